Source: an optimization exercise on an open RTL-to-GDS flow (aim: small area, a short achievable clock period and few clock cycles per item). Production flows keep margins and buffers that such runs may drop.
Where RTL was checked, it was by simulation tests only, not by an equivalence proof against the original.
The runs stand in the order in which they began. Some may have run side by side, so a run need not build on the results above it, and the first need not be the original design.
Not every run is shown, and edits may drop behaviour that the tests do not exercise.
The RTL of runs 2, 3, 5 to 7 and 11 was laid out without a check of its function.
Power and IR drop assume default switching activity.

[design/flow/design.v]
`timescale 1ns / 1ps
package pidsha_pkg;
  typedef struct packed {
    logic [63:0] process_start_time;
    logic [63:0] process_number;
  } pidsha_in_t;
  typedef struct packed {
    logic [31:0] uuid_time_low;
    logic [15:0] uuid_mid;
    logic [15:0] uuid_hi_version;
    logic [63:0] uuid_tail;
  } pidsha_out_t;
  localparam int CFG_IDX_W = 2;
  localparam logic [CFG_IDX_W-1:0] CFG_GUID_HIGH   = 2'd0;
  localparam logic [CFG_IDX_W-1:0] CFG_GUID_LOW    = 2'd1;
  localparam logic [CFG_IDX_W-1:0] CFG_SYSTEM_TIME = 2'd2;
  localparam int ROUNDS  = 64;
  localparam int ROUND_W = 6;
  localparam logic [ROUND_W-1:0] LAST_ROUND = ROUND_W'(ROUNDS - 1);
  localparam logic [31:0] PAD_MARKER  = 32'h8000_0000;
  localparam logic [31:0] MSG_BIT_LEN = 32'd320;
  localparam logic [3:0] UUID_VERSION = 4'h8;
  localparam logic [1:0] UUID_VARIANT = 2'b10;
  typedef enum logic [1:0] {
    ST_IDLE,
    ST_ROUND,
    ST_DONE
  } ctrl_state_t;
  typedef struct packed {
    logic               load;       
    logic               round_en;   
    logic [ROUND_W-1:0] round;      
    logic               out_load;   
  } pidsha_cmd_t;
  localparam logic [64*32-1:0] ROUND_K = {
    32'hc67178f2, 32'hbef9a3f7, 32'ha4506ceb, 32'h90befffa,
    32'h8cc70208, 32'h84c87814, 32'h78a5636f, 32'h748f82ee,
    32'h682e6ff3, 32'h5b9cca4f, 32'h4ed8aa4a, 32'h391c0cb3,
    32'h34b0bcb5, 32'h2748774c, 32'h1e376c08, 32'h19a4c116,
    32'h106aa070, 32'hf40e3585, 32'hd6990624, 32'hd192e819,
    32'hc76c51a3, 32'hc24b8b70, 32'ha81a664b, 32'ha2bfe8a1,
    32'h92722c85, 32'h81c2c92e, 32'h766a0abb, 32'h650a7354,
    32'h53380d13, 32'h4d2c6dfc, 32'h2e1b2138, 32'h27b70a85,
    32'h14292967, 32'h06ca6351, 32'hd5a79147, 32'hc6e00bf3,
    32'hbf597fc7, 32'hb00327c8, 32'ha831c66d, 32'h983e5152,
    32'h76f988da, 32'h5cb0a9dc, 32'h4a7484aa, 32'h2de92c6f,
    32'h240ca1cc, 32'h0fc19dc6, 32'hefbe4786, 32'he49b69c1,
    32'hc19bf174, 32'h9bdc06a7, 32'h80deb1fe, 32'h72be5d74,
    32'h550c7dc3, 32'h243185be, 32'h12835b01, 32'hd807aa98,
    32'hab1c5ed5, 32'h923f82a4, 32'h59f111f1, 32'h3956c25b,
    32'he9b5dba5, 32'hb5c0fbcf, 32'h71374491, 32'h428a2f98
  };
  localparam logic [8*32-1:0] INITIAL_H = {
    32'h5be0cd19, 32'h1f83d9ab, 32'h9b05688c, 32'h510e527f,
    32'ha54ff53a, 32'h3c6ef372, 32'hbb67ae85, 32'h6a09e667
  };
  function automatic logic [31:0] round_k(input logic [ROUND_W-1:0] idx);
    round_k = ROUND_K[idx*32 +: 32];
  endfunction
  function automatic logic [31:0] initial_h(input int idx);
    initial_h = INITIAL_H[idx*32 +: 32];
  endfunction
  function automatic logic [31:0] bswap32(input logic [31:0] x);
    bswap32 = {x[7:0], x[15:8], x[23:16], x[31:24]};
  endfunction
  function automatic logic [31:0] big_sigma0(input logic [31:0] x);
    big_sigma0 = {x[1:0], x[31:2]} ^ {x[12:0], x[31:13]} ^ {x[21:0], x[31:22]};
  endfunction
  function automatic logic [31:0] big_sigma1(input logic [31:0] x);
    big_sigma1 = {x[5:0], x[31:6]} ^ {x[10:0], x[31:11]} ^ {x[24:0], x[31:25]};
  endfunction
  function automatic logic [31:0] small_sigma0(input logic [31:0] x);
    small_sigma0 = {x[6:0], x[31:7]} ^ {x[17:0], x[31:18]} ^ {3'b000, x[31:3]};
  endfunction
  function automatic logic [31:0] small_sigma1(input logic [31:0] x);
    small_sigma1 = {x[16:0], x[31:17]} ^ {x[18:0], x[31:19]} ^ {10'd0, x[31:10]};
  endfunction
endpackage
`timescale 1ns / 1ps
module pidsha_ctrl (
  input  logic                     clk,
  input  logic                     rst_n,
  input  logic                     in_valid,
  output logic                     in_ready,
  output logic                     out_valid,
  input  logic                     out_ready,
  output pidsha_pkg::pidsha_cmd_t  cmd
);
  pidsha_pkg::ctrl_state_t        state_r;
  pidsha_pkg::ctrl_state_t        state_nxt;
  logic [pidsha_pkg::ROUND_W-1:0] round_r, round_nxt;
  logic               out_valid_r, out_valid_nxt;
  always_ff @(posedge clk) begin
    if (!rst_n) begin
      state_r     <= pidsha_pkg::ST_IDLE;
      round_r     <= '0;
      out_valid_r <= 1'b0;
    end else begin
      state_r     <= state_nxt;
      round_r     <= round_nxt;
      out_valid_r <= out_valid_nxt;
    end
  end
  always_comb begin
    state_nxt    = state_r;
    round_nxt    = round_r;
    in_ready     = 1'b0;
    cmd.load     = 1'b0;
    cmd.round_en = 1'b0;
    cmd.round    = round_r;
    cmd.out_load = 1'b0;
    unique case (state_r)
      pidsha_pkg::ST_IDLE: begin
        in_ready = 1'b1;
        if (in_valid) begin
          cmd.load  = 1'b1;
          round_nxt = '0;
          state_nxt = pidsha_pkg::ST_ROUND;
        end
      end
      pidsha_pkg::ST_ROUND: begin
        cmd.round_en = 1'b1;
        if (round_r == pidsha_pkg::LAST_ROUND) begin
          round_nxt = '0;
          state_nxt = pidsha_pkg::ST_DONE;
        end else begin
          round_nxt = round_r + 1'b1;
        end
      end
      pidsha_pkg::ST_DONE: begin
        if (!out_valid_r || out_ready) begin
          cmd.out_load = 1'b1;
          state_nxt    = pidsha_pkg::ST_IDLE;
        end
      end
      default: begin
        state_nxt = pidsha_pkg::ST_IDLE;
      end
    endcase
  end
  always_comb begin
    if (cmd.out_load) begin
      out_valid_nxt = 1'b1;
    end else if (out_ready) begin
      out_valid_nxt = 1'b0;
    end else begin
      out_valid_nxt = out_valid_r;
    end
  end
  assign out_valid = out_valid_r;
endmodule
`timescale 1ns / 1ps
module pidsha_dp (
  input  logic                                clk,
  input  logic                                rst_n,
  input  logic                                cfg_valid,
  input  logic [pidsha_pkg::CFG_IDX_W-1:0]    cfg_index,
  input  logic [63:0]                         cfg_data,
  input  pidsha_pkg::pidsha_in_t              in_data,
  input  pidsha_pkg::pidsha_cmd_t             cmd,
  output pidsha_pkg::pidsha_out_t             out_data
);
  logic [63:0] guid_high_r;
  logic [63:0] guid_low_r;
  logic [63:0] sys_time_r;
  logic [31:0] vars_r  [8];
  logic [31:0] sched_r [16];
  logic [31:0] msg     [16];
  logic [31:0] new_w;
  logic [31:0] t1;
  logic [31:0] t2;
  logic [31:0] ch;
  logic [31:0] maj;
  logic [31:0] h0, h1, h2, h3;
  pidsha_pkg::pidsha_out_t out_data_r;
  always_ff @(posedge clk) begin
    if (!rst_n) begin
      guid_high_r <= '0;
      guid_low_r  <= '0;
      sys_time_r  <= '0;
    end else if (cfg_valid) begin
      unique case (cfg_index)
        pidsha_pkg::CFG_GUID_HIGH:   guid_high_r <= cfg_data;
        pidsha_pkg::CFG_GUID_LOW:    guid_low_r  <= cfg_data;
        pidsha_pkg::CFG_SYSTEM_TIME: sys_time_r  <= cfg_data;
        default: ;
      endcase
    end
  end
  always_comb begin
    msg[0]  = pidsha_pkg::bswap32(guid_high_r[63:32]);
    msg[1]  = {guid_high_r[23:16], guid_high_r[31:24], guid_high_r[7:0], guid_high_r[15:8]};
    msg[2]  = guid_low_r[63:32];
    msg[3]  = guid_low_r[31:0];
    msg[4]  = pidsha_pkg::bswap32(sys_time_r[31:0]);
    msg[5]  = pidsha_pkg::bswap32(sys_time_r[63:32]);
    msg[6]  = pidsha_pkg::bswap32(in_data.process_start_time[31:0]);
    msg[7]  = pidsha_pkg::bswap32(in_data.process_start_time[63:32]);
    msg[8]  = pidsha_pkg::bswap32(in_data.process_number[31:0]);
    msg[9]  = pidsha_pkg::bswap32(in_data.process_number[63:32]);
    msg[10] = pidsha_pkg::PAD_MARKER;
    msg[11] = '0;
    msg[12] = '0;
    msg[13] = '0;
    msg[14] = '0;
    msg[15] = pidsha_pkg::MSG_BIT_LEN;
  end
  always_comb begin
    new_w = pidsha_pkg::small_sigma1(sched_r[14]) + sched_r[9] + pidsha_pkg::small_sigma0(sched_r[1]) + sched_r[0];
    ch    = (vars_r[4] & vars_r[5]) ^ (~vars_r[4] & vars_r[6]);
    maj   = (vars_r[0] & vars_r[1]) ^ (vars_r[0] & vars_r[2]) ^ (vars_r[1] & vars_r[2]);
    t1    = vars_r[7] + pidsha_pkg::big_sigma1(vars_r[4]) + ch + pidsha_pkg::round_k(cmd.round) + sched_r[0];
    t2    = pidsha_pkg::big_sigma0(vars_r[0]) + maj;
  end
  always_ff @(posedge clk) begin
    if (cmd.load) begin
      for (int i = 0; i < 16; i++) begin
        sched_r[i] <= msg[i];
      end
    end else if (cmd.round_en) begin
      for (int i = 0; i < 15; i++) begin
        sched_r[i] <= sched_r[i+1];
      end
      sched_r[15] <= new_w;
    end
  end
  always_ff @(posedge clk) begin
    if (!rst_n) begin
      for (int i = 0; i < 8; i++) begin
        vars_r[i] <= '0;
      end
    end else if (cmd.load) begin
      for (int i = 0; i < 8; i++) begin
        vars_r[i] <= pidsha_pkg::initial_h(i);
      end
    end else if (cmd.round_en) begin
      vars_r[7] <= vars_r[6];
      vars_r[6] <= vars_r[5];
      vars_r[5] <= vars_r[4];
      vars_r[4] <= vars_r[3] + t1;
      vars_r[3] <= vars_r[2];
      vars_r[2] <= vars_r[1];
      vars_r[1] <= vars_r[0];
      vars_r[0] <= t1 + t2;
    end
  end
  always_comb begin
    h0 = pidsha_pkg::initial_h(0) + vars_r[0];
    h1 = pidsha_pkg::initial_h(1) + vars_r[1];
    h2 = pidsha_pkg::initial_h(2) + vars_r[2];
    h3 = pidsha_pkg::initial_h(3) + vars_r[3];
  end
  always_ff @(posedge clk) begin
    if (cmd.out_load) begin
      out_data_r.uuid_time_low   <= pidsha_pkg::bswap32(h0);
      out_data_r.uuid_mid        <= {h1[23:16], h1[31:24]};
      out_data_r.uuid_hi_version <= {pidsha_pkg::UUID_VERSION, h1[3:0], h1[15:8]};
      out_data_r.uuid_tail       <= {pidsha_pkg::UUID_VARIANT, h2[29:0], h3};
    end
  end
  assign out_data = out_data_r;
endmodule
`timescale 1ns / 1ps
module process_id_sha256_uuidv8 (
  input  logic                               clk,
  input  logic                               rst_n,
  input  logic                               in_valid,
  output logic                               in_ready,
  input  pidsha_pkg::pidsha_in_t             in_data,
  output logic                               out_valid,
  input  logic                               out_ready,
  output pidsha_pkg::pidsha_out_t            out_data,
  input  logic                               cfg_valid,
  output logic                               cfg_ready,
  input  logic [pidsha_pkg::CFG_IDX_W-1:0]   cfg_index,
  input  logic [63:0]                        cfg_data
);
  pidsha_pkg::pidsha_cmd_t cmd;
  assign cfg_ready = 1'b1;
  pidsha_ctrl u_ctrl (
    .clk       (clk),
    .rst_n     (rst_n),
    .in_valid  (in_valid),
    .in_ready  (in_ready),
    .out_valid (out_valid),
    .out_ready (out_ready),
    .cmd       (cmd)
  );
  pidsha_dp u_dp (
    .clk       (clk),
    .rst_n     (rst_n),
    .cfg_valid (cfg_valid),
    .cfg_index (cfg_index),
    .cfg_data  (cfg_data),
    .in_data   (in_data),
    .cmd       (cmd),
    .out_data  (out_data)
  );
endmodule
[design/flow/run.sh]
#!/bin/bash
# synth_recipe.tcl (not shown) runs the flow's synth.tcl, then flattens the netlist and writes it again
# the make line also repeats each setting of config.mk as NAME=value (left out here)
make -C /OpenROAD-flow-scripts/flow DESIGN_CONFIG=/design/flow/config.mk WORK_HOME=/design/flow/orfs CLKGATE_MAP_FILE= SYNTH_SCRIPT=/design/flow/synth_recipe.tcl finish
[design/flow/config.mk]
export PLATFORM = sky130hd
export DESIGN_NAME = process_id_sha256_uuidv8
export DESIGN_NICKNAME = process_id_sha256_uuidv8
export VERILOG_FILES = /design/flow/design.v
export SDC_FILE = /design/flow/constraint.sdc
export NUM_CORES = 4
export LEC_CHECK = 0
export CAP_MARGIN = 20
export CORE_MARGIN = 2
export CORE_UTILIZATION = 40
export SLEW_MARGIN = 20
[design/flow/constraint.sdc]
create_clock -name core_clock -period 10.0 [get_ports {clk}]
set_input_delay 2.0000 -clock core_clock [delete_from_list [all_inputs] [get_ports {clk}]]
set_output_delay 2.0000 -clock core_clock [all_outputs]
set_load 0.01 [all_outputs]
==> out/metrics.csv, run 1 <==
stage;metric;value;unit
grt;antenna violations before repair;4;
route;antenna viol nets, final;0;
setup_path;CP dominant cell by count;a21o_1;
die;Die H;385;um
yosys;Yosys top cell area share;0.229;
timing;post-route setup TNS;0;ns
setup_path;CP Class;reg2reg;
timing;final setup margin;0.712;ns
setup_path;Critical Path Source Type;flop;
final_layout;synthesis-to-finish area growth;15.1;%
setup_path;Crit Path Max Fanout;11;
yosys;Syn Area/Cell;8.72;sq um
route;drt first pass iters;8;
final_layout;# nets final;7266;
clocking;Root Driver;clkbuf_16;
setup_path;r2r startpoint;u_ctrl.round_r[1];
run_status;status;complete, no violations;
clocking;clock buffer depth;3;
timing;RSZ-0062 raised after global routing;false;
grt;grt ovf;0;
final_layout;n_diodes;0;
place;pre-CTS WS;0.719;ns
setup_path;Worst EP arrival;9.90;ns
die;Core Box Area;144000;sq um
route;Starting DRT DRC Count;4817;
setup_path;Crit. End Element;flop;
timing;relative slew slack;0.204;
hold_path;hold path depth;2;
final_layout;Multi-input gate area;29200;sq um
setup_path;Reg2Reg Depth;34;
final_layout;Register Area;26300;sq um
timing;fmax;0.108;GHz
hold_path;min-delay src;u_dp.sched_r[15][8];
clocking;clock slew at reported path FFs;0.07;ns
clocking;H-tree depth;3;
timing;final critical-path required period;9.29;ns
setup_path;reg2reg end;u_dp.vars_r[0][30];
timing;Slew @ Worst Pin;1.18;ns
place;number of port buffers;322;
route;Total Wirelength;199;mm
yosys;largest cells by area after synthesis;edfxtp_1 23%, dfxtp_1 22%, nand2_1 13%;
route;Vias per Instance;5.40;
setup_path;Crit path max-delay family;compound AO/OA/AOI/OAI gates;
die;row cnt;139;
grt;number of global-route vias before repair;44900;
timing;final setup violation count;0;
clocking;Clock Latency Late Sink;0.77;ns
grt;gr usage total;0.264;
setup_path;worst path required time;10.61;ns
grt;global-route wire length before repair;293;mm
timing;clock skew;0.0728;ns
yosys;Post-Synthesis Cells;6647;
yosys;Cell variety after synth;107;
hold_path;Endpoint, Worst Hold;u_dp.sched_r[14][8];
route;DRC Markers;0;
hold_path;HP Class;reg2reg;
setup_path;Crit-path slowest cell;o41ai_1;
final_layout;Core Util, Final;0.464;
place;dpl cell area;62800;sq um
yosys;fraction of registers with async set/reset;0;
die;die footprint;148000;sq um
final_layout;Fillers;13900;
die;Ports;330;
flow_run;Max-cap violations;0;
clocking;clock sink total;1091;
yosys;synthesis warning total;5;
clocking;# hold bufs at CTS;0;
yosys;register area share after synthesis;0.453;
yosys;top cell type by total area after synthesis;edfxtp_1;
yosys;number of synthesized flops with an enable pin;442;
die;Die Wd;385;um
place;GP Congestion;0.930;
final_layout;Post-Layout Inst Area;66700;sq um
route;WL/cell;22.8;um
clocking;Resize count post-CTS;0;
yosys;Main synth FF type;dfxtp_1;
clocking;Inserted Clock Buffers;116;
clocking;Setup Fix Bufs, Post-CTS;0;
place;DP HPWL;142;mm
setup_path;crit-path max cell delay;0.95;ns
grt;largest net degree at the start of global routing;229;
setup_path;worst reg-to-reg setup slack;0.71;ns
die;Initial Util;0.403;
timing;Final Hold Viols;0;
timing;fin. max-slew vios;0;
setup_path;WP buf/inv;4;
clocking;CTS tree;built;
yosys;Yosys reg bits;1091;
route;via count;47200;
yosys;synthesized area;58000;sq um
timing;Final period util;0.929;
final_layout;share of cells above drive strength 1;0.0561;
-- metal layers --
layer	global-route usage	wire length, um
met3	0.0340	12600
met5	0	42
met1	0.361	86500
met2	0.429	92900
met4	0.0925	6940
-- registers in the layout (all words and copies together), names as in the netlist --
| register | count |
|---|---|
| u_ctrl.out_valid_r | 1 |
| u_dp.sys_time_r | 64 |
| u_ctrl.state_r | 2 |
| u_dp.guid_low_r | 64 |
| u_dp.guid_high_r | 64 |
| u_dp.sched_r | 512 |
| u_dp.vars_r | 256 |
| u_dp.out_data_r | 122 |
| u_ctrl.round_r | 6 |
-- how the worst max path moves through the flow --
stage	start	end	slack [ns]	cells past startpoint
after global placement	u_ctrl.round_r[1]	u_dp.vars_r[0][28]	0.78	34
after floorplan	u_ctrl.round_r[2]	u_dp.vars_r[0][31]	1.33	36
after global routing	u_ctrl.round_r[1]	u_dp.vars_r[0][31]	0.14	34
after CTS	u_ctrl.round_r[1]	u_dp.vars_r[0][30]	0.74	34
after detailed placement	u_ctrl.round_r[1]	u_dp.vars_r[0][30]	0.72	34
final	u_ctrl.round_r[1]	u_dp.vars_r[0][30]	0.71	34
-- logic make-up after synthesis --
logic type | after synthesis | share of synthesized area
other cells | 2 | 0.000130
simple gates | 2577 | 0.178
mux | 49 | 0.0104
xor+xnor | 458 | 0.0694
fa+ha+maj | 352 | 0.0996
buf+inv | 682 | 0.0449
flops | 1091 | 0.453
compound gates | 1436 | 0.145
-- layout by cell type (no fill, tap or decap), types with 13 or more instances in the layout --
cell and n:
clkbuf_8 14, edfxtp_1 442, o21ai_0 447, clkbuf_16 120, maj3_1 13, fa_1 187
o31ai_1 24, dfxtp_1 646, a211oi_1 40, nand2_1 2058, nor2_1 243, clkbuf_1 26
nor3_1 59, clkinv_2 20, a31oi_1 48, xor2_1 128, a21o_1 76, nand2b_1 26
mux2i_1 32, clkdlybuf4s50_1 321, inv_1 203, a21oi_1 602, xnor2_1 329, o211ai_1 20
o21bai_1 18, o21a_1 28, nor2b_1 16, nand3_1 56, buf_4 103, or3_1 14
and3_1 20, ha_1 152
-- cell type report --
| type | instances | share of cell area |
|---|---|---|
| Clock buffer | 160 | 0.0494 |
| Clock inverter | 59 | 0.00947 |
| Inverter | 208 | 0.0119 |
| Multi-Input combinational cell | 4879 | 0.438 |
| Sequential cell | 1091 | 0.394 |
| Tap cell | 1903 | 0.0357 |
| Timing Repair Buffer | 432 | 0.0620 |
-- through the flow --
stage	hold slack [ns]	cells
floorplan	0.425	6652
global placement	0.432	8513
detailed placement	0.440	8513
CTS	0.420	8732
global route	0.452	8732
finish	0.420	8732
-- worst reg2reg max path, delay by kind of cell, from the launching register on --
kind / cells / cell delay, ns
xor gates and xnor gates: 1 / 0.12
and+or+nand+nor: 5 / 1.26
muxes: 1 / 0.18
AOI/OAI and AO/OA: 16 / 3.63
buffers and inverters: 4 / 0.30
DFF: 1 / 0.62
adders and majority gates: 7 / 3.11
-- synth_stat cells (56+ instances only) --
| cell type | number |
|---|---|
| nor3_1 | 59 |
| dfxtp_1 | 649 |
| nand2_1 | 2060 |
| clkbuf_1 | 411 |
| edfxtp_1 | 442 |
| a21oi_1 | 602 |
| nand3_1 | 56 |
| xor2_1 | 128 |
| xnor2_1 | 329 |
| a21o_1 | 76 |
| ha_1 | 152 |
| nor2_1 | 244 |
| inv_1 | 205 |
| fa_1 | 187 |
| o21ai_0 | 447 |
Testbench counts, summed over its fixed seeds: cycles 25,352, items 384.
Power of run 1 is left out: the tool's default activity adds up to more than one toggle a clock period on the data nets, which glitch-free logic cannot reach.
==> inputs of run 2 (changes only) <==
--- a/design/flow/design.v
+++ b/design/flow/design.v
@@ -79,74 +79,50 @@
 `timescale 1ns / 1ps
 module pidsha_ctrl (
-  input  logic                     clk,
-  input  logic                     rst_n,
-  input  logic                     in_valid,
-  output logic                     in_ready,
-  output logic                     out_valid,
-  input  logic                     out_ready,
-  output pidsha_pkg::pidsha_cmd_t  cmd
+  input  logic       clk,
+  input  logic       rst_n,
+  input  logic       in_valid,
+  output logic       in_ready,
+  output logic       out_valid,
+  input  logic       out_ready,
+  input  logic       cfg_valid,
+  output logic       run,        
+  output logic [5:0] round,      
+  output logic       hold,       
+  output logic       start       
 );
-  pidsha_pkg::ctrl_state_t        state_r;
-  pidsha_pkg::ctrl_state_t        state_nxt;
-  logic [pidsha_pkg::ROUND_W-1:0] round_r, round_nxt;
-  logic               out_valid_r, out_valid_nxt;
+  logic       run_r;
+  logic [5:0] round_r;
+  logic       ov_r;
+  logic       last;
+  logic       primed_r;   
+  assign last = run_r && (round_r == 6'd63);
   always_ff @(posedge clk) begin
     if (!rst_n) begin
-      state_r     <= pidsha_pkg::ST_IDLE;
-      round_r     <= '0;
-      out_valid_r <= 1'b0;
+      run_r   <= 1'b0;
+      round_r <= '0;
+      ov_r    <= 1'b0;
+      primed_r <= 1'b0;
     end else begin
-      state_r     <= state_nxt;
-      round_r     <= round_nxt;
-      out_valid_r <= out_valid_nxt;
-    end
-  end
-  always_comb begin
-    state_nxt    = state_r;
-    round_nxt    = round_r;
-    in_ready     = 1'b0;
-    cmd.load     = 1'b0;
-    cmd.round_en = 1'b0;
-    cmd.round    = round_r;
-    cmd.out_load = 1'b0;
-    unique case (state_r)
-      pidsha_pkg::ST_IDLE: begin
-        in_ready = 1'b1;
-        if (in_valid) begin
-          cmd.load  = 1'b1;
-          round_nxt = '0;
-          state_nxt = pidsha_pkg::ST_ROUND;
-        end
-      end
-      pidsha_pkg::ST_ROUND: begin
-        cmd.round_en = 1'b1;
-        if (round_r == pidsha_pkg::LAST_ROUND) begin
-          round_nxt = '0;
-          state_nxt = pidsha_pkg::ST_DONE;
-        end else begin
-          round_nxt = round_r + 1'b1;
-        end
-      end
-      pidsha_pkg::ST_DONE: begin
-        if (!out_valid_r || out_ready) begin
-          cmd.out_load = 1'b1;
-          state_nxt    = pidsha_pkg::ST_IDLE;
-        end
-      end
-      default: begin
-        state_nxt = pidsha_pkg::ST_IDLE;
+      primed_r <= !cfg_valid;
+      if (run_r) begin
+        run_r   <= !last;
+        round_r <= round_r + 1'b1;
+      end else begin
+        run_r   <= start;
+        round_r <= '0;
+      end
+      if (last) begin
+        ov_r <= 1'b1;
+      end else if (out_ready) begin
+        ov_r <= 1'b0;
       end
-    endcase
-  end
-  always_comb begin
-    if (cmd.out_load) begin
-      out_valid_nxt = 1'b1;
-    end else if (out_ready) begin
-      out_valid_nxt = 1'b0;
-    end else begin
-      out_valid_nxt = out_valid_r;
     end
   end
-  assign out_valid = out_valid_r;
+  assign start     = !run_r && in_valid && primed_r && (!ov_r || out_ready);
+  assign in_ready  = last;
+  assign out_valid = ov_r;
+  assign run       = run_r;
+  assign round     = round_r;
+  assign hold      = ov_r && !out_ready;
 endmodule
 `timescale 1ns / 1ps
@@ -158,5 +134,8 @@
   input  logic [63:0]                         cfg_data,
   input  pidsha_pkg::pidsha_in_t              in_data,
-  input  pidsha_pkg::pidsha_cmd_t             cmd,
+  input  logic                                run,
+  input  logic [5:0]                          round,
+  input  logic                                hold,
+  input  logic                                start,
   output pidsha_pkg::pidsha_out_t             out_data
 );
@@ -164,14 +143,25 @@
   logic [63:0] guid_low_r;
   logic [63:0] sys_time_r;
-  logic [31:0] vars_r  [8];
+  logic [31:0] va, vb, vc, vd, ve, vf, vg, vh;
   logic [31:0] sched_r [16];
-  logic [31:0] msg     [16];
+  logic [31:0] hkw_r;
+  logic [31:0] msg [16];
+  logic [31:0] w_next;
   logic [31:0] new_w;
-  logic [31:0] t1;
-  logic [31:0] t2;
-  logic [31:0] ch;
-  logic [31:0] maj;
+  logic [31:0] k_next;
+  logic [31:0] hkw_g;
+  logic [31:0] s0, s1, ch, mj;
+  logic [31:0] e_s1, e_c1, e_s2, e_c2;
+  logic [31:0] a_s1, a_c1, a_s2, a_c2, a_s3, a_c3;
+  logic [31:0] new_a, new_e;
   logic [31:0] h0, h1, h2, h3;
-  pidsha_pkg::pidsha_out_t out_data_r;
+  function automatic logic [31:0] csa_s(input logic [31:0] x, input logic [31:0] y, input logic [31:0] z);
+    csa_s = x ^ y ^ z;
+  endfunction
+  function automatic logic [31:0] csa_c(input logic [31:0] x, input logic [31:0] y, input logic [31:0] z);
+    logic [31:0] m;
+    m = (x & y) | (x & z) | (y & z);
+    csa_c = {m[30:0], 1'b0};
+  endfunction
   always_ff @(posedge clk) begin
     if (!rst_n) begin
@@ -207,57 +197,80 @@
   end
   always_comb begin
-    new_w = pidsha_pkg::small_sigma1(sched_r[14]) + sched_r[9] + pidsha_pkg::small_sigma0(sched_r[1]) + sched_r[0];
-    ch    = (vars_r[4] & vars_r[5]) ^ (~vars_r[4] & vars_r[6]);
-    maj   = (vars_r[0] & vars_r[1]) ^ (vars_r[0] & vars_r[2]) ^ (vars_r[1] & vars_r[2]);
-    t1    = vars_r[7] + pidsha_pkg::big_sigma1(vars_r[4]) + ch + pidsha_pkg::round_k(cmd.round) + sched_r[0];
-    t2    = pidsha_pkg::big_sigma0(vars_r[0]) + maj;
+    new_w = pidsha_pkg::small_sigma1(sched_r[14]) + sched_r[9]
+          + pidsha_pkg::small_sigma0(sched_r[1]) + sched_r[0];
+    if (!run) begin
+      w_next = start ? msg[1] : msg[0];
+    end else if (round == 6'd63) begin
+      w_next = msg[0];
+    end else if (round <= 6'd13) begin
+      w_next = msg[round[3:0] + 4'd2];
+    end else begin
+      w_next = new_w;
+    end
   end
   always_ff @(posedge clk) begin
-    if (cmd.load) begin
-      for (int i = 0; i < 16; i++) begin
-        sched_r[i] <= msg[i];
-      end
-    end else if (cmd.round_en) begin
-      for (int i = 0; i < 15; i++) begin
-        sched_r[i] <= sched_r[i+1];
-      end
-      sched_r[15] <= new_w;
+    for (int i = 0; i < 15; i++) begin
+      sched_r[i] <= sched_r[i+1];
     end
+    sched_r[15] <= w_next;
+  end
+  always_comb begin
+    k_next = run ? pidsha_pkg::round_k(round + 6'd1) : pidsha_pkg::round_k(6'd0);
+    hkw_g  = run ? vg : pidsha_pkg::initial_h(7);
   end
   always_ff @(posedge clk) begin
-    if (!rst_n) begin
-      for (int i = 0; i < 8; i++) begin
-        vars_r[i] <= '0;
-      end
-    end else if (cmd.load) begin
-      for (int i = 0; i < 8; i++) begin
-        vars_r[i] <= pidsha_pkg::initial_h(i);
-      end
-    end else if (cmd.round_en) begin
-      vars_r[7] <= vars_r[6];
-      vars_r[6] <= vars_r[5];
-      vars_r[5] <= vars_r[4];
-      vars_r[4] <= vars_r[3] + t1;
-      vars_r[3] <= vars_r[2];
-      vars_r[2] <= vars_r[1];
-      vars_r[1] <= vars_r[0];
-      vars_r[0] <= t1 + t2;
-    end
+    hkw_r <= hkw_g + k_next + sched_r[15];
   end
   always_comb begin
-    h0 = pidsha_pkg::initial_h(0) + vars_r[0];
-    h1 = pidsha_pkg::initial_h(1) + vars_r[1];
-    h2 = pidsha_pkg::initial_h(2) + vars_r[2];
-    h3 = pidsha_pkg::initial_h(3) + vars_r[3];
+    s0 = pidsha_pkg::big_sigma0(va);
+    s1 = pidsha_pkg::big_sigma1(ve);
+    ch = (ve & vf) ^ (~ve & vg);
+    mj = (va & vb) ^ (va & vc) ^ (vb & vc);
+    e_s1 = csa_s(vd, hkw_r, ch);
+    e_c1 = csa_c(vd, hkw_r, ch);
+    e_s2 = csa_s(e_s1, e_c1, s1);
+    e_c2 = csa_c(e_s1, e_c1, s1);
+    new_e = e_s2 + e_c2;
+    a_s1 = csa_s(hkw_r, ch, mj);
+    a_c1 = csa_c(hkw_r, ch, mj);
+    a_s2 = csa_s(a_s1, a_c1, s0);
+    a_c2 = csa_c(a_s1, a_c1, s0);
+    a_s3 = csa_s(a_s2, a_c2, s1);
+    a_c3 = csa_c(a_s2, a_c2, s1);
+    new_a = a_s3 + a_c3;
   end
   always_ff @(posedge clk) begin
-    if (cmd.out_load) begin
-      out_data_r.uuid_time_low   <= pidsha_pkg::bswap32(h0);
-      out_data_r.uuid_mid        <= {h1[23:16], h1[31:24]};
-      out_data_r.uuid_hi_version <= {pidsha_pkg::UUID_VERSION, h1[3:0], h1[15:8]};
-      out_data_r.uuid_tail       <= {pidsha_pkg::UUID_VARIANT, h2[29:0], h3};
+    if (run) begin
+      va <= new_a;
+      vb <= va;
+      vc <= vb;
+      vd <= vc;
+      ve <= new_e;
+      vf <= ve;
+      vg <= vf;
+      vh <= vg;
+    end else begin
+      if (!hold) begin
+        va <= pidsha_pkg::initial_h(0);
+        vb <= pidsha_pkg::initial_h(1);
+        vc <= pidsha_pkg::initial_h(2);
+        vd <= pidsha_pkg::initial_h(3);
+      end
+      ve <= pidsha_pkg::initial_h(4);
+      vf <= pidsha_pkg::initial_h(5);
+      vg <= pidsha_pkg::initial_h(6);
+      vh <= pidsha_pkg::initial_h(7);
     end
   end
-  assign out_data = out_data_r;
+  always_comb begin
+    h0 = pidsha_pkg::initial_h(0) + va;
+    h1 = pidsha_pkg::initial_h(1) + vb;
+    h2 = pidsha_pkg::initial_h(2) + vc;
+    h3 = pidsha_pkg::initial_h(3) + vd;
+  end
+  assign out_data.uuid_time_low   = pidsha_pkg::bswap32(h0);
+  assign out_data.uuid_mid        = {h1[23:16], h1[31:24]};
+  assign out_data.uuid_hi_version = {pidsha_pkg::UUID_VERSION, h1[3:0], h1[15:8]};
+  assign out_data.uuid_tail       = {pidsha_pkg::UUID_VARIANT, h2[29:0], h3};
 endmodule
 `timescale 1ns / 1ps
@@ -276,5 +289,8 @@
   input  logic [63:0]                        cfg_data
 );
-  pidsha_pkg::pidsha_cmd_t cmd;
+  logic       run;
+  logic [5:0] round;
+  logic       hold;
+  logic       start;
   assign cfg_ready = 1'b1;
   pidsha_ctrl u_ctrl (
@@ -285,5 +301,9 @@
     .out_valid (out_valid),
     .out_ready (out_ready),
-    .cmd       (cmd)
+    .cfg_valid (cfg_valid),
+    .run       (run),
+    .round     (round),
+    .hold      (hold),
+    .start     (start)
   );
   pidsha_dp u_dp (
@@ -294,5 +314,8 @@
     .cfg_data  (cfg_data),
     .in_data   (in_data),
-    .cmd       (cmd),
+    .run       (run),
+    .round     (round),
+    .hold      (hold),
+    .start     (start),
     .out_data  (out_data)
   );
==> out/metrics.csv, run 2 <==
stage;metric;value;unit
final_layout;Multi-input gate area;25500;sq um
setup_path;Critical Path Source Type;flop;
grt;grt ovf;0;
place;DP HPWL;124;mm
clocking;CTS tree;built;
grt;met2 Track Usage GR;0.393;
setup_path;Crit. End Element;flop;
yosys;Syn Area/Cell;9.64;sq um
final_layout;# nets final;5859;
clocking;clock buffer depth;3;
yosys;number of synthesized flops with an enable pin;128;
grt;GR Util met1;0.371;
timing;final critical-path required period;7.21;ns
clocking;Inserted Clock Buffers;100;
timing;final setup violation count;0;
place;GP Congestion;0.935;
power;switch share;0.395;
route;antenna viol nets, final;0;
power;part of the power in combinational logic;0.481;
timing;Final Hold Viols;0;
clocking;clock sink total;969;
route;drt first pass iters;10;
timing;Final period util;0.721;
setup_path;Crit path max-delay family;compound AO/OA/AOI/OAI gates;
yosys;synthesis warning total;4;
grt;global-route wire length before repair;242;mm
final_layout;most frequent cells in the layout;840 x dfxtp_1, 623 x nand2_1, 478 x inv_1, 326 x xnor2_1, 321 x clkdlybuf4s50_1;
setup_path;CP Class;reg2reg;
setup_path;r2r startpoint;u_ctrl.round_r[2];
setup_path;beginning of the critical path;u_ctrl.round_r[2];
timing;post-route setup TNS;0;ns
route;via count;37800;
power;Pleak;22.6;nW
route;WL/cell;23.8;um
setup_path;worst path required time;10.57;ns
power;P_int;9.86;mW
power;Clock power frac;0.241;
clocking;# hold bufs at CTS;0;
setup_path;crit-path max cell delay;0.79;ns
setup_path;worst reg-to-reg setup slack;2.79;ns
yosys;synthesized area;49000;sq um
timing;relative slew slack;0.202;
die;Ports;330;
setup_path;critical path depth;22;
timing;fmax;0.139;GHz
final_layout;Fillers;11600;
route;Vias per Instance;5.42;
clocking;Root Driver;clkbuf_16;
power;pwr dens;285;nW/um^2
route;Total Wirelength;166;mm
timing;Hold WS;0.281;ns
final_layout;share of cells above drive strength 1;0.0561;
clocking;Clock Latency Late Sink;0.73;ns
grt;largest net degree at the start of global routing;113;
setup_path;crit path to;u_dp.hkw_r[28];
setup_path;WP buf/inv;2;
flow_run;Max-cap violations;0;
grt;GR peak layer;met2;
final_layout;Largest Register;u_dp.sched_r;
yosys;Yosys top cell area share;0.344;
setup_path;critical-path cell list;ha_1 > and2_1 > xnor2_2 > buf_4 > nand2_1 > o21ai_0 > nor2_1 > a211oi_1 > o21ai_0 > o311ai_0 > buf_4 > fa_1 > ha_1 > a21oi_1 > o21a_1 > o21ai_1 > a21oi_1 > a21bo_2 > a221oi_1 > o21ai_0 > a21oi_1 > xnor2_1;
run_status;status;complete, no violations;
timing;fin. max-slew vios;0;
yosys;largest cells by area after synthesis;dfxtp_1 34%, fa_1 10%, edfxtp_1 7.8%;
yosys;register area share after synthesis;0.422;
die;Die H;354;um
die;row cnt;128;
route;Starting DRT DRC Count;4368;
yosys;fraction of registers with async set/reset;0;
setup_path;Reg2Reg Depth;22;
yosys;Yosys reg bits;969;
yosys;top-count cell post-synth;dfxtp_1;
yosys;Synth top cells by count;841 x dfxtp_1, 624 x nand2_1, 478 x inv_1;
grt;met3 usage;0.0547;
power;Sw Pwr;6.44;mW
final_layout;commonest non-fill, non-tap cell in the layout;dfxtp_1;
clocking;H-tree depth;3;
die;Initial Util;0.403;
grt;gr usage total;0.260;
clocking;Resize count post-CTS;0;
setup_path;Crit Path Max Fanout;74;
final_layout;synthesis-to-finish area growth;16.8;%
timing;RSZ-0062 raised after global routing;false;
yosys;top cell type by total area after synthesis;dfxtp_1;
grt;number of global-route vias before repair;35700;
setup_path;reg2reg end;u_dp.hkw_r[28];
timing;clock skew;0.0787;ns
yosys;Cell variety after synth;93;
power;maximum VDD drop;0.000409;V
die;Core Box Area;122000;sq um
clocking;Setup Fix Bufs, Post-CTS;0;
power;Reg power frac;0.278;
grt;antenna violations before repair;16;
setup_path;Crit-path slowest cell;dfxtp_1;
die;Die Wd;354;um
power;Final Power;16.3;mW
final_layout;max reg flops;512;
final_layout;Register Area;20700;sq um
yosys;Post-Synthesis Cells;5084;
die;die footprint;125000;sq um
place;number of port buffers;322;
hold_path;HP Class;reg2reg;
final_layout;Core Util, Final;0.470;
yosys;Main synth FF type;dfxtp_1;
clocking;clock slew at reported path FFs;0.06;ns
route;DRC Markers;0;
timing;Slew @ Worst Pin;1.19;ns
setup_path;Worst EP arrival;7.78;ns
[run 2: power by group through the flow]
stage,registers (mW),logic [mW],clock network (mW)
floorplan,4.38,6.08,0
global placement,4.62,7.60,0
detailed placement,4.61,7.68,0
CTS,4.53,7.75,3.99
global route,4.56,8.77,4.15
finish,4.53,7.83,3.93
[run 2: final cells by class]
type,instances,area share
Inverter,480,0.0315
Antenna cell,12,0.000525
Timing Repair Buffer,377,0.0635
Multi-Input combinational cell,3336,0.445
Tap cell,1625,0.0355
Clock inverter,52,0.0124
Sequential cell,969,0.362
Clock buffer,137,0.0497
[run 2: layer usage]
layer  wire length [um]  up-vias
li1                   -    17400
met1              73300    18600
met2              73100     1627
met5                 13        -
met3              14900      254
met4               5080        2
[run 2: cells by family after synthesis]
family / after synthesis / synth area share
AND/OR/NAND/NOR: 1300 / 0.121
AO/OA/AOI/OAI: 1100 / 0.158
flip-flops: 969 / 0.422
buffers and inverters: 784 / 0.0610
XOR/XNOR: 463 / 0.0831
adder cells (fa/ha/maj): 425 / 0.145
multiplexers: 41 / 0.00912
other: 2 / 0.000153
[run 2: stage by stage]
stage	instances	worst slack [ns]	area [sq um]
finish	6988	2.79	57200
detailed placement	6787	2.96	53600
floorplan	5089	4.04	49000
CTS	6976	2.88	57200
global route	6987	2.22	57200
global placement	6787	3.07	53600
[run 2: worst reg2reg max path, cell delays in order, from the launching register on]
cell and delay (ns):
dfxtp_1 0.79, ha_1 0.74, and2_1 0.39, xnor2_2 0.14
buf_4 0.66, nand2_1 0.39, o21ai_0 0.42, nor2_1 0.10
a211oi_1 0.24, o21ai_0 0.10, o311ai_0 0.15, buf_4 0.23
fa_1 0.44, ha_1 0.36, a21oi_1 0.18, o21a_1 0.15
o21ai_1 0.06, a21oi_1 0.15, a21bo_2 0.28, a221oi_1 0.58
o21ai_0 0.20, a21oi_1 0.20, xnor2_1 0.15
[run 2: how the worst min path moves through the flow]
stage / start / to / slack (ns) / cells after the start
after floorplan: u_dp.sched_r[11][0] / u_dp.sched_r[10][0] / 0.31 / 0
after global placement: u_dp.sched_r[5][16] / u_dp.sched_r[4][16] / 0.31 / 0
after detailed placement: u_dp.sched_r[2][19] / u_dp.sched_r[1][19] / 0.31 / 0
after CTS: u_dp.sched_r[6][9] / u_dp.sched_r[5][9] / 0.27 / 0
after global routing: u_dp.sched_r[6][9] / u_dp.sched_r[5][9] / 0.28 / 0
final: u_dp.sched_r[6][9] / u_dp.sched_r[5][9] / 0.28 / 0
==> inputs of run 3 (changes only) <==
--- a/design/flow/design.v
+++ b/design/flow/design.v
@@ -87,28 +87,32 @@
   input  logic       cfg_valid,
   output logic       run,        
-  output logic [5:0] round,      
+  output logic [5:0] cnt,        
   output logic       hold,       
-  output logic       start       
+  output logic       start,      
+  output logic       last_round  
 );
   logic       run_r;
-  logic [5:0] round_r;
+  logic [5:0] cnt_r;
   logic       ov_r;
   logic       last;
+  logic       last_r;     
   logic       primed_r;   
-  assign last = run_r && (round_r == 6'd63);
+  assign last = last_r;
   always_ff @(posedge clk) begin
     if (!rst_n) begin
       run_r   <= 1'b0;
-      round_r <= '0;
+      cnt_r   <= 6'd1;
       ov_r    <= 1'b0;
+      last_r  <= 1'b0;
       primed_r <= 1'b0;
     end else begin
       primed_r <= !cfg_valid;
+      last_r   <= run_r && (cnt_r == 6'd0);
       if (run_r) begin
-        run_r   <= !last;
-        round_r <= round_r + 1'b1;
+        run_r <= !last;
+        cnt_r <= last ? 6'd1 : cnt_r + 1'b1;
       end else begin
-        run_r   <= start;
-        round_r <= '0;
+        run_r <= start;
+        cnt_r <= start ? 6'd2 : 6'd1;
       end
       if (last) begin
@@ -123,6 +127,7 @@
   assign out_valid = ov_r;
   assign run       = run_r;
-  assign round     = round_r;
+  assign cnt       = cnt_r;
   assign hold      = ov_r && !out_ready;
+  assign last_round = last_r;
 endmodule
 `timescale 1ns / 1ps
@@ -135,7 +140,8 @@
   input  pidsha_pkg::pidsha_in_t              in_data,
   input  logic                                run,
-  input  logic [5:0]                          round,
+  input  logic [5:0]                          cnt,
   input  logic                                hold,
   input  logic                                start,
+  input  logic                                last,
   output pidsha_pkg::pidsha_out_t             out_data
 );
@@ -149,6 +155,8 @@
   logic [31:0] w_next;
   logic [31:0] new_w;
-  logic [31:0] k_next;
+  logic [31:0] k_r;
   logic [31:0] hkw_g;
+  logic [31:0] w_s1, w_c1, w_s2, w_c2;
+  logic [31:0] k_s, k_c;
   logic [31:0] s0, s1, ch, mj;
   logic [31:0] e_s1, e_c1, e_s2, e_c2;
@@ -156,4 +164,8 @@
   logic [31:0] new_a, new_e;
   logic [31:0] h0, h1, h2, h3;
+  function automatic logic [31:0] round_kx(input logic [5:0] idx);
+    round_kx = (idx == 6'd63) ? pidsha_pkg::round_k(idx) + pidsha_pkg::initial_h(0)
+                              : pidsha_pkg::round_k(idx);
+  endfunction
   function automatic logic [31:0] csa_s(input logic [31:0] x, input logic [31:0] y, input logic [31:0] z);
     csa_s = x ^ y ^ z;
@@ -197,12 +209,15 @@
   end
   always_comb begin
-    new_w = pidsha_pkg::small_sigma1(sched_r[14]) + sched_r[9]
-          + pidsha_pkg::small_sigma0(sched_r[1]) + sched_r[0];
+    w_s1  = csa_s(sched_r[9], sched_r[0], pidsha_pkg::small_sigma0(sched_r[1]));
+    w_c1  = csa_c(sched_r[9], sched_r[0], pidsha_pkg::small_sigma0(sched_r[1]));
+    w_s2  = csa_s(w_s1, w_c1, pidsha_pkg::small_sigma1(sched_r[14]));
+    w_c2  = csa_c(w_s1, w_c1, pidsha_pkg::small_sigma1(sched_r[14]));
+    new_w = w_s2 + w_c2;
     if (!run) begin
       w_next = start ? msg[1] : msg[0];
-    end else if (round == 6'd63) begin
+    end else if (cnt == 6'd1) begin
       w_next = msg[0];
-    end else if (round <= 6'd13) begin
-      w_next = msg[round[3:0] + 4'd2];
+    end else if (cnt >= 6'd2 && cnt <= 6'd15) begin
+      w_next = msg[cnt[3:0]];
     end else begin
       w_next = new_w;
@@ -215,10 +230,14 @@
     sched_r[15] <= w_next;
   end
+  always_ff @(posedge clk) begin
+    k_r <= round_kx(cnt);
+  end
   always_comb begin
-    k_next = run ? pidsha_pkg::round_k(round + 6'd1) : pidsha_pkg::round_k(6'd0);
-    hkw_g  = run ? vg : pidsha_pkg::initial_h(7);
+    hkw_g = run ? vg : pidsha_pkg::initial_h(7) + pidsha_pkg::round_k(6'd0) - pidsha_pkg::round_k(6'd1);
+    k_s   = csa_s(hkw_g, k_r, sched_r[15]);
+    k_c   = csa_c(hkw_g, k_r, sched_r[15]);
   end
   always_ff @(posedge clk) begin
-    hkw_r <= hkw_g + k_next + sched_r[15];
+    hkw_r <= k_s + k_c;
   end
   always_comb begin
@@ -243,7 +262,7 @@
     if (run) begin
       va <= new_a;
-      vb <= va;
-      vc <= vb;
-      vd <= vc;
+      vb <= last ? va + pidsha_pkg::initial_h(1) : va;
+      vc <= last ? vb + pidsha_pkg::initial_h(2) : vb;
+      vd <= last ? vc + pidsha_pkg::initial_h(3) : vc;
       ve <= new_e;
       vf <= ve;
@@ -264,8 +283,8 @@
   end
   always_comb begin
-    h0 = pidsha_pkg::initial_h(0) + va;
-    h1 = pidsha_pkg::initial_h(1) + vb;
-    h2 = pidsha_pkg::initial_h(2) + vc;
-    h3 = pidsha_pkg::initial_h(3) + vd;
+    h0 = va;
+    h1 = vb;
+    h2 = vc;
+    h3 = vd;
   end
   assign out_data.uuid_time_low   = pidsha_pkg::bswap32(h0);
@@ -290,7 +309,8 @@
 );
   logic       run;
-  logic [5:0] round;
+  logic [5:0] cnt;
   logic       hold;
   logic       start;
+  logic       last;
   assign cfg_ready = 1'b1;
   pidsha_ctrl u_ctrl (
@@ -303,7 +323,8 @@
     .cfg_valid (cfg_valid),
     .run       (run),
-    .round     (round),
+    .cnt       (cnt),
     .hold      (hold),
-    .start     (start)
+    .start     (start),
+    .last_round(last)
   );
   pidsha_dp u_dp (
@@ -315,7 +336,8 @@
     .in_data   (in_data),
     .run       (run),
-    .round     (round),
+    .cnt       (cnt),
     .hold      (hold),
     .start     (start),
+    .last      (last),
     .out_data  (out_data)
   );
--- a/design/flow/config.mk
+++ b/design/flow/config.mk
@@ -9,3 +9,5 @@
 export CORE_MARGIN = 2
 export CORE_UTILIZATION = 40
+export SETUP_SLACK_MARGIN = 5.0
 export SLEW_MARGIN = 20
+export TNS_END_PERCENT = 10
==> out/metrics.csv, run 3 <==
stage;metric;value;unit
setup_path;Worst EP arrival;5.49;ns
yosys;largest cells by area after synthesis;dfxtp_1 35%, fa_1 10%, edfxtp_1 7.8%;
clocking;clock buffer depth;3;
final_layout;# nets final;5863;
power;maximum VDD drop;0.000375;V
yosys;Post-Synthesis Cells;5022;
yosys;synthesis warning total;4;
timing;fin. max-slew vios;0;
final_layout;share of cells above drive strength 1;0.0942;
power;Final Power;20.8;mW
die;Die Wd;355;um
route;Vias per Instance;5.44;
route;WL/cell;24.9;um
yosys;Yosys top cell area share;0.354;
grt;number of global-route vias before repair;36700;
die;Ports;330;
yosys;top-count cell post-synth;dfxtp_1;
route;Total Wirelength;174;mm
grt;largest net degree at the start of global routing;106;
clocking;clock slew at reported path FFs;0.06;ns
clocking;clock sink total;1002;
power;Pleak;22.9;nW
clocking;Clock Latency Late Sink;0.75;ns
setup_path;Crit Path Max Fanout;5;
die;Core Box Area;122000;sq um
die;Die H;355;um
yosys;Syn Area/Cell;9.83;sq um
timing;Final period util;0.507;
final_layout;Core Util, Final;0.477;
place;GP Congestion;0.982;
place;DP HPWL;130;mm
setup_path;CP Class;reg2reg;
route;DRC Markers;0;
yosys;Main synth FF type;dfxtp_1;
grt;grt ovf;0;
yosys;Cell variety after synth;94;
place;number of port buffers;322;
timing;final setup violation count;0;
timing;fmax;0.197;GHz
timing;final critical-path required period;5.07;ns
yosys;fraction of registers with async set/reset;0;
power;pwr dens;357;nW/um^2
final_layout;max reg flops;512;
hold_path;hold path depth;0;
setup_path;beginning of the critical path;u_dp.ve[2];
setup_path;Critical Path Source Type;flop;
route;antenna viol nets, final;0;
yosys;register area share after synthesis;0.432;
yosys;synthesized area;49400;sq um
final_layout;Largest Register;u_dp.sched_r;
die;Initial Util;0.404;
route;via count;37900;
route;Starting DRT DRC Count;4282;
run_status;status;complete, no violations;
clocking;H-tree depth;3;
timing;Slew @ Worst Pin;1.13;ns
clocking;# hold bufs at CTS;0;
grt;antenna violations before repair;7;
die;row cnt;128;
die;die footprint;126000;sq um
flow_run;Max-cap violations;0;
setup_path;worst reg-to-reg setup slack;4.93;ns
hold_path;Endpoint, Worst Hold;u_dp.sched_r[11][7];
yosys;number of synthesized flops with an enable pin;128;
hold_path;min-delay src;u_dp.sched_r[12][7];
grt;global-route wire length before repair;252;mm
timing;clock skew;0.0770;ns
yosys;Yosys reg bits;1002;
timing;Hold WS;0.308;ns
yosys;Synth top cells by count;874 x dfxtp_1, 625 x nand2_1, 377 x inv_1;
route;drt first pass iters;6;
timing;relative slew slack;0.241;
clocking;Inserted Clock Buffers;105;
final_layout;commonest non-fill, non-tap cell in the layout;dfxtp_1;
setup_path;Reg2Reg Depth;19;
final_layout;most frequent cells in the layout;848 x dfxtp_1, 622 x nand2_1, 376 x inv_1, 330 x xnor2_1, 321 x clkdlybuf4s50_1;
clocking;Root Driver;clkbuf_16;
final_layout;Fillers;11400;
timing;Final Hold Viols;0;
setup_path;r2r startpoint;u_dp.ve[2];
clocking;CTS tree;built;
hold_path;HP Class;reg2reg;
setup_path;Crit. End Element;flop;
setup_path;reg2reg end;u_dp.va[24];
timing;RSZ-0062 raised after global routing;true;
final_layout;synthesis-to-finish area growth;18.1;%
timing;post-route setup TNS;0;ns
yosys;top cell type by total area after synthesis;dfxtp_1;
grt;gr usage total;0.271;
setup_path;worst path required time;10.42;ns
[run 3: cell types whose count changed in the layout (fill, tap and decap cells not counted), sizes merged, moves of 16 or more]
cell	previous run	this run
a211oi	49	33
inv	490	385
and2	98	65
dfxtp	841	874
o22ai	9	37
nor2	216	244
xor2	132	110
nand2b	123	87
buf	56	141
a21o	74	56
nor2b	18	34
[run 3: routing by layer]
| metal | up-vias | part of all wire | GRT usage |
|---|---|---|---|
| met1 | 18600 | 0.44 | 0.381 |
| met4 | 2 | 0.044 | 0.110 |
| met5 | - | 0.000063 | 0 |
| li1 | 17300 | - | - |
| met3 | 348 | 0.083 | 0.0496 |
| met2 | 1625 | 0.44 | 0.410 |
[run 3: worst max-delay path: stages (launching register included)]
cell      delay (ns)
dfxtp_2         0.42
mux2_2          0.40
fa_1            0.48
inv_1           0.05
fa_1            0.46
fa_1            0.55
inv_1           0.06
ha_1            0.29
a21o_1          0.16
a21o_1          0.23
a21oi_2         0.18
nor3_1          0.10
o31ai_2         0.19
buf_4           0.16
nand2b_1        0.08
a221o_1         0.41
nand2_2         0.14
a31oi_1         0.12
xnor2_1         0.21
nor2_1          0.06
[run 3: worst max path at each step]
stage                           to
floorplan              u_dp.va[30]
finish                 u_dp.va[24]
detailed placement     u_dp.va[30]
CTS                 u_dp.hkw_r[28]
global placement       u_dp.va[29]
global route           u_dp.va[29]
[run 3: timing repair]
item	CTS	global route
endpoints found under the setup margin	33	41
gates resized for setup	51	68
setup buffers	43	49
pin swaps	7	32
[run 3: metrics by stage]
step                      std cells  area, sq um  setup slack, ns
after floorplan                5027        49400             4.93
after global placement         6683        53500             4.40
after detailed placement       6683        53500             4.32
after CTS                      6924        57700             4.91
after global routing           6974        58300             4.81
final                          6975        58300             4.93
[run 3: layout make-up]
class,instances,area [sq um],area share
flip-flops and latches,1002,21400,0.367
clock inverters,56,679,0.0117
multi-input cells,3305,25500,0.437
inverters,381,1440,0.0247
repair buffers,462,4280,0.0734
diodes,2,5.00,0.0000858
well taps,1625,2030,0.0349
clock buffers,142,3010,0.0517
[run 3: logic make-up (layout without fill, tap and decap cells)]
family / after synthesis / count (layout) / synth area share
multiplexers: 56 / 56 / 0.0131
buffers and inverters: 720 / 1041 / 0.0611
adder cells (fa/ha/maj): 437 / 437 / 0.147
AO/OA/AOI/OAI: 1051 / 1051 / 0.147
XOR/XNOR: 445 / 445 / 0.0789
flip-flops: 1002 / 1002 / 0.432
other: 2 / 9 / 0.000152
AND/OR/NAND/NOR: 1309 / 1309 / 0.120
[run 3: report_power, final]
group	leakage, nW	switching [mW]	internal (mW)
logic	12.7	6.76	5.09
registers	8.44	0.397	4.46
clock network	1.79	1.75	2.33
total	22.9	8.90	11.9
==> inputs of run 4 (changes only) <==
--- a/design/flow/design.v
+++ b/design/flow/design.v
@@ -87,5 +87,5 @@
   input  logic       cfg_valid,
   output logic       run,        
-  output logic [5:0] cnt,        
+  output logic [5:0] round,      
   output logic       hold,       
   output logic       start,      
@@ -93,5 +93,5 @@
 );
   logic       run_r;
-  logic [5:0] cnt_r;
+  logic [5:0] round_r;
   logic       ov_r;
   logic       last;
@@ -102,5 +102,5 @@
     if (!rst_n) begin
       run_r   <= 1'b0;
-      cnt_r   <= 6'd1;
+      round_r <= '0;
       ov_r    <= 1'b0;
       last_r  <= 1'b0;
@@ -108,11 +108,11 @@
     end else begin
       primed_r <= !cfg_valid;
-      last_r   <= run_r && (cnt_r == 6'd0);
+      last_r   <= run_r && (round_r == 6'd62);
       if (run_r) begin
-        run_r <= !last;
-        cnt_r <= last ? 6'd1 : cnt_r + 1'b1;
+        run_r   <= !last;
+        round_r <= round_r + 1'b1;
       end else begin
-        run_r <= start;
-        cnt_r <= start ? 6'd2 : 6'd1;
+        run_r   <= start;
+        round_r <= '0;
       end
       if (last) begin
@@ -127,5 +127,5 @@
   assign out_valid = ov_r;
   assign run       = run_r;
-  assign cnt       = cnt_r;
+  assign round     = round_r;
   assign hold      = ov_r && !out_ready;
   assign last_round = last_r;
@@ -140,5 +140,5 @@
   input  pidsha_pkg::pidsha_in_t              in_data,
   input  logic                                run,
-  input  logic [5:0]                          cnt,
+  input  logic [5:0]                          round,
   input  logic                                hold,
   input  logic                                start,
@@ -155,8 +155,7 @@
   logic [31:0] w_next;
   logic [31:0] new_w;
+  logic [31:0] k_next;
   logic [31:0] k_r;
   logic [31:0] hkw_g;
-  logic [31:0] w_s1, w_c1, w_s2, w_c2;
-  logic [31:0] k_s, k_c;
   logic [31:0] s0, s1, ch, mj;
   logic [31:0] e_s1, e_c1, e_s2, e_c2;
@@ -209,15 +208,12 @@
   end
   always_comb begin
-    w_s1  = csa_s(sched_r[9], sched_r[0], pidsha_pkg::small_sigma0(sched_r[1]));
-    w_c1  = csa_c(sched_r[9], sched_r[0], pidsha_pkg::small_sigma0(sched_r[1]));
-    w_s2  = csa_s(w_s1, w_c1, pidsha_pkg::small_sigma1(sched_r[14]));
-    w_c2  = csa_c(w_s1, w_c1, pidsha_pkg::small_sigma1(sched_r[14]));
-    new_w = w_s2 + w_c2;
+    new_w = pidsha_pkg::small_sigma1(sched_r[14]) + sched_r[9]
+          + pidsha_pkg::small_sigma0(sched_r[1]) + sched_r[0];
     if (!run) begin
       w_next = start ? msg[1] : msg[0];
-    end else if (cnt == 6'd1) begin
+    end else if (round == 6'd63) begin
       w_next = msg[0];
-    end else if (cnt >= 6'd2 && cnt <= 6'd15) begin
-      w_next = msg[cnt[3:0]];
+    end else if (round <= 6'd13) begin
+      w_next = msg[round[3:0] + 4'd2];
     end else begin
       w_next = new_w;
@@ -230,14 +226,15 @@
     sched_r[15] <= w_next;
   end
-  always_ff @(posedge clk) begin
-    k_r <= round_kx(cnt);
-  end
   always_comb begin
-    hkw_g = run ? vg : pidsha_pkg::initial_h(7) + pidsha_pkg::round_k(6'd0) - pidsha_pkg::round_k(6'd1);
-    k_s   = csa_s(hkw_g, k_r, sched_r[15]);
-    k_c   = csa_c(hkw_g, k_r, sched_r[15]);
+    if (run) begin
+      k_next = (round == 6'd63) ? round_kx(6'd0) : round_kx(round + 6'd2);
+    end else begin
+      k_next = start ? round_kx(6'd1) : round_kx(6'd0);
+    end
+    hkw_g = run ? vg : pidsha_pkg::initial_h(7);
   end
   always_ff @(posedge clk) begin
-    hkw_r <= k_s + k_c;
+    k_r   <= k_next;
+    hkw_r <= hkw_g + k_r + sched_r[15];
   end
   always_comb begin
@@ -309,5 +306,5 @@
 );
   logic       run;
-  logic [5:0] cnt;
+  logic [5:0] round;
   logic       hold;
   logic       start;
@@ -323,5 +320,5 @@
     .cfg_valid (cfg_valid),
     .run       (run),
-    .cnt       (cnt),
+    .round     (round),
     .hold      (hold),
     .start     (start),
@@ -336,5 +333,5 @@
     .in_data   (in_data),
     .run       (run),
-    .cnt       (cnt),
+    .round     (round),
     .hold      (hold),
     .start     (start),
==> out/metrics.csv, run 4 <==
stage;metric;value;unit
yosys;top-count cell post-synth;dfxtp_1;
power;pwr dens;345;nW/um^2
yosys;largest cells by area after synthesis;dfxtp_1 35%, fa_1 9.9%, edfxtp_1 7.6%;
yosys;Yosys reg bits;1002;
setup_path;worst path required time;10.45;ns
grt;gr usage total;0.258;
timing;fin. max-slew vios;0;
grt;met3 usage;0.0427;
grt;antenna violations before repair;9;
yosys;number of synthesized flops with an enable pin;128;
power;maximum VDD drop;0.000420;V
route;DRC Markers;0;
yosys;synthesized area;50500;sq um
route;Starting DRT DRC Count;4016;
final_layout;# nets final;5953;
grt;GR Util met1;0.358;
timing;clock skew;0.0994;ns
yosys;synthesis warning total;4;
yosys;Yosys top cell area share;0.346;
timing;Final period util;0.497;
place;number of port buffers;322;
timing;relative slew slack;0.274;
route;antenna viol nets, final;0;
power;Pleak;23.5;nW
yosys;Main synth FF type;dfxtp_1;
clocking;clock slew at reported path FFs;0.07;ns
die;row cnt;130;
setup_path;Crit path max-delay family;adder cells;
timing;final critical-path required period;4.97;ns
timing;RSZ-0062 raised after global routing;true;
grt;largest net degree at the start of global routing;128;
route;drt first pass iters;8;
yosys;register area share after synthesis;0.422;
final_layout;Largest Register;u_dp.sched_r;
setup_path;Worst EP arrival;5.41;ns
setup_path;critical-path cell list;maj3_2 > fa_1 > inv_1 > fa_1 > inv_1 > fa_1 > ha_2 > inv_1 > fa_2 > nor2b_4 > o21a_1 > o21ai_2 > a21oi_4 > a21oi_4 > o211ai_1 > nand3_1 > o211ai_1 > a21oi_1 > a31o_2;
route;WL/cell;23.9;um
yosys;Synth top cells by count;874 x dfxtp_1, 608 x nand2_1, 509 x inv_1;
grt;grt ovf;0;
grt;GR peak layer;met2;
yosys;top cell type by total area after synthesis;dfxtp_1;
place;DP HPWL;125;mm
grt;met2 Track Usage GR;0.403;
hold_path;HP Class;reg2reg;
setup_path;WP buf/inv;3;
clocking;clock buffer depth;3;
die;Die Wd;359;um
final_layout;fin cells;7104;
final_layout;synthesis-to-finish area growth;16.5;%
clocking;Root Driver;clkbuf_16;
flow_run;Max-cap violations;0;
die;die footprint;129000;sq um
grt;global-route wire length before repair;248;mm
yosys;Syn Area/Cell;9.75;sq um
grt;number of global-route vias before repair;36900;
clocking;Clock Latency Late Sink;0.78;ns
setup_path;crit-path max cell delay;0.51;ns
setup_path;Crit-path slowest cell;fa_1;
setup_path;Crit. End Element;flop;
setup_path;Crit Path Max Fanout;3;
die;Core Box Area;125000;sq um
timing;Slew @ Worst Pin;1.09;ns
clocking;H-tree depth;3;
clocking;clock sink total;1002;
final_layout;most frequent cells in the layout;865 x dfxtp_1, 607 x nand2_1, 507 x inv_1, 331 x xnor2_1, 321 x clkdlybuf4s50_1;
die;Ports;330;
final_layout;commonest non-fill, non-tap cell in the layout;dfxtp_1;
clocking;CTS tree;built;
clocking;# hold bufs at CTS;0;
setup_path;CP Class;reg2reg;
yosys;fraction of registers with async set/reset;0;
run_status;status;complete, no violations;
place;GP Congestion;0.941;
die;Initial Util;0.403;
timing;post-route setup TNS;0;ns
die;Die H;359;um
route;via count;38300;
place;number of cells after detailed placement;6854;
timing;final setup violation count;0;
timing;Final Hold Viols;0;
yosys;Cell variety after synth;109;
final_layout;max reg flops;512;
route;Total Wirelength;170;mm
route;Vias per Instance;5.39;
clocking;Inserted Clock Buffers;105;
yosys;Post-Synthesis Cells;5182;
setup_path;Critical Path Source Type;flop;
timing;fmax;0.201;GHz
final_layout;share of cells above drive strength 1;0.0779;
final_layout;Fillers;11800;
## run 4: area by class of cell
type / count / area, sq um / share of cell area
multi-input cells: 3315 / 25800 / 0.438
clock buffers: 131 / 2830 / 0.0480
repair buffers: 424 / 4010 / 0.0682
well taps: 1650 / 2060 / 0.0351
flip-flops and latches: 1002 / 21400 / 0.363
clock inverters: 60 / 872 / 0.0148
diodes: 8 / 20.0 / 0.000340
inverters: 514 / 1930 / 0.0329
## run 4: layer usage
layer / up-vias / part of all wire
met5: - / 0
met4: 0 / 0.033
met3: 271 / 0.080
met2: 1495 / 0.45
met1: 18900 / 0.44
li1: 17700 / -
## run 4: kinds of logic after synthesis
family	Yosys count	synth area share
xor+xnor	445	0.0784
compound gates	1098	0.151
other cells	2	0.000149
fa+ha+maj	422	0.140
flops	1002	0.422
simple gates	1272	0.117
buf+inv	870	0.0734
mux	71	0.0170
## run 4: repair_timing
item	in CTS	in global routing
cloned	0	0
setup endpoints to repair	34	39
setup buffers	22	28
resized for setup	24	25
pin swaps	11	10
## run 4: power by group
group	switching (mW)	internal (mW)
Clock	1.76	2.40
Sequential	0.418	4.49
Combinational	6.46	4.76
## run 4: final timing paths
check / from / end / slack, ns / depth (start not counted)
worst max-delay path: u_dp.vc[1] / u_dp.va[31] / 5.03 / 19
worst min-delay path: u_dp.sched_r[15][15] / u_dp.sched_r[14][15] / 0.28 / 0
worst max register to register: u_dp.vc[1] / u_dp.va[31] / 5.03 / 19
worst min register to register: u_dp.sched_r[15][15] / u_dp.sched_r[14][15] / 0.28 / 0
## run 4: through the flow
| stage | power (mW) | utilization | hold slack (ns) | area (sq um) | setup slack [ns] |
|---|---|---|---|---|---|
| after global routing | 21.8 | 0.469 | 0.283 | 58900 | 4.87 |
| after floorplan | 12.8 | - | 0.310 | 50500 | 4.94 |
| after detailed placement | 15.3 | 0.435 | 0.312 | 54500 | 4.28 |
| after CTS | 19.9 | 0.466 | 0.262 | 58500 | 4.99 |
| final | 20.3 | 0.469 | 0.278 | 58900 | 5.03 |
| after global placement | 15.3 | 0.435 | 0.309 | 54500 | 4.38 |
Testbench counts for the RTL of run 4, summed over its fixed seeds: cycles 24,976, items 384.
==> inputs of run 5 (changes only) <==
==> design/flow/design.v: back to that of run 3 <==
==> design/flow/flow/run.sh (new file) <==
#!/bin/bash
# The standard layout (standard.sh: ORFS synthesis to final layout) with two changes:
# timing repair aims at a setup slack of 5.5 ns, and ports are buffered with buf_2 cells.
set -euo pipefail
export SETUP_SLACK_MARGIN=5.5
export BUFFER_PORTS_ARGS="-buffer_cell sky130_fd_sc_hd__buf_2"
bash standard.sh > standard.log 2>&1
==> design/flow/standard.sh (new file) <==
#!/bin/bash
# synth_recipe.tcl (not shown) runs the flow's synth.tcl, then flattens the netlist and writes it again
# the make line also repeats each setting of config.mk as NAME=value (left out here)
make -C /OpenROAD-flow-scripts/flow DESIGN_CONFIG=/design/flow/config.mk WORK_HOME=/design/flow/orfs CLKGATE_MAP_FILE= SYNTH_SCRIPT=/design/flow/synth_recipe.tcl "${@:-finish}"
--- a/design/flow/config.mk
+++ b/design/flow/config.mk
@@ -9,5 +9,5 @@
 export CORE_MARGIN = 2
 export CORE_UTILIZATION = 40
-export SETUP_SLACK_MARGIN = 5.0
+export CTS_BUF_LIST = sky130_fd_sc_hd__clkbuf_8
 export SLEW_MARGIN = 20
 export TNS_END_PERCENT = 10
removed: design/flow/run.sh
==> out/metrics.csv, run 5 <==
stage;metric;value;unit
setup_path;worst path required time;10.60;ns
grt;antenna violations before repair;3;
yosys;Syn Area/Cell;9.83;sq um
setup_path;reg2reg end;u_dp.va[30];
clocking;Clock Latency Late Sink;0.92;ns
setup_path;Critical Path Source Type;flop;
place;dpl cell area;51900;sq um
hold_path;Endpoint, Worst Hold;u_dp.sched_r[6][13];
yosys;synthesized area;49400;sq um
power;maximum VDD drop;0.000477;V
setup_path;Worst EP arrival;5.54;ns
grt;global-route wire length before repair;253;mm
timing;post-route setup TNS;0;ns
setup_path;Crit Path Max Fanout;4;
setup_path;Crit. End Element;flop;
yosys;Yosys top cell area share;0.354;
setup_path;Reg2Reg Depth;16;
final_layout;fin cells;7100;
yosys;Main synth FF type;dfxtp_1;
timing;final setup violation count;0;
clocking;Inserted Clock Buffers;168;
route;Total Wirelength;174;mm
yosys;XOR/XNOR Fraction of Synth Area;0.0789;
yosys;proportion of synthesized area in mux cells;0.0131;
place;DP HPWL;129;mm
timing;clock skew;0.0798;ns
route;DRC Markers;0;
timing;final critical-path required period;4.94;ns
timing;Final period util;0.494;
timing;Hold WS;0.291;ns
die;die footprint;126000;sq um
grt;grt ovf;0;
place;number of cells after detailed placement;6685;
clocking;CTS tree;built;
yosys;largest family of logic cells by synthesized area;adder cells;
grt;number of global-route vias before repair;37700;
timing;relative slew slack;0.247;
yosys;synthesis warning total;4;
die;row cnt;128;
power;pwr dens;373;nW/um^2
final_layout;Post-Layout Inst Area;57200;sq um
yosys;Adder-Cell Fraction of Synth Area;0.147;
flow_run;Max-cap violations;0;
final_layout;Multi-input gate area;25700;sq um
clocking;Root Driver;clkbuf_8;
final_layout;commonest non-fill, non-tap cell in the layout;dfxtp_1;
setup_path;r2r startpoint;u_dp.va[20];
die;Initial Util;0.404;
clocking;clock sink total;1002;
yosys;fraction of registers with async set/reset;0;
hold_path;hold path depth;0;
power;Pleak;23.3;nW
yosys;Synth top cells by count;874 x dfxtp_1, 625 x nand2_1, 377 x inv_1;
final_layout;Largest Register;u_dp.sched_r;
yosys;Post-Synthesis Cells;5022;
die;Ports;330;
die;Core Box Area;122000;sq um
clocking;clock slew at reported path FFs;0.07;ns
timing;fmax;0.202;GHz
timing;Slew @ Worst Pin;1.12;ns
yosys;Compound-Gate Fraction of Synth Area;0.147;
timing;RSZ-0062 raised after global routing;true;
final_layout;synthesis-to-finish area growth;15.7;%
final_layout;Fillers;11700;
clocking;# hold bufs at CTS;0;
yosys;largest cells by area after synthesis;dfxtp_1 35%, fa_1 10%, edfxtp_1 7.8%;
clocking;H-tree depth;4;
die;Die H;355;um
route;via count;38900;
route;Starting DRT DRC Count;4689;
route;Vias per Instance;5.48;
timing;final setup margin;5.06;ns
final_layout;Core Util, Final;0.468;
yosys;Yosys reg bits;1002;
setup_path;worst reg-to-reg setup slack;5.06;ns
route;drt first pass iters;7;
place;GP Congestion;0.985;
grt;gr usage total;0.272;
power;Final Power;21.3;mW
hold_path;min-delay src;u_dp.sched_r[7][13];
final_layout;Register Area;21400;sq um
final_layout;share of cells above drive strength 1;0.172;
final_layout;max reg flops;512;
hold_path;HP Class;reg2reg;
yosys;register area share after synthesis;0.432;
yosys;number of synthesized flops with an enable pin;128;
run_status;status;complete, no violations;
yosys;top cell type by total area after synthesis;dfxtp_1;
final_layout;# nets final;5942;
timing;fin. max-slew vios;0;
yosys;top-count cell post-synth;dfxtp_1;
grt;largest net degree at the start of global routing;113;
route;antenna viol nets, final;0;
yosys;simple-gate portion of the synthesized area;0.120;
route;WL/cell;24.5;um
clocking;clock buffer depth;3;
yosys;Cell variety after synth;94;
setup_path;CP Class;reg2reg;
timing;Final Hold Viols;0;
final_layout;most frequent cells in the layout;839 x dfxtp_1, 623 x nand2_1, 426 x inv_1, 330 x xnor2_1, 321 x buf_2;
die;Die Wd;355;um
place;number of port buffers;322;
place;pre-CTS WS;4.36;ns
-- run 5: cell type report --
type,instances,area share
multi-input cells,3305,0.449
well taps,1625,0.0356
clock buffers,211,0.0508
repair buffers,478,0.0498
diodes,2,0.0000876
inverters,381,0.0253
clock inverters,96,0.0146
flip-flops and latches,1002,0.375
-- run 5: what timing repair did --
action	CTS	global route
setup endpoints to repair	66	74
resized for setup	129	50
setup buffers	87	18
pin swaps	52	22
-- run 5: logic make-up (layout without fill, tap and decap cells) --
group	Yosys count	after routing
mux	56	56
simple gates	1309	1309
fa+ha+maj	437	437
buf+inv	720	1166
compound gates	1051	1051
flops	1002	1002
other cells	2	9
xor+xnor	445	445
-- run 5: worst max path at each step --
| stage | start | end | slack, ns | cells past startpoint |
|---|---|---|---|---|
| global placement | u_dp.va[14] | u_dp.va[29] | 4.43 | 18 |
| CTS | u_dp.va[6] | u_dp.va[30] | 5.11 | 17 |
| detailed placement | u_dp.va[19] | u_dp.va[30] | 4.36 | 17 |
| finish | u_dp.va[20] | u_dp.va[30] | 5.06 | 16 |
| global route | u_dp.va[15] | u_dp.va[30] | 4.91 | 18 |
| floorplan | u_dp.va[15] | u_dp.va[30] | 4.93 | 19 |
-- run 5: critical path, stage by stage, from the launching register on --
cell       delay, ns
edfxtp_1        0.48
maj3_1          0.42
fa_1            0.51
inv_1           0.05
fa_1            0.48
inv_1           0.06
fa_1            0.55
ha_4            0.24
and3_1          0.19
o21ai_1         0.12
nand2_2         0.11
a2111oi_4       0.40
a21oi_4         0.14
a221o_1         0.40
a221oi_2        0.30
xnor2_1         0.15
nand2_1         0.06
-- run 5: where the power goes --
group	internal, mW	switching, mW	leakage, nW
Clock	2.13	1.80	2.10
Sequential	4.46	0.391	8.44
Combinational	5.50	7.00	12.8
Total	12.1	9.19	23.3
-- run 5: metal layers --
| layer | track usage | routed length [um] | up-vias | share of wire |
|---|---|---|---|---|
| li1 | - | - | 17500 | - |
| met1 | 0.381 | 75700 | 19200 | 0.43 |
| met2 | 0.410 | 76200 | 1833 | 0.44 |
| met3 | 0.0527 | 15000 | 357 | 0.086 |
| met4 | 0.110 | 7260 | 2 | 0.042 |
| met5 | 0 | 15 | - | 0.000086 |
==> inputs of run 6 (changes only) <==
--- a/design/flow/design.v
+++ b/design/flow/design.v
@@ -149,5 +149,5 @@
   logic [63:0] guid_low_r;
   logic [63:0] sys_time_r;
-  logic [31:0] va, vb, vc, vd, ve, vf, vg, vh;
+  logic [31:0] va, vb, vc, vd, ve, vf, vg;   
   logic [31:0] sched_r [16];
   logic [31:0] hkw_r;
@@ -165,6 +165,19 @@
   logic [31:0] h0, h1, h2, h3;
   function automatic logic [31:0] round_kx(input logic [5:0] idx);
-    round_kx = (idx == 6'd63) ? pidsha_pkg::round_k(idx) + pidsha_pkg::initial_h(0)
-                              : pidsha_pkg::round_k(idx);
+    round_kx = (idx == 6'd63) ? 32'h307b5f59 : pidsha_pkg::round_k(idx);
+  endfunction
+  function automatic logic [31:0] ks_add(input logic [31:0] x, input logic [31:0] y);
+    logic [31:0] p, g, gp, pp;
+    p  = x ^ y;
+    g  = x & y;
+    gp = g;
+    pp = p;
+    for (int l = 1; l < 32; l = l * 2) begin
+      for (int i = 31; i >= l; i--) begin
+        gp[i] = gp[i] | (pp[i] & gp[i-l]);
+        pp[i] = pp[i] & pp[i-l];
+      end
+    end
+    ks_add = p ^ {gp[30:0], 1'b0};
   endfunction
   function automatic logic [31:0] csa_s(input logic [31:0] x, input logic [31:0] y, input logic [31:0] z);
@@ -213,5 +226,5 @@
     w_s2  = csa_s(w_s1, w_c1, pidsha_pkg::small_sigma1(sched_r[14]));
     w_c2  = csa_c(w_s1, w_c1, pidsha_pkg::small_sigma1(sched_r[14]));
-    new_w = w_s2 + w_c2;
+    new_w = ks_add(w_s2, w_c2);
     if (!run) begin
       w_next = start ? msg[1] : msg[0];
@@ -239,5 +252,5 @@
   end
   always_ff @(posedge clk) begin
-    hkw_r <= k_s + k_c;
+    hkw_r <= ks_add(k_s, k_c);
   end
   always_comb begin
@@ -250,5 +263,5 @@
     e_s2 = csa_s(e_s1, e_c1, s1);
     e_c2 = csa_c(e_s1, e_c1, s1);
-    new_e = e_s2 + e_c2;
+    new_e = ks_add(e_s2, e_c2);
     a_s1 = csa_s(hkw_r, ch, mj);
     a_c1 = csa_c(hkw_r, ch, mj);
@@ -257,5 +270,5 @@
     a_s3 = csa_s(a_s2, a_c2, s1);
     a_c3 = csa_c(a_s2, a_c2, s1);
-    new_a = a_s3 + a_c3;
+    new_a = ks_add(a_s3, a_c3);
   end
   always_ff @(posedge clk) begin
@@ -268,5 +281,4 @@
       vf <= ve;
       vg <= vf;
-      vh <= vg;
     end else begin
       if (!hold) begin
@@ -279,5 +291,4 @@
       vf <= pidsha_pkg::initial_h(5);
       vg <= pidsha_pkg::initial_h(6);
-      vh <= pidsha_pkg::initial_h(7);
     end
   end
==> design/flow/flow/run.sh (replaced) <==
#!/bin/bash
# The standard layout (standard.sh: ORFS synthesis to final layout) with three changes:
#  - no full/half-adder cell extraction in synthesis (ADDER_MAP_FILE empty), so the
#    carry-save rows are mapped by abc like the rest of the logic; the registers are the
#    standard synthesis's, since only the mapping of adder logic changes;
#  - timing repair aims at a setup slack of 6.5 ns;
#  - ports are buffered with buf_2 cells.
set -euo pipefail
export ADDER_MAP_FILE=
export SETUP_SLACK_MARGIN=6.5
export BUFFER_PORTS_ARGS="-buffer_cell sky130_fd_sc_hd__buf_2"
bash standard.sh > standard.log 2>&1
==> out/metrics.csv, run 6 <==
stage;metric;value;unit
run_status;status;complete, no violations;
setup_path;Crit. End Element;flop;
place;DP HPWL;128;mm
final_layout;synthesis-to-finish area growth;20.8;%
flow_run;Max-cap violations;0;
die;Initial Util;0.403;
die;Core Box Area;128000;sq um
hold_path;HP Class;reg2reg;
yosys;Main synth FF type;dfxtp_1;
place;number of port buffers;322;
route;Starting DRT DRC Count;4698;
timing;Final period util;0.435;
timing;final setup violation count;0;
timing;post-route setup TNS;0;ns
clocking;clock slew at reported path FFs;0.07;ns
hold_path;min-delay src;u_dp.sched_r[10][6];
setup_path;Crit Path Max Fanout;3;
timing;Slew @ Worst Pin;1.16;ns
clocking;CTS tree;built;
clocking;Root Driver;clkbuf_8;
die;Ports;330;
yosys;synthesis warning total;4;
timing;RSZ-0062 raised after global routing;true;
final_layout;commonest non-fill, non-tap cell in the layout;nand2_1;
clocking;Inserted Clock Buffers;166;
yosys;Cell variety after synth;106;
yosys;largest cells by area after synthesis;dfxtp_1 34%, xnor2_1 9.8%, edfxtp_1 7.5%;
place;dpl cell area;54000;sq um
clocking;Clock Latency Late Sink;0.91;ns
timing;fmax;0.230;GHz
clocking;# hold bufs at CTS;0;
route;DRC Markers;0;
final_layout;share of cells above drive strength 1;0.245;
yosys;top cell type by total area after synthesis;dfxtp_1;
yosys;number of synthesized flops with an enable pin;128;
yosys;top-count cell post-synth;dfxtp_1;
setup_path;beginning of the critical path;u_dp.vc[17];
route;Vias per Instance;5.55;
grt;gr usage total;0.266;
yosys;synthesized area;51500;sq um
die;Die Wd;363;um
setup_path;r2r startpoint;u_dp.vc[17];
setup_path;CP Class;reg2reg;
clocking;clock sink total;1002;
final_layout;Fillers;11800;
yosys;Post-Synthesis Cells;5555;
clocking;H-tree depth;4;
final_layout;max reg flops;512;
die;Die H;363;um
yosys;Synth top cells by count;874 x dfxtp_1, 841 x nand2_1, 574 x xnor2_1;
place;GP Congestion;0.984;
setup_path;Worst EP arrival;4.95;ns
die;row cnt;131;
setup_path;worst path required time;10.60;ns
yosys;Yosys top cell area share;0.340;
timing;Final Hold Viols;0;
grt;global-route wire length before repair;262;mm
grt;number of global-route vias before repair;40600;
final_layout;Post-Layout Inst Area;62200;sq um
route;drt first pass iters;9;
yosys;Syn Area/Cell;9.27;sq um
route;via count;43500;
route;WL/cell;23.2;um
timing;relative slew slack;0.219;
route;Total Wirelength;182;mm
grt;largest net degree at the start of global routing;129;
timing;fin. max-slew vios;0;
timing;clock skew;0.0730;ns
grt;grt ovf;0;
yosys;fraction of registers with async set/reset;0;
yosys;Yosys reg bits;1002;
clocking;clock buffer depth;3;
setup_path;Critical Path Source Type;flop;
route;antenna viol nets, final;0;
final_layout;Largest Register;u_dp.sched_r;
final_layout;# nets final;6225;
yosys;register area share after synthesis;0.414;
die;die footprint;132000;sq um
timing;final critical-path required period;4.35;ns
grt;antenna violations before repair;19;
final_layout;most frequent cells in the layout;832 x nand2_1, 798 x dfxtp_1, 468 x xnor2_1, 341 x nor2_1, 321 x buf_2;
[run 6: cell types whose count changed in the layout (fill, tap and decap cells not counted), sizes merged, moves of 158 or more]
cell   before  now
xor2      110  268
buf       477  656
nand2     625  841
maj3       30  239
inv       436  133
fa        250    0
xnor2     335  584
[run 6: layout make-up]
class                   instances  area [sq um]  area share
repair buffers                656          4310      0.0692
flip-flops and latches       1002         21500       0.346
diodes                         12          30.0    0.000483
clock inverters                98           778      0.0125
multi-input cells            4116         30400       0.489
well taps                    1662          2080      0.0334
inverters                      84           319     0.00513
clock buffers                 201          2770      0.0445
[run 6: final timing paths]
kind / endpoint / slack, ns / cells past startpoint
worst min register to register: u_dp.sched_r[9][6] / 0.30 / 0
worst max-delay path: u_dp.va[29] / 5.65 / 15
worst min-delay path: u_dp.sched_r[9][6] / 0.30 / 0
worst max register to register: u_dp.va[29] / 5.65 / 15
[run 6: per-layer routing]
layer  up-vias  routed length [um]  share of wire  GRT usage
met5         -                  47        0.00026          0
met1     21100               76400           0.42      0.359
met4         8                8100          0.045      0.113
li1      20100                   -              -          -
met2      1944               81800           0.45      0.414
met3       405               15200          0.084     0.0495
[run 6: worst max-delay path: stages (launching register included)]
cell,delay [ns]
edfxtp_1,0.42
maj3_2,0.36
xor3_1,0.41
xor3_1,0.41
xnor3_1,0.38
or2_4,0.27
nand2_4,0.09
nor3_4,0.05
a311oi_2,0.31
o21a_1,0.23
o211ai_1,0.13
and3_4,0.21
maj3_2,0.39
a31oi_4,0.17
xor2_1,0.16
nand2_1,0.07
[run 6: logic make-up after synthesis]
family,count (synthesis),share of synthesized area
AOI/OAI and AO/OA,1230,0.159
xor gates and xnor gates,938,0.185
adders and majority gates,239,0.0474
buffers and inverters,442,0.0393
DFF,1002,0.414
muxes,64,0.0148
other,2,0.000146
and+or+nand+nor,1638,0.140
[run 6: timing repair]
item | in CTS | in global routing
pin swaps | 158 | 126
gates resized for setup | 372 | 208
setup buffers | 217 | 73
endpoints found under the setup margin | 227 | 227
[run 6: metrics by stage]
step	worst slack, ns	hold slack (ns)	util	cells
after detailed placement	5.15	0.312	0.423	7230
final	5.65	0.301	0.487	7831
after CTS	5.69	0.300	0.475	7746
after global placement	5.16	0.310	0.423	7230
after global routing	5.53	0.306	0.487	7828
after floorplan	5.86	0.310	-	5560
Power of run 6 is not shown: the default activity estimate is doubtful for this run.
==> inputs of run 7 (changes only) <==
--- a/design/flow/design.v
+++ b/design/flow/design.v
@@ -181,4 +181,5 @@
     ks_add = p ^ {gp[30:0], 1'b0};
   endfunction
+  localparam logic [31:0] G_PRIME = 32'h5be0cd19 + 32'h428a2f98 - 32'h71374491;
   function automatic logic [31:0] csa_s(input logic [31:0] x, input logic [31:0] y, input logic [31:0] z);
     csa_s = x ^ y ^ z;
@@ -189,16 +190,15 @@
     csa_c = {m[30:0], 1'b0};
   endfunction
+  logic [63:0] cfg_wdata;
+  assign cfg_wdata = rst_n ? cfg_data : '0;
   always_ff @(posedge clk) begin
-    if (!rst_n) begin
-      guid_high_r <= '0;
-      guid_low_r  <= '0;
-      sys_time_r  <= '0;
-    end else if (cfg_valid) begin
-      unique case (cfg_index)
-        pidsha_pkg::CFG_GUID_HIGH:   guid_high_r <= cfg_data;
-        pidsha_pkg::CFG_GUID_LOW:    guid_low_r  <= cfg_data;
-        pidsha_pkg::CFG_SYSTEM_TIME: sys_time_r  <= cfg_data;
-        default: ;
-      endcase
+    if (!rst_n || (cfg_valid && cfg_index == pidsha_pkg::CFG_GUID_HIGH)) begin
+      guid_high_r <= cfg_wdata;
+    end
+    if (!rst_n || (cfg_valid && cfg_index == pidsha_pkg::CFG_GUID_LOW)) begin
+      guid_low_r <= cfg_wdata;
+    end
+    if (!rst_n || (cfg_valid && cfg_index == pidsha_pkg::CFG_SYSTEM_TIME)) begin
+      sys_time_r <= cfg_wdata;
     end
   end
@@ -247,5 +247,5 @@
   end
   always_comb begin
-    hkw_g = run ? vg : pidsha_pkg::initial_h(7) + pidsha_pkg::round_k(6'd0) - pidsha_pkg::round_k(6'd1);
+    hkw_g = vg;
     k_s   = csa_s(hkw_g, k_r, sched_r[15]);
     k_c   = csa_c(hkw_g, k_r, sched_r[15]);
@@ -280,5 +280,5 @@
       ve <= new_e;
       vf <= ve;
-      vg <= vf;
+      vg <= last ? G_PRIME : vf;
     end else begin
       if (!hold) begin
@@ -290,5 +290,5 @@
       ve <= pidsha_pkg::initial_h(4);
       vf <= pidsha_pkg::initial_h(5);
-      vg <= pidsha_pkg::initial_h(6);
+      vg <= start ? pidsha_pkg::initial_h(6) : G_PRIME;
     end
   end
--- a/design/flow/flow/run.sh
+++ b/design/flow/flow/run.sh
@@ -4,9 +4,9 @@
 #    carry-save rows are mapped by abc like the rest of the logic; the registers are the
 #    standard synthesis's, since only the mapping of adder logic changes;
-#  - timing repair aims at a setup slack of 6.5 ns;
+#  - timing repair aims at a setup slack of 6 ns;
 #  - ports are buffered with buf_2 cells.
 set -euo pipefail
 export ADDER_MAP_FILE=
-export SETUP_SLACK_MARGIN=6.5
+export SETUP_SLACK_MARGIN=6.0
 export BUFFER_PORTS_ARGS="-buffer_cell sky130_fd_sc_hd__buf_2"
 bash standard.sh > standard.log 2>&1
--- a/design/flow/config.mk
+++ b/design/flow/config.mk
@@ -11,3 +11,3 @@
 export CTS_BUF_LIST = sky130_fd_sc_hd__clkbuf_8
 export SLEW_MARGIN = 20
-export TNS_END_PERCENT = 10
+export TNS_END_PERCENT = 5
==> out/metrics.csv, run 7 <==
stage;metric;value;unit
setup_path;worst path required time;10.77;ns
route;Starting DRT DRC Count;4270;
die;Die H;359;um
yosys;Syn Area/Cell;9.81;sq um
clocking;clock sink total;1002;
route;via count;39900;
clocking;Clock Latency Late Sink;0.92;ns
clocking;# hold bufs at CTS;0;
die;row cnt;130;
grt;gr usage total;0.256;
timing;clock skew;0.0719;ns
timing;post-route setup TNS;0;ns
route;WL/cell;23.4;um
final_layout;share of cells above drive strength 1;0.194;
final_layout;synthesis-to-finish area growth;17.2;%
final_layout;Largest Register;u_dp.sched_r;
timing;fmax;0.198;GHz
clocking;CTS tree;built;
final_layout;max reg flops;512;
yosys;top-count cell post-synth;dfxtp_1;
final_layout;most frequent cells in the layout;630 x dfxtp_1, 574 x xnor2_1, 431 x nor2_1, 423 x nand2_1, 322 x buf_2;
grt;global-route wire length before repair;248;mm
clocking;clock buffer depth;3;
setup_path;Reg2Reg Depth;18;
route;Vias per Instance;5.48;
timing;Slew @ Worst Pin;1.15;ns
yosys;register area share after synthesis;0.461;
hold_path;HP Class;reg2reg;
setup_path;Worst EP arrival;5.81;ns
place;DP HPWL;125;mm
hold_path;hold path depth;0;
flow_run;Max-cap violations;0;
timing;Final Hold Viols;0;
hold_path;min-delay src;u_dp.sched_r[8][23];
setup_path;Critical Path Source Type;flop;
setup_path;Crit. End Element;flop;
setup_path;Crit Path Max Fanout;5;
yosys;Cell variety after synth;102;
route;antenna viol nets, final;0;
yosys;largest cells by area after synthesis;dfxtp_1 27%, edfxtp_1 19%, xnor2_1 11%;
clocking;clock slew at reported path FFs;0.06;ns
yosys;synthesis warning total;4;
route;Total Wirelength;170;mm
timing;fin. max-slew vios;0;
grt;number of global-route vias before repair;37800;
timing;final critical-path required period;5.04;ns
final_layout;Fillers;11700;
yosys;Synth top cells by count;682 x dfxtp_1, 635 x xnor2_1, 440 x nor2_1;
clocking;Inserted Clock Buffers;168;
die;Die Wd;359;um
yosys;Yosys top cell area share;0.271;
place;GP Congestion;0.960;
yosys;top cell type by total area after synthesis;dfxtp_1;
setup_path;CP Class;reg2reg;
route;drt first pass iters;9;
die;die footprint;129000;sq um
run_status;status;complete, no violations;
die;Ports;330;
route;DRC Markers;0;
setup_path;beginning of the critical path;u_dp.ve[3];
final_layout;commonest non-fill, non-tap cell in the layout;dfxtp_1;
place;number of port buffers;322;
timing;RSZ-0062 raised after global routing;true;
grt;largest net degree at the start of global routing;91;
setup_path;r2r startpoint;u_dp.ve[3];
yosys;fraction of registers with async set/reset;0;
clocking;Root Driver;clkbuf_8;
yosys;Yosys reg bits;1002;
die;Core Box Area;125000;sq um
die;Initial Util;0.402;
timing;Final period util;0.504;
clocking;H-tree depth;4;
yosys;number of synthesized flops with an enable pin;320;
final_layout;# nets final;5688;
timing;final setup violation count;0;
timing;relative slew slack;0.223;
grt;antenna violations before repair;15;
grt;grt ovf;0;
yosys;Main synth FF type;dfxtp_1;
yosys;synthesized area;50400;sq um
yosys;Post-Synthesis Cells;5137;
[run 7: final timing paths]
| check | end | slack [ns] |
|---|---|---|
| setup / recovery | u_dp.ve[31] | 4.96 |
| hold / removal | u_dp.sched_r[7][23] | 0.29 |
| setup reg to reg | u_dp.ve[31] | 4.96 |
| hold reg to reg | u_dp.sched_r[7][23] | 0.29 |
[run 7: layer usage]
metal  part of all wire  vias up  GRT usage
met2               0.45     1699      0.407
met3              0.086      304     0.0572
met5            0.00034        -          0
met1               0.43    19300      0.345
met4              0.031        8     0.0836
li1                   -    18600          -
[run 7: worst max-delay path, cell delays in order, from the launching register on]
cell	delay [ns]
dfxtp_2	0.42
mux2_4	0.36
maj3_1	0.40
or2_2	0.31
a21boi_2	0.20
maj3_1	0.38
a22oi_1	0.25
o31ai_4	0.15
or4_1	0.44
o221ai_2	0.11
maj3_2	0.31
a21oi_4	0.09
a21oi_4	0.26
or4_4	0.19
a41oi_2	0.11
maj3_1	0.39
maj3_1	0.38
xnor2_1	0.14
nor2_1	0.06
[run 7: timing repair]
action,4_1_cts,5_1_grt
resized for setup,154,143
setup buffers,82,41
pin swaps,55,56
setup endpoints to repair,77,81
gates cloned,0,0
[run 7: logic make-up after synthesis]
kind of cell	count (synthesis)	synth area share
AOI/OAI and AO/OA	1107	0.143
xor gates and xnor gates	964	0.178
adders and majority gates	240	0.0478
buffers and inverters	441	0.0382
DFF	1002	0.461
muxes	48	0.0103
other	2	0.000149
and+or+nand+nor	1333	0.121
[run 7: layout make-up]
| class | count | area (sq um) | area share |
|---|---|---|---|
| Inverter | 119 | 449 | 0.00761 |
| Multi-Input combinational cell | 3699 | 26600 | 0.450 |
| Sequential cell | 1002 | 23400 | 0.396 |
| Clock inverter | 113 | 953 | 0.0161 |
| Antenna cell | 9 | 22.5 | 0.000381 |
| Timing Repair Buffer | 499 | 2940 | 0.0498 |
| Clock buffer | 193 | 2660 | 0.0450 |
| Tap cell | 1650 | 2060 | 0.0350 |
[run 7: per-stage QoR]
step / utilization / hold WS, ns / cell area [sq um] / instances / worst slack, ns
final: 0.471 / 0.288 / 59100 / 7284 / 4.96
after CTS: 0.463 / 0.283 / 58000 / 7234 / 4.99
after floorplan: - / 0.310 / 50500 / 5142 / 5.06
after global placement: 0.424 / 0.310 / 53200 / 6846 / 4.44
after detailed placement: 0.424 / 0.312 / 53200 / 6846 / 4.29
after global routing: 0.471 / 0.280 / 59000 / 7280 / 4.72
Power of run 7 is not shown: the default activity estimate is doubtful for this run.
==> inputs of run 8 (changes only) <==
--- a/design/flow/design.v
+++ b/design/flow/design.v
@@ -163,22 +163,9 @@
   logic [31:0] a_s1, a_c1, a_s2, a_c2, a_s3, a_c3;
   logic [31:0] new_a, new_e;
+  logic [31:0] w_sum, k_sum, e_sum, a_sum;
   logic [31:0] h0, h1, h2, h3;
   function automatic logic [31:0] round_kx(input logic [5:0] idx);
     round_kx = (idx == 6'd63) ? 32'h307b5f59 : pidsha_pkg::round_k(idx);
   endfunction
-  function automatic logic [31:0] ks_add(input logic [31:0] x, input logic [31:0] y);
-    logic [31:0] p, g, gp, pp;
-    p  = x ^ y;
-    g  = x & y;
-    gp = g;
-    pp = p;
-    for (int l = 1; l < 32; l = l * 2) begin
-      for (int i = 31; i >= l; i--) begin
-        gp[i] = gp[i] | (pp[i] & gp[i-l]);
-        pp[i] = pp[i] & pp[i-l];
-      end
-    end
-    ks_add = p ^ {gp[30:0], 1'b0};
-  endfunction
   localparam logic [31:0] G_PRIME = 32'h5be0cd19 + 32'h428a2f98 - 32'h71374491;
   function automatic logic [31:0] csa_s(input logic [31:0] x, input logic [31:0] y, input logic [31:0] z);
@@ -226,5 +213,5 @@
     w_s2  = csa_s(w_s1, w_c1, pidsha_pkg::small_sigma1(sched_r[14]));
     w_c2  = csa_c(w_s1, w_c1, pidsha_pkg::small_sigma1(sched_r[14]));
-    new_w = ks_add(w_s2, w_c2);
+    new_w = w_sum;
     if (!run) begin
       w_next = start ? msg[1] : msg[0];
@@ -252,5 +239,5 @@
   end
   always_ff @(posedge clk) begin
-    hkw_r <= ks_add(k_s, k_c);
+    hkw_r <= k_sum;
   end
   always_comb begin
@@ -263,5 +250,5 @@
     e_s2 = csa_s(e_s1, e_c1, s1);
     e_c2 = csa_c(e_s1, e_c1, s1);
-    new_e = ks_add(e_s2, e_c2);
+    new_e = e_sum;
     a_s1 = csa_s(hkw_r, ch, mj);
     a_c1 = csa_c(hkw_r, ch, mj);
@@ -270,9 +257,9 @@
     a_s3 = csa_s(a_s2, a_c2, s1);
     a_c3 = csa_c(a_s2, a_c2, s1);
-    new_a = ks_add(a_s3, a_c3);
+    new_a = a_sum;
   end
   always_ff @(posedge clk) begin
+    va <= run ? new_a : ((va & {32{hold}}) | (pidsha_pkg::initial_h(0) & ~{32{hold}}));
     if (run) begin
-      va <= new_a;
       vb <= last ? va + pidsha_pkg::initial_h(1) : va;
       vc <= last ? vb + pidsha_pkg::initial_h(2) : vb;
@@ -283,5 +270,4 @@
     end else begin
       if (!hold) begin
-        va <= pidsha_pkg::initial_h(0);
         vb <= pidsha_pkg::initial_h(1);
         vc <= pidsha_pkg::initial_h(2);
@@ -303,4 +289,76 @@
   assign out_data.uuid_hi_version = {pidsha_pkg::UUID_VERSION, h1[3:0], h1[15:8]};
   assign out_data.uuid_tail       = {pidsha_pkg::UUID_VARIANT, h2[29:0], h3};
+  pidsha_add32 #(.HC(1'b1)) u_add_w (.x(w_s2), .y(w_c2), .z(w_sum));
+  pidsha_add32 #(.HC(1'b1)) u_add_k (.x(k_s),  .y(k_c),  .z(k_sum));
+  pidsha_add32 #(.HC(1'b0)) u_add_e (.x(e_s2), .y(e_c2), .z(e_sum));
+  pidsha_add32 #(.HC(1'b0)) u_add_a (.x(a_s3), .y(a_c3), .z(a_sum));
+endmodule
+module pidsha_pg_cell (
+  input  logic g_hi,
+  input  logic p_hi,
+  input  logic g_lo,
+  input  logic p_lo,
+  output logic g,
+  output logic p
+);
+  assign g = g_hi | (p_hi & g_lo);
+  assign p = p_hi & p_lo;
+endmodule
+module pidsha_g_cell (
+  input  logic g_hi,
+  input  logic p_hi,
+  input  logic g_lo,
+  output logic g
+);
+  assign g = g_hi | (p_hi & g_lo);
+endmodule
+module pidsha_add32 #(
+  parameter bit HC = 1'b0
+) (
+  input  logic [31:0] x,
+  input  logic [31:0] y,
+  output logic [31:0] z
+);
+  localparam int NLEV = HC ? 6 : 5;
+  function automatic int lvl_dist(input int lv);
+    lvl_dist = (HC && lv == 5) ? 1 : (1 << lv);
+  endfunction
+  function automatic bit sel(input int lv, input int i);
+    if (i < lvl_dist(lv)) begin
+      sel = 1'b0;
+    end else if (!HC) begin
+      sel = 1'b1;
+    end else begin
+      sel = (lv == 5) ? (i % 2 == 0) : (i % 2 == 1);
+    end
+  endfunction
+  function automatic int next_dist(input int lv, input int i);
+    next_dist = 0;
+    for (int l = lv + 1; l < NLEV; l++) begin
+      if (next_dist == 0 && sel(l, i)) begin
+        next_dist = lvl_dist(l);
+      end
+    end
+  endfunction
+  logic [31:0] g [NLEV+1];
+  logic [31:0] p [NLEV+1];
+  assign g[0] = x & y;
+  assign p[0] = x ^ y;
+  for (genvar lv = 0; lv < NLEV; lv++) begin : g_lev
+    for (genvar i = 0; i < 32; i++) begin : g_pos
+      if (sel(lv, i) && next_dist(lv, i) != 0) begin : g_pg
+        pidsha_pg_cell u_c (.g_hi(g[lv][i]), .p_hi(p[lv][i]), .g_lo(g[lv][i-lvl_dist(lv)]),
+                            .p_lo(p[lv][i-lvl_dist(lv)]), .g(g[lv+1][i]), .p(p[lv+1][i]));
+      end else if (sel(lv, i)) begin : g_g
+        pidsha_g_cell u_c (.g_hi(g[lv][i]), .p_hi(p[lv][i]), .g_lo(g[lv][i-lvl_dist(lv)]),
+                           .g(g[lv+1][i]));
+        assign p[lv+1][i] = 1'b0;
+      end else begin : g_pass
+        assign g[lv+1][i] = g[lv][i];
+        assign p[lv+1][i] = p[lv][i];
+      end
+    end
+  end
+  assign z = p[0] ^ {g[NLEV][30:0], 1'b0};
 endmodule
 `timescale 1ns / 1ps
==> design/flow/flow/run.sh (replaced) <==
#!/bin/bash
set -euo pipefail
export ADDER_MAP_FILE=
export SETUP_SLACK_MARGIN=6.5
export BUFFER_PORTS_ARGS="-buffer_cell sky130_fd_sc_hd__buf_2"
bash standard.sh > standard.log 2>&1
--- a/design/flow/config.mk
+++ b/design/flow/config.mk
@@ -9,5 +9,5 @@
 export CORE_MARGIN = 2
 export CORE_UTILIZATION = 40
-export CTS_BUF_LIST = sky130_fd_sc_hd__clkbuf_8
 export SLEW_MARGIN = 20
+export SYNTH_HIERARCHICAL = 1
 export TNS_END_PERCENT = 5
==> out/metrics.csv, run 8 <==
stage;metric;value;unit
yosys;Yosys reg bits;1002;
route;DRC Markers;0;
yosys;Yosys top cell area share;0.275;
place;number of cells after detailed placement;6969;
route;via count;40700;
clocking;Clock Latency Late Sink;0.79;ns
setup_path;CP Class;reg2reg;
final_layout;share of cells above drive strength 1;0.250;
timing;relative slew slack;0.172;
yosys;Cell variety after synth;96;
final_layout;Core Util, Final;0.487;
final_layout;fin cells;7383;
place;DP HPWL;142;mm
hold_path;HP Class;reg2reg;
route;Vias per Instance;5.51;
route;antenna viol nets, final;0;
final_layout;max reg flops;512;
timing;fin. max-slew vios;0;
route;drt first pass iters;9;
die;die footprint;133000;sq um
yosys;fraction of registers with async set/reset;0;
yosys;Syn Area/Cell;10.0;sq um
die;Ports;330;
timing;final critical-path required period;3.81;ns
timing;final setup margin;6.19;ns
yosys;Synth top cells by count;714 x dfxtp_1, 601 x xnor2_1, 537 x and2_1;
route;WL/cell;25.7;um
clocking;clock slew at reported path FFs;0.06;ns
run_status;status;complete, no violations;
yosys;synthesized area;51900;sq um
die;Die Wd;364;um
yosys;largest cells by area after synthesis;dfxtp_1 28%, edfxtp_1 17%, xnor2_1 10%;
yosys;Post-Synthesis Cells;5165;
yosys;register area share after synthesis;0.442;
route;Starting DRT DRC Count;4547;
flow_run;Max-cap violations;0;
setup_path;Crit Path Max Fanout;4;
setup_path;Crit. End Element;flop;
setup_path;worst path required time;10.60;ns
timing;final setup violation count;0;
clocking;CTS tree;built;
grt;grt ovf;0;
grt;gr usage total;0.276;
clocking;Root Driver;clkbuf_16;
route;Total Wirelength;190;mm
grt;number of global-route vias before repair;38200;
timing;Final Hold Viols;0;
final_layout;synthesis-to-finish area growth;21.2;%
grt;antenna violations before repair;11;
place;pre-CTS WS;5.43;ns
final_layout;commonest non-fill, non-tap cell in the layout;dfxtp_1;
yosys;top-count cell post-synth;dfxtp_1;
yosys;Main synth FF type;dfxtp_1;
clocking;H-tree depth;3;
place;number of port buffers;322;
grt;global-route wire length before repair;267;mm
final_layout;most frequent cells in the layout;610 x dfxtp_1, 507 x and2_1, 436 x xnor2_1, 424 x a21o_1, 322 x buf_2;
die;Core Box Area;129000;sq um
setup_path;Critical Path Source Type;flop;
timing;post-route setup TNS;0;ns
yosys;top cell type by total area after synthesis;dfxtp_1;
timing;Final period util;0.381;
final_layout;# nets final;5749;
die;Die H;364;um
timing;RSZ-0062 raised after global routing;true;
die;row cnt;132;
setup_path;Worst EP arrival;4.41;ns
yosys;synthesis warning total;20;
grt;largest net degree at the start of global routing;107;
clocking;Inserted Clock Buffers;103;
timing;fmax;0.263;GHz
die;Initial Util;0.402;
timing;Slew @ Worst Pin;1.24;ns
timing;clock skew;0.108;ns
clocking;clock buffer depth;3;
yosys;number of synthesized flops with an enable pin;288;
final_layout;Largest Register;u_dp.sched_r;
place;GP Congestion;0.993;
clocking;clock sink total;1002;
==> run 8: cell count changes after synthesis, sizes merged, moves of 36 or more <==
| cell | previous run | this run |
|---|---|---|
| a21o | 37 | 427 |
| a21oi | 253 | 149 |
| a22oi | 92 | 23 |
| and2 | 124 | 541 |
| buf | 116 | 153 |
| clkbuf | 206 | 168 |
| inv | 119 | 21 |
| maj3 | 240 | 203 |
| nand2 | 426 | 303 |
| nor2 | 441 | 205 |
| nor2b | 31 | 100 |
| o21ai | 334 | 188 |
| xnor2 | 637 | 601 |
| xor2 | 291 | 396 |
==> run 8: worst paths after layout <==
| check | start | endpoint | slack (ns) | cells past startpoint |
|---|---|---|---|---|
| setup / recovery | u_dp.sched_r[1][26] | u_dp.sched_r[15][20] | 6.19 | 16 |
| setup reg to reg | u_dp.sched_r[1][26] | u_dp.sched_r[15][20] | 6.19 | 16 |
| hold reg to reg | u_dp.sched_r[5][27] | u_dp.sched_r[4][27] | 0.30 | 0 |
| hold / removal | u_dp.sched_r[5][27] | u_dp.sched_r[4][27] | 0.30 | 0 |
==> run 8: cell families (layout without fill, tap and decap cells) <==
kind of cell	Yosys count	in the layout	share of synthesized area
XOR/XNOR	1002	1002	0.170
adder cells (fa/ha/maj)	203	203	0.0392
multiplexers	99	99	0.0212
AO/OA/AOI/OAI	1135	1135	0.152
AND/OR/NAND/NOR	1377	1377	0.143
buffers and inverters	344	805	0.0317
flip-flops	1002	1002	0.442
other	3	18	0.000217
==> run 8: worst max-delay path: stages, from the launching register on <==
cell and delay (ns):
dfxtp_2 0.42, xor2_2 0.21, xnor2_2 0.11, xnor2_2 0.29, xnor2_1 0.13, xnor2_1 0.23, xor2_1 0.36, and2_4 0.23
and2_1 0.17, and2_1 0.19, and2_1 0.15, a21o_1 0.22, xor2_2 0.20, nor2_1 0.13, a41oi_2 0.24, mux2i_1 0.12
a21oi_2 0.27
==> run 8: per-stage QoR <==
| stage | cell area, sq um | hold WS [ns] |
|---|---|---|
| 5_1_grt | 62900 | 0.313 |
| 3_3_place_gp | 54600 | 0.310 |
| 6_report | 62900 | 0.304 |
| 3_5_place_dp | 54600 | 0.312 |
| 2_1_floorplan | 52000 | 0.310 |
| 4_1_cts | 60300 | 0.309 |
==> run 8: layer usage <==
metal / global-route usage / wire, um
met1: 0.392 / 83500
met2: 0.414 / 81800
met3: 0.0601 / 17200
met4: 0.0924 / 6980
met5: 0.00581 / 136
==> run 8: repair_timing <==
item | in CTS | in global routing
hold buffers | 0 | 0
setup buffers | 102 | 116
setup endpoints to repair | 129 | 112
pin swaps | 106 | 178
resized for setup | 321 | 354
==> run 8: cell type report <==
class                      instances  area (sq um)
clock buffer                     148          3040
tap                             1742          2180
multi-input combinational       3831         30100
inverter                          23          86.3
sequential                      1002         23200
fill                           12000         66300
antenna                            3          7.51
clock inverter                    45           556
timing repair buffer             589          3670
==> run 8: per-module statistics from Yosys (local to each module, per instance), excerpt <==
| module | cells inside | flip-flops and latches |
|---|---|---|
| pidsha_g_cell | 1 | 0 |
| pidsha_dp | 4067 | 992 |
| pidsha_pg_cell | 2 | 0 |
| process_id_sha256_uuidv8 | 2 | 0 |
| pidsha_ctrl | 40 | 10 |
Testbench counts for the RTL of run 8, summed over its fixed seeds: cycles 24,976, items 384.
Power of run 8 is not shown: default switching activity piles up to over one toggle a cycle in this logic, so the estimate is an artifact.
==> inputs of run 9 (changes only) <==
--- a/design/flow/config.mk
+++ b/design/flow/config.mk
@@ -6,5 +6,5 @@
 export NUM_CORES = 4
 export LEC_CHECK = 0
-export CAP_MARGIN = 20
+export CAP_MARGIN = 35
 export CORE_MARGIN = 2
 export CORE_UTILIZATION = 40
==> out/metrics.csv, run 9 <==
stage;metric;value;unit
timing;RSZ-0062 raised after global routing;true;
timing;Final period util;0.380;
route;drt first pass iters;7;
timing;fmax;0.263;GHz
route;Starting DRT DRC Count;4418;
setup_path;crit-path max cell delay;0.45;ns
final_layout;Register Area;23200;sq um
route;via count;40500;
final_layout;max reg flops;512;
grt;gr usage total;0.278;
yosys;top cell type by total area after synthesis;dfxtp_1;
clocking;clock buffer depth;3;
clocking;H-tree depth;3;
final_layout;Fillers;12000;
grt;global-route wire length before repair;269;mm
timing;final setup violation count;0;
route;DRC Markers;0;
timing;clock skew;0.0614;ns
yosys;Cell variety after synth;96;
setup_path;Crit-path slowest cell;dfxtp_2;
timing;Slew @ Worst Pin;1.05;ns
timing;Final Hold Viols;0;
run_status;status;complete, no violations;
die;Ports;330;
timing;final critical-path required period;3.80;ns
yosys;Syn Area/Cell;10.0;sq um
clocking;Root Driver;clkbuf_16;
yosys;Synth top cells by count;714 x dfxtp_1, 601 x xnor2_1, 537 x and2_1;
grt;antenna violations before repair;10;
final_layout;Largest Register;u_dp.sched_r;
yosys;Yosys reg bits;1002;
die;Die H;364;um
place;GP Congestion;0.993;
yosys;synthesized area;51900;sq um
setup_path;CP dominant cell by count;a21o_1;
setup_path;worst path required time;10.66;ns
die;row cnt;132;
yosys;largest cells by area after synthesis;dfxtp_1 28%, edfxtp_1 17%, xnor2_1 10%;
final_layout;synthesis-to-finish area growth;18.9;%
clocking;CTS tree;built;
grt;number of global-route vias before repair;38800;
timing;post-route setup TNS;0;ns
yosys;synthesis warning total;20;
place;number of port buffers;322;
place;DP HPWL;142;mm
yosys;Main synth FF type;dfxtp_1;
grt;largest net degree at the start of global routing;107;
timing;relative slew slack;0.302;
die;Initial Util;0.402;
yosys;fraction of registers with async set/reset;0;
setup_path;critical-path cell list;xor2_2 > xnor2_2 > o21ai_0 > xnor2_1 > xor2_1 > a21o_1 > a21o_1 > a21o_1 > a21o_1 > a21o_1 > a21o_1 > xor2_2 > nor2_1 > o311a_1 > nor2_1;
yosys;top-count cell post-synth;dfxtp_1;
final_layout;most frequent cells in the layout;610 x dfxtp_1, 523 x and2_1, 478 x xnor2_1, 426 x a21o_1, 324 x buf_2;
yosys;register area share after synthesis;0.442;
yosys;Post-Synthesis Cells;5165;
timing;fin. max-slew vios;0;
clocking;# hold bufs at CTS;0;
final_layout;# nets final;5702;
yosys;number of synthesized flops with an enable pin;288;
clocking;clock sink total;1002;
route;antenna viol nets, final;0;
setup_path;Crit. End Element;flop;
final_layout;Multi-input gate area;29300;sq um
final_layout;commonest non-fill, non-tap cell in the layout;dfxtp_1;
setup_path;Worst EP arrival;4.45;ns
setup_path;CP Class;reg2reg;
die;Core Box Area;129000;sq um
grt;grt ovf;0;
setup_path;Crit Path Max Fanout;4;
final_layout;share of cells above drive strength 1;0.223;
setup_path;Critical Path Source Type;flop;
clocking;clock slew at reported path FFs;0.06;ns
die;Die Wd;364;um
yosys;Yosys top cell area share;0.275;
clocking;Inserted Clock Buffers;103;
die;die footprint;133000;sq um
hold_path;HP Class;reg2reg;
clocking;Clock Latency Late Sink;0.77;ns
route;Total Wirelength;189;mm
flow_run;Max-cap violations;0;
route;Vias per Instance;5.52;
route;WL/cell;25.8;um
[run 9: cell counts after synthesis]
No cell type changed its count.
[run 9: Yosys stat by module, one instance, submodules excluded, a selection]
module / flip-flops and latches / cell area, sq um
process_id_sha256_uuidv8: 0 / 11.3
pidsha_pg_cell: 0 / 13.8
pidsha_g_cell: 0 / 7.51
pidsha_ctrl: 10 / 399
pidsha_dp: 992 / 43700
[run 9: worst max-delay path, delay by kind of cell, from the launching register on]
kind             cells  cell delay, ns
AO/OA/AOI/OAI        8            1.98
XOR/XNOR             5            1.03
flip-flops           1            0.45
AND/OR/NAND/NOR      2            0.25
[run 9: final cells by class]
type	count	area share
antenna	3	0.000122
sequential	1002	0.376
inverter	23	0.00140
clock inverter	42	0.00771
multi-input combinational	3831	0.475
tap	1742	0.0353
clock buffer	151	0.0496
timing repair buffer	542	0.0549
[run 9: final timing paths]
check / end / start / cells after the start / slack, ns
max reg2reg: u_dp.sched_r[15][23] / u_dp.sched_r[1][24] / 15 / 6.20
min reg2reg: u_dp.sched_r[1][24] / u_dp.sched_r[2][24] / 0 / 0.31
min: u_dp.sched_r[1][24] / u_dp.sched_r[2][24] / 0 / 0.31
max: u_dp.sched_r[15][23] / u_dp.sched_r[1][24] / 15 / 6.20
[run 9: cells by family after synthesis]
| kind of cell | after synthesis | synth area share |
|---|---|---|
| AO/OA/AOI/OAI | 1135 | 0.152 |
| XOR/XNOR | 1002 | 0.170 |
| adder cells (fa/ha/maj) | 203 | 0.0392 |
| buffers and inverters | 344 | 0.0317 |
| flip-flops | 1002 | 0.442 |
| multiplexers | 99 | 0.0212 |
| other | 3 | 0.000217 |
| AND/OR/NAND/NOR | 1377 | 0.143 |
[run 9: through the flow]
stage	hold slack [ns]	cells	util	instance area, sq um	setup slack, ns
floorplan	0.310	5177	-	52000	6.35
global placement	0.310	6969	0.423	54600	5.36
detailed placement	0.312	6981	0.425	54800	5.39
CTS	0.304	7304	0.470	60800	6.22
global route	0.308	7334	0.478	61700	6.06
finish	0.311	7336	0.478	61700	6.20
[run 9: repair_timing]
action	CTS	global route
gates resized for setup	383	137
setup buffers	130	26
setup endpoints to repair	121	107
pin swaps	124	90
[run 9: metal layers]
| layer | share of wire | GRT usage | vias to the layer above |
|---|---|---|---|
| met1 | 0.44 | 0.397 | 19900 |
| met5 | 0.00020 | 0 | - |
| li1 | - | - | 18400 |
| met2 | 0.43 | 0.421 | 1889 |
| met4 | 0.036 | 0.0933 | 6 |
| met3 | 0.091 | 0.0518 | 325 |
Power of run 9 is left out for the same reason.
==> inputs of run 10 (changes only) <==
--- a/design/flow/config.mk
+++ b/design/flow/config.mk
@@ -8,5 +8,5 @@
 export CAP_MARGIN = 35
 export CORE_MARGIN = 2
-export CORE_UTILIZATION = 40
+export CORE_UTILIZATION = 55
 export SLEW_MARGIN = 20
 export SYNTH_HIERARCHICAL = 1
==> out/metrics.csv, run 10 <==
stage;metric;value;unit
run_status;status;complete, no violations;
route;WL/cell;27.1;um
timing;RSZ-0062 raised after global routing;true;
route;drt first pass iters;6;
clocking;Root Driver;clkbuf_16;
yosys;Syn Area/Cell;10.0;sq um
grt;gr usage total;0.369;
yosys;top cell type by total area after synthesis;dfxtp_1;
hold_path;HP Class;reg2reg;
place;GP Congestion;1.04;
yosys;XOR/XNOR Fraction of Synth Area;0.170;
final_layout;# nets final;5695;
setup_path;Critical Path Source Type;flop;
yosys;Adder-Cell Fraction of Synth Area;0.0392;
setup_path;WP buf/inv;0;
setup_path;Reg2Reg Depth;13;
grt;antenna violations before repair;11;
final_layout;most frequent cells in the layout;617 x dfxtp_1, 520 x and2_1, 475 x xnor2_1, 427 x a21o_1, 326 x buf_2;
place;DP HPWL;138;mm
setup_path;reg2reg end;u_dp.ve[31];
grt;largest net degree at the start of global routing;76;
die;Core Box Area;93500;sq um
die;Die Wd;311;um
clocking;Inserted Clock Buffers;101;
clocking;clock slew at reported path FFs;0.07;ns
yosys;Synth top cells by count;714 x dfxtp_1, 601 x xnor2_1, 537 x and2_1;
final_layout;synthesis-to-finish area growth;17.9;%
yosys;largest cells by area after synthesis;dfxtp_1 28%, edfxtp_1 17%, xnor2_1 10%;
grt;number of global-route vias before repair;38000;
setup_path;critical-path cell list;mux2_2 > xor2_1 > xnor2_1 > o21ai_0 > xor2_1 > and2_1 > and2_1 > and2_1 > and2_1 > a21o_1 > xnor2_1 > xnor2_1 > and2_1;
setup_path;beginning of the critical path;u_dp.ve[24];
yosys;top-count cell post-synth;dfxtp_1;
setup_path;worst reg-to-reg setup slack;6.11;ns
clocking;clock sink total;1002;
yosys;synthesis warning total;20;
die;die footprint;96800;sq um
setup_path;CP dominant cell by count;and2_1;
yosys;fraction of registers with async set/reset;0;
final_layout;Largest Register;u_dp.sched_r;
route;Total Wirelength;185;mm
clocking;CTS tree;built;
timing;Final period util;0.389;
setup_path;critical path depth;13;
setup_path;Crit. End Element;flop;
clocking;clock buffer depth;3;
yosys;simple-gate portion of the synthesized area;0.143;
setup_path;worst path required time;10.58;ns
die;Initial Util;0.555;
yosys;number of synthesized flops with an enable pin;288;
grt;global-route wire length before repair;262;mm
route;Starting DRT DRC Count;5291;
flow_run;Max-cap violations;0;
yosys;Compound-Gate Fraction of Synth Area;0.152;
timing;Slew @ Worst Pin;1.09;ns
die;Die H;311;um
setup_path;Worst EP arrival;4.48;ns
route;DRC Markers;0;
clocking;Clock Latency Late Sink;0.73;ns
timing;fin. max-slew vios;0;
timing;post-route setup TNS;0;ns
yosys;Cell variety after synth;96;
timing;clock skew;0.0482;ns
yosys;Main synth FF type;dfxtp_1;
timing;relative slew slack;0.274;
timing;Final Hold Viols;0;
final_layout;share of cells above drive strength 1;0.222;
die;row cnt;112;
setup_path;Crit path max-delay family;XOR/XNOR gates;
die;Ports;330;
grt;grt ovf;0;
setup_path;Crit Path Max Fanout;5;
timing;final setup violation count;0;
yosys;synthesized area;51900;sq um
setup_path;crit path to;u_dp.ve[31];
yosys;Yosys reg bits;1002;
place;number of port buffers;322;
setup_path;crit-path max cell delay;0.54;ns
timing;final critical-path required period;3.89;ns
final_layout;commonest non-fill, non-tap cell in the layout;dfxtp_1;
yosys;Post-Synthesis Cells;5165;
setup_path;Crit-path slowest cell;xnor2_1;
yosys;largest family of logic cells by synthesized area;XOR/XNOR gates;
final_layout;max reg flops;512;
route;via count;40800;
yosys;proportion of synthesized area in mux cells;0.0212;
setup_path;r2r startpoint;u_dp.ve[24];
route;Vias per Instance;5.97;
clocking;H-tree depth;3;
yosys;register area share after synthesis;0.442;
route;antenna viol nets, final;0;
timing;fmax;0.257;GHz
yosys;Yosys top cell area share;0.275;
setup_path;CP Class;reg2reg;
## run 10: cells by family after synthesis
| kind of cell | Yosys count |
|---|---|
| flops | 1002 |
| compound gates | 1135 |
| other cells | 3 |
| simple gates | 1377 |
| fa+ha+maj | 203 |
| xor+xnor | 1002 |
| mux | 99 |
| buf+inv | 344 |
## run 10: final cells by class
| type | count | area (sq um) |
|---|---|---|
| antenna | 4 | 10.0 |
| inverter | 23 | 86.3 |
| clock inverter | 53 | 752 |
| sequential | 1002 | 23200 |
| tap | 1254 | 1570 |
| clock buffer | 133 | 2760 |
| timing repair buffer | 537 | 3330 |
| fill | 7495 | 32300 |
| multi-input combinational | 3831 | 29500 |
## run 10: repair_timing
item	CTS	global route
pin swaps	96	118
setup buffers	110	38
resized for setup	310	210
setup endpoints to repair	109	102
cloned	0	0
hold buffers	0	0
## run 10: modules after synthesis, one instance, submodules excluded, excerpt
module | flip-flops and latches | area [sq um]
pidsha_g_cell | 0 | 7.51
process_id_sha256_uuidv8 | 0 | 11.3
pidsha_dp | 992 | 43700
pidsha_ctrl | 10 | 399
pidsha_pg_cell | 0 | 13.8
## run 10: worst min path at each step
stage | startpoint | to | slack (ns) | depth (start not counted)
finish | u_dp.sched_r[13][25] | u_dp.sched_r[12][25] | 0.31 | 0
global route | u_dp.sched_r[13][25] | u_dp.sched_r[12][25] | 0.30 | 0
CTS | u_dp.sched_r[13][25] | u_dp.sched_r[12][25] | 0.30 | 0
detailed placement | u_dp.sched_r[11][30] | u_dp.sched_r[10][30] | 0.31 | 0
global placement | u_dp.sched_r[10][8] | u_dp.sched_r[9][8] | 0.31 | 0
floorplan | u_dp.sched_r[11][0] | u_dp.sched_r[10][0] | 0.31 | 0
## run 10: metrics by stage
step / worst slack (ns) / util / hold slack [ns] / std cells / instance area, sq um
2_1_floorplan: 6.35 / - / 0.310 / 5177 / 52000
3_3_place_gp: 5.66 / 0.578 / 0.310 / 6484 / 54100
3_5_place_dp: 5.52 / 0.579 / 0.312 / 6490 / 54100
4_1_cts: 6.21 / 0.638 / 0.299 / 6786 / 59600
5_1_grt: 6.02 / 0.654 / 0.300 / 6833 / 61200
6_report: 6.11 / 0.654 / 0.309 / 6837 / 61200
## run 10: metal layers
metal  vias to the layer above  global-route usage  wire, um
met2                      2180               0.532     77400
met5                         -                   0        60
met4                        10               0.108      6200
met1                     19900               0.534     80000
met3                       363               0.107     21800
li1                      18400                   -         -
Power of run 10 is left out for the same reason.
==> inputs of run 11 (changes only) <==
--- a/design/flow/design.v
+++ b/design/flow/design.v
@@ -289,5 +289,5 @@
   assign out_data.uuid_hi_version = {pidsha_pkg::UUID_VERSION, h1[3:0], h1[15:8]};
   assign out_data.uuid_tail       = {pidsha_pkg::UUID_VARIANT, h2[29:0], h3};
-  pidsha_add32 #(.HC(1'b1)) u_add_w (.x(w_s2), .y(w_c2), .z(w_sum));
+  pidsha_add32 #(.HC(1'b0)) u_add_w (.x(w_s2), .y(w_c2), .z(w_sum));
   pidsha_add32 #(.HC(1'b1)) u_add_k (.x(k_s),  .y(k_c),  .z(k_sum));
   pidsha_add32 #(.HC(1'b0)) u_add_e (.x(e_s2), .y(e_c2), .z(e_sum));
--- a/design/flow/config.mk
+++ b/design/flow/config.mk
@@ -8,5 +8,5 @@
 export CAP_MARGIN = 35
 export CORE_MARGIN = 2
-export CORE_UTILIZATION = 55
+export CORE_UTILIZATION = 40
 export SLEW_MARGIN = 20
 export SYNTH_HIERARCHICAL = 1
==> out/metrics.csv, run 11 <==
stage;metric;value;unit
yosys;Syn Area/Cell;9.99;sq um
yosys;top cell type by total area after synthesis;dfxtp_1;
yosys;fraction of registers with async set/reset;0;
clocking;clock buffer depth;3;
place;GP Congestion;0.973;
route;via count;41500;
yosys;largest cells by area after synthesis;dfxtp_1 27%, edfxtp_1 16%, xnor2_1 10%;
timing;fin. max-slew vios;0;
timing;final setup margin;6.16;ns
clocking;clock sink total;1002;
place;pre-CTS WS;5.53;ns
grt;global-route wire length before repair;274;mm
setup_path;worst path required time;10.64;ns
setup_path;CP Class;reg2reg;
yosys;Main synth FF type;dfxtp_1;
clocking;Inserted Clock Buffers;104;
die;Initial Util;0.401;
setup_path;Worst EP arrival;4.48;ns
final_layout;synthesis-to-finish area growth;19.4;%
final_layout;max reg flops;512;
yosys;Synth top cells by count;714 x dfxtp_1, 601 x xnor2_1, 586 x and2_1;
die;Core Box Area;131000;sq um
route;antenna viol nets, final;0;
timing;relative slew slack;0.343;
final_layout;# nets final;5789;
grt;largest net degree at the start of global routing;90;
yosys;Yosys reg bits;1002;
timing;fmax;0.260;GHz
clocking;Clock Latency Late Sink;0.76;ns
die;Die Wd;367;um
place;DP HPWL;146;mm
clocking;clock slew at reported path FFs;0.07;ns
timing;Final period util;0.384;
yosys;top-count cell post-synth;dfxtp_1;
flow_run;Max-cap violations;0;
timing;clock skew;0.0591;ns
setup_path;crit-path max cell delay;0.48;ns
grt;number of global-route vias before repair;39300;
timing;post-route setup TNS;0;ns
die;Ports;330;
yosys;synthesized area;52600;sq um
clocking;Root Driver;clkbuf_16;
route;Starting DRT DRC Count;4631;
die;die footprint;134000;sq um
route;drt first pass iters;7;
timing;Slew @ Worst Pin;0.985;ns
die;Die H;367;um
timing;Final Hold Viols;0;
timing;RSZ-0062 raised after global routing;true;
final_layout;commonest non-fill, non-tap cell in the layout;dfxtp_1;
route;WL/cell;26.0;um
yosys;Cell variety after synth;96;
run_status;status;complete, no violations;
yosys;Yosys top cell area share;0.272;
yosys;register area share after synthesis;0.436;
grt;gr usage total;0.277;
yosys;number of synthesized flops with an enable pin;288;
die;row cnt;133;
final_layout;most frequent cells in the layout;610 x dfxtp_1, 567 x and2_1, 476 x a21o_1, 464 x xnor2_1, 323 x buf_2;
grt;antenna violations before repair;11;
final_layout;Largest Register;u_dp.sched_r;
timing;Hold WS;0.282;ns
setup_path;Crit Path Max Fanout;3;
final_layout;Post-Layout Inst Area;62800;sq um
route;Total Wirelength;194;mm
setup_path;Crit-path slowest cell;edfxtp_1;
clocking;H-tree depth;3;
setup_path;Critical Path Source Type;flop;
clocking;# hold bufs at CTS;0;
timing;final setup violation count;0;
final_layout;share of cells above drive strength 1;0.222;
yosys;synthesis warning total;20;
grt;grt ovf;0;
place;number of port buffers;322;
clocking;CTS tree;built;
route;DRC Markers;0;
yosys;Post-Synthesis Cells;5263;
setup_path;Crit. End Element;flop;
timing;final critical-path required period;3.84;ns
setup_path;critical-path cell list;maj3_2 > maj3_2 > xnor2_2 > xnor2_2 > xnor2_1 > xnor2_2 > xor2_2 > and2_4 > and2_1 > and2_1 > a21o_1 > a21o_1 > xnor2_1 > xnor2_1 > nand2_1 > o21ai_1;
place;dpl cell area;55500;sq um
route;Vias per Instance;5.57;
hold_path;HP Class;reg2reg;
## run 11: cell types whose count changed after synthesis, sizes merged
cell	previous run	this run
a21o	427	476
and2	541	590
## run 11: metrics by stage
| stage | util | std cells |
|---|---|---|
| 6_report | 0.479 | 7443 |
| 5_1_grt | 0.479 | 7436 |
| 4_1_cts | 0.468 | 7393 |
| 3_5_place_dp | 0.424 | 7092 |
| 3_3_place_gp | 0.423 | 7081 |
| 2_1_floorplan | - | 5275 |
## run 11: kinds of logic (layout without fill, tap and decap cells)
family | after synthesis | count (layout) | share of synthesized area
simple gates | 1426 | 1426 | 0.147
compound gates | 1184 | 1184 | 0.157
xor+xnor | 1002 | 1002 | 0.168
flops | 1002 | 1002 | 0.436
buf+inv | 344 | 750 | 0.0313
fa+ha+maj | 203 | 203 | 0.0387
mux | 99 | 99 | 0.0210
other cells | 3 | 22 | 0.000214
## run 11: timing repair
item / in CTS / in global routing
gates resized for setup: 333 / 206
pin swaps: 99 / 108
setup endpoints to repair: 127 / 147
setup buffers: 104 / 38
## run 11: final timing paths
kind                                          start                   to  slack, ns  depth (start not counted)
worst min-delay path            u_dp.sched_r[2][21]  u_dp.sched_r[1][21]       0.28                          0
worst min register to register  u_dp.sched_r[2][21]  u_dp.sched_r[1][21]       0.28                          0
worst max register to register           u_dp.vb[9]          u_dp.va[31]       6.16                         16
worst max-delay path                     u_dp.vb[9]          u_dp.va[31]       6.16                         16
## run 11: area by class of cell
type / instances / area, sq um
multi-input combinational: 3929 / 30300
timing repair buffer: 530 / 3260
sequential: 1002 / 23200
inverter: 23 / 86.3
clock buffer: 133 / 2950
fill: 12100 / 68200
tap: 1755 / 2200
clock inverter: 64 / 746
antenna: 7 / 17.5
## run 11: worst max-delay path: cells and delay by family, from the launching register on
family          cells  cell delay, ns
fa+ha+maj           2            0.78
flops               1            0.48
compound gates      3            0.44
xor+xnor            7            1.44
simple gates        4            0.62
## run 11: modules after synthesis (local to each module, per instance), a selection
module,flip-flops and latches,copies in the design
pidsha_dp,992,1
pidsha_ctrl,10,1
pidsha_pg_cell,0,327
process_id_sha256_uuidv8,0,1
pidsha_g_cell,0,120
## run 11: metal layers
layer / global-route usage / part of all wire / wire [um] / up-vias
met5: 0 / 0.00021 / 41 / -
met4: 0.0849 / 0.035 / 6830 / 6
met3: 0.0524 / 0.091 / 17600 / 344
met2: 0.417 / 0.43 / 83000 / 2065
met1: 0.399 / 0.45 / 86300 / 20300
li1: - / - / - / 18700
Power of run 11 is left out for the same reason.
==> inputs of run 12 (changes only) <==
--- a/design/flow/design.v
+++ b/design/flow/design.v
@@ -289,5 +289,5 @@
   assign out_data.uuid_hi_version = {pidsha_pkg::UUID_VERSION, h1[3:0], h1[15:8]};
   assign out_data.uuid_tail       = {pidsha_pkg::UUID_VARIANT, h2[29:0], h3};
-  pidsha_add32 #(.HC(1'b0)) u_add_w (.x(w_s2), .y(w_c2), .z(w_sum));
+  pidsha_add32 #(.HC(1'b1)) u_add_w (.x(w_s2), .y(w_c2), .z(w_sum));
   pidsha_add32 #(.HC(1'b1)) u_add_k (.x(k_s),  .y(k_c),  .z(k_sum));
   pidsha_add32 #(.HC(1'b0)) u_add_e (.x(e_s2), .y(e_c2), .z(e_sum));
==> design/flow/flow/run.sh (replaced) <==
#!/bin/bash
set -euo pipefail
export ADDER_MAP_FILE=
export SETUP_SLACK_MARGIN=6.5
export BUFFER_PORTS_ARGS="-buffer_cell sky130_fd_sc_hd__buf_1"
bash standard.sh > standard.log 2>&1
--- a/design/flow/config.mk
+++ b/design/flow/config.mk
@@ -11,3 +11,3 @@
 export SLEW_MARGIN = 20
 export SYNTH_HIERARCHICAL = 1
-export TNS_END_PERCENT = 5
+export TNS_END_PERCENT = 0
==> out/metrics.csv, run 12 <==
stage;metric;value;unit
setup_path;Crit-path slowest cell;edfxtp_1;
setup_path;CP Class;reg2reg;
yosys;number of synthesized flops with an enable pin;288;
clocking;clock sink total;1002;
route;DRC Markers;0;
die;Die H;364;um
timing;clock skew;0.0796;ns
grt;global-route wire length before repair;268;mm
timing;relative slew slack;0.357;
route;WL/cell;25.6;um
route;Starting DRT DRC Count;4263;
final_layout;max reg flops;512;
clocking;Inserted Clock Buffers;105;
final_layout;synthesis-to-finish area growth;18.3;%
place;DP HPWL;141;mm
route;drt first pass iters;6;
route;via count;40400;
hold_path;HP Class;reg2reg;
final_layout;commonest non-fill, non-tap cell in the layout;dfxtp_1;
yosys;synthesis warning total;20;
yosys;top-count cell post-synth;dfxtp_1;
timing;final setup violation count;0;
die;Core Box Area;129000;sq um
final_layout;Largest Register;u_dp.sched_r;
clocking;CTS tree;built;
setup_path;crit-path max cell delay;0.46;ns
timing;Final period util;0.386;
clocking;H-tree depth;3;
yosys;Yosys top cell area share;0.275;
yosys;Synth top cells by count;714 x dfxtp_1, 601 x xnor2_1, 537 x and2_1;
final_layout;Post-Layout Inst Area;61400;sq um
timing;fin. max-slew vios;0;
timing;post-route setup TNS;0;ns
die;Ports;330;
place;dpl cell area;54400;sq um
yosys;Syn Area/Cell;10.0;sq um
clocking;Root Driver;clkbuf_16;
die;die footprint;133000;sq um
timing;final critical-path required period;3.86;ns
route;Vias per Instance;5.51;
final_layout;most frequent cells in the layout;614 x dfxtp_1, 517 x and2_1, 479 x xnor2_1, 426 x a21o_1, 321 x buf_1;
yosys;top cell type by total area after synthesis;dfxtp_1;
clocking;clock slew at reported path FFs;0.08;ns
grt;largest net degree at the start of global routing;89;
setup_path;CP dominant cell by count;a21o_1;
clocking;clock buffer depth;3;
timing;fmax;0.259;GHz
setup_path;Crit Path Max Fanout;4;
final_layout;Core Util, Final;0.475;
place;number of port buffers;322;
grt;grt ovf;0;
run_status;status;complete, no violations;
setup_path;critical-path cell list;maj3_2 > maj3_2 > xnor2_2 > xnor2_2 > buf_4 > maj3_2 > xor2_4 > and2_4 > a21o_1 > a21o_1 > a21o_1 > a21o_1 > xnor2_1 > xnor2_1 > nand2_1 > o21ai_0;
yosys;register area share after synthesis;0.442;
yosys;synthesized area;51900;sq um
setup_path;Critical Path Source Type;flop;
route;Total Wirelength;188;mm
grt;antenna violations before repair;12;
grt;gr usage total;0.276;
setup_path;worst path required time;10.62;ns
yosys;Yosys reg bits;1002;
yosys;Post-Synthesis Cells;5165;
final_layout;# nets final;5702;
die;Initial Util;0.402;
setup_path;Crit. End Element;flop;
timing;Final Hold Viols;0;
setup_path;Crit path max-delay family;adder cells;
place;GP Congestion;0.992;
flow_run;Max-cap violations;0;
setup_path;Worst EP arrival;4.47;ns
yosys;largest cells by area after synthesis;dfxtp_1 28%, edfxtp_1 17%, xnor2_1 10%;
setup_path;WP buf/inv;1;
clocking;Clock Latency Late Sink;0.76;ns
timing;Slew @ Worst Pin;0.956;ns
yosys;Cell variety after synth;96;
route;antenna viol nets, final;0;
yosys;fraction of registers with async set/reset;0;
die;Die Wd;364;um
die;row cnt;132;
timing;RSZ-0062 raised after global routing;true;
grt;number of global-route vias before repair;38900;
final_layout;Fillers;12100;
yosys;Main synth FF type;dfxtp_1;
final_layout;share of cells above drive strength 1;0.164;
run 12: changes by cell type after synthesis:
cell | previous run | this run
a21o_1 | 476 | 427
and2_1 | 586 | 537
run 12: path summary, 6_finish.rpt:
path	startpoint	endpoint	slack, ns	depth (start not counted)
setup / recovery	u_dp.vb[7]	u_dp.va[31]	6.14	16
hold / removal	u_dp.sched_r[13][9]	u_dp.sched_r[12][9]	0.27	0
setup reg to reg	u_dp.vb[7]	u_dp.va[31]	6.14	16
hold reg to reg	u_dp.sched_r[13][9]	u_dp.sched_r[12][9]	0.27	0
run 12: per-module statistics from Yosys (local to each module, per instance), a selection:
module	cells inside	area (sq um)	copies in the design	flip-flops and latches
pidsha_g_cell	1	7.51	120	0
pidsha_ctrl	40	399	1	10
pidsha_dp	4067	43700	1	992
pidsha_pg_cell	2	13.8	278	0
process_id_sha256_uuidv8	2	11.3	1	0
run 12: area by class of cell:
type / count / area [sq um] / share of cell area
clock inverters: 50 / 612 / 0.00996
multi-input cells: 3831 / 29300 / 0.476
well taps: 1742 / 2180 / 0.0355
clock buffers: 148 / 3110 / 0.0507
diodes: 1 / 2.50 / 0.0000408
repair buffers: 540 / 2950 / 0.0480
inverters: 23 / 86.3 / 0.00141
flip-flops and latches: 1002 / 23200 / 0.378
run 12: through the flow:
stage | instances | setup slack [ns] | hold WS, ns
after floorplan | 5177 | 6.35 | 0.310
after global placement | 6968 | 5.50 | 0.310
after detailed placement | 6979 | 5.58 | 0.312
after CTS | 7300 | 6.24 | 0.256
after global routing | 7336 | 6.06 | 0.280
final | 7337 | 6.14 | 0.266
run 12: metal layers:
metal  global-route usage  part of all wire  vias up
met4               0.0946             0.038       10
met5                    0           0.00037        -
met2                0.416              0.43     1903
li1                     -                 -    18400
met3               0.0640             0.096      350
met1                0.387              0.44    19700
run 12: cell families (layout without fill, tap and decap cells):
group,count (synthesis),in the layout,share of synthesized area
AO/OA/AOI/OAI,1135,1135,0.152
buffers and inverters,344,761,0.0317
AND/OR/NAND/NOR,1377,1377,0.143
flip-flops,1002,1002,0.442
other,3,16,0.000217
XOR/XNOR,1002,1002,0.170
multiplexers,99,99,0.0212
adder cells (fa/ha/maj),203,203,0.0392
run 12: worst register-to-register path: stages (launching register included):
cell	delay (ns)
edfxtp_1	0.46
maj3_2	0.41
maj3_2	0.36
xnor2_2	0.18
xnor2_2	0.21
buf_4	0.16
maj3_2	0.36
xor2_4	0.19
and2_4	0.16
a21o_1	0.18
a21o_1	0.22
a21o_1	0.19
a21o_1	0.21
xnor2_1	0.18
xnor2_1	0.14
nand2_1	0.07
o21ai_0	0.11
run 12: repair_timing:
item,CTS,global route
hold buffers,0,0
pin swaps,89,101
endpoints found under the setup margin,120,108
setup buffers,123,34
gates resized for setup,353,157
Testbench counts for the RTL of run 12, summed over its fixed seeds: cycles 24,976, items 384.
Power of run 12 is left out for the same reason.

==> afterwards: timing with drivers on the ports <==
The flow's constraints put no driver on any port. The routed layouts listed below were extracted and timed again, unchanged, in two steps.
Step 1 sets driving cells, clkbuf_16 on the clock port and buf_2 on the other inputs (assumed; they add their load-dependent delay and slew).
Step 2 times the ports against the registers' clock, not the clock port: input delays grow and output delays shrink by t, the midpoint of the rising clock arrivals with the driver on.
Three values: no drivers, after step 1, after step 2; two values: the first two.
| run | t, ns | setup slack, ns | latest minus earliest clock arrival (ns) | slew at the worst register clock pin (ns) |
|---|---|---|---|---|
| run 1 | 0.815 | 0.712 / 0.712 / 0.712 | 0.075 / 0.075 | 0.07 / 0.07 |
| run 2 | 0.764 | 2.794 / 2.794 / 2.794 | 0.080 / 0.081 | 0.07 / 0.07 |
| run 3 | 0.787 | 4.934 / 4.934 / 4.934 | 0.080 / 0.080 | 0.07 / 0.07 |
| run 4 | 0.808 | 5.034 / 5.034 / 5.034 | 0.103 / 0.103 | 0.07 / 0.07 |
| run 5 | 0.951 | 5.060 / 5.060 / 5.060 | 0.080 / 0.081 | 0.08 / 0.08 |
| run 6 | 0.957 | 5.649 / 5.649 / 5.346 | 0.080 / 0.080 | 0.07 / 0.07 |
| run 7 | 0.953 | 4.960 / 4.960 / 4.960 | 0.077 / 0.077 | 0.07 / 0.07 |
| run 8 | 0.819 | 6.193 / 6.193 / 5.801 | 0.117 / 0.118 | 0.08 / 0.08 |
| run 9 | 0.791 | 6.203 / 6.203 / 5.981 | 0.088 / 0.088 | 0.07 / 0.07 |
| run 10 | 0.780 | 6.107 / 6.107 / 5.620 | 0.055 / 0.055 | 0.07 / 0.07 |
| run 11 | 0.808 | 6.159 / 6.159 / 5.460 | 0.065 / 0.065 | 0.07 / 0.07 |
| run 12 | 0.815 | 6.144 / 6.144 / 5.705 | 0.108 / 0.108 | 0.08 / 0.08 |
After both steps setup and hold are still met in every run listed. For run 11, which loses most, drivers alone change the setup slack by 0.000 ns; drivers and shift together by -0.699 ns.
